This is an optimization exercise on Yosys and OpenROAD, whose aim is small area, a short achievable clock period and few clock cycles per item, not a production implementation. Only simulation tests tie the RTL to the original design; equivalence was not proved. Order is by start time. A run may have started before the one above it ended, and the first run may already hold edits. Some runs may be left out. An edit can pass the tests and still lose a function that they never use.

==> flow/design.v <==
package trli_pkg;
  localparam int unsigned HOUR_W    = 5;
  localparam int unsigned MIN_W     = 6;
  localparam int unsigned LVL_W     = 8;
  localparam int unsigned NCH       = 4;
  localparam int unsigned HOURS_DAY = 24;
  localparam int unsigned NOON_HOUR = 12;
  localparam int unsigned LVL_MAX   = 255;
  localparam int unsigned MIN_PER_H = 60;
  localparam int unsigned SEC_PER_M = 60;
  localparam int unsigned QUO_W     = 9;
  localparam logic OP_LOAD = 1'b0;
  localparam logic OP_TICK = 1'b1;
  typedef struct packed {
    logic [HOUR_W-1:0] hour;
    logic [MIN_W-1:0]  minute;
  } hm_t;
  typedef struct packed {
    hm_t                       hm;
    logic [NCH-1:0][LVL_W-1:0] lvl;
  } entry_t;
  typedef enum logic [4:0] {
    ST_IDLE,
    ST_SCAN_RD,
    ST_SCAN_EV,
    ST_SCAN_END,
    ST_WALK_RD,
    ST_WALK_EV,
    ST_TP_BOTH,
    ST_ADV_CHK,
    ST_ADV_RD,
    ST_ADV_EV,
    ST_TP_NEXT,
    ST_PLV_RD,
    ST_PLV_EV,
    ST_NLV_RD,
    ST_NLV_EV,
    ST_ND,
    ST_MUL,
    ST_SUM,
    ST_DIV,
    ST_STORE,
    ST_DONE
  } state_e;
  typedef enum logic [2:0] {
    A_HOLD,
    A_ZERO,
    A_INC,
    A_NEXT_INC,
    A_PREV,
    A_NEXT
  } addr_sel_e;
  typedef struct packed {
    addr_sel_e addr_sel;
    logic      write_entry;
    logic      capture_now;
    logic      start_scan;
    logic      set_no_entries;
    logic      set_prev;
    logic      set_first;
    logic      set_next;
    logic      next_from_first;
    logic      prev_from_next;
    logic      tp_both;
    logic      adv;
    logic      tp_next;
    logic      load_plev;
    logic      load_nlev;
    logic      calc_nd;
    logic      ch_clr;
    logic      ch_inc;
    logic      mul;
    logic      sum;
    logic      div_step;
    logic      store;
    logic      out_load;
  } cmd_t;
  typedef struct packed {
    logic rescan_pending;
    logic no_entries;
    logic rd_valid;
    logic rd_later;
    logic rd_same_next;
    logic rd_last;
    logic adv_needed;
    logic div_done;
    logic ch_last;
    logic out_free;
  } status_t;
endpackage
module trli_ctrl (
  input  logic              clk_i,
  input  logic              rst_ni,
  input  logic              in_valid_i,
  input  logic              in_op_i,
  output logic              in_ready_o,
  input  trli_pkg::status_t status_i,
  output trli_pkg::cmd_t    cmd_o
);
  trli_pkg::state_e state_q, state_d;
  logic             have_prev_q, have_prev_d;
  always_ff @(posedge clk_i or negedge rst_ni) begin
    if (!rst_ni) begin
      state_q     <= trli_pkg::ST_IDLE;
      have_prev_q <= 1'b0;
    end else begin
      state_q     <= state_d;
      have_prev_q <= have_prev_d;
    end
  end
  assign in_ready_o = (state_q == trli_pkg::ST_IDLE);
  always_comb begin
    state_d = state_q;
    unique case (state_q)
      trli_pkg::ST_IDLE: begin
        if (in_valid_i && (in_op_i == trli_pkg::OP_TICK)) begin
          priority if (status_i.rescan_pending) state_d = trli_pkg::ST_SCAN_RD;
          else if (status_i.no_entries)         state_d = trli_pkg::ST_DONE;
          else                                  state_d = trli_pkg::ST_ADV_CHK;
        end
      end
      trli_pkg::ST_SCAN_RD: state_d = trli_pkg::ST_SCAN_EV;
      trli_pkg::ST_SCAN_EV: begin
        priority if (status_i.rd_valid && status_i.rd_later) begin
          state_d = have_prev_q ? trli_pkg::ST_TP_BOTH : trli_pkg::ST_WALK_RD;
        end else if (status_i.rd_last) begin
          state_d = trli_pkg::ST_SCAN_END;
        end else begin
          state_d = trli_pkg::ST_SCAN_RD;
        end
      end
      trli_pkg::ST_SCAN_END: begin
        state_d = have_prev_q ? trli_pkg::ST_TP_BOTH : trli_pkg::ST_DONE;
      end
      trli_pkg::ST_WALK_RD: state_d = trli_pkg::ST_WALK_EV;
      trli_pkg::ST_WALK_EV: begin
        if (status_i.rd_valid && status_i.rd_same_next) state_d = trli_pkg::ST_TP_BOTH;
        else                                            state_d = trli_pkg::ST_WALK_RD;
      end
      trli_pkg::ST_TP_BOTH: state_d = trli_pkg::ST_ADV_CHK;
      trli_pkg::ST_ADV_CHK: begin
        state_d = status_i.adv_needed ? trli_pkg::ST_ADV_RD : trli_pkg::ST_PLV_RD;
      end
      trli_pkg::ST_ADV_RD: state_d = trli_pkg::ST_ADV_EV;
      trli_pkg::ST_ADV_EV: begin
        state_d = status_i.rd_valid ? trli_pkg::ST_TP_NEXT : trli_pkg::ST_ADV_RD;
      end
      trli_pkg::ST_TP_NEXT: state_d = trli_pkg::ST_PLV_RD;
      trli_pkg::ST_PLV_RD:  state_d = trli_pkg::ST_PLV_EV;
      trli_pkg::ST_PLV_EV:  state_d = trli_pkg::ST_NLV_RD;
      trli_pkg::ST_NLV_RD:  state_d = trli_pkg::ST_NLV_EV;
      trli_pkg::ST_NLV_EV:  state_d = trli_pkg::ST_ND;
      trli_pkg::ST_ND:      state_d = trli_pkg::ST_MUL;
      trli_pkg::ST_MUL:     state_d = trli_pkg::ST_SUM;
      trli_pkg::ST_SUM:     state_d = trli_pkg::ST_DIV;
      trli_pkg::ST_DIV: begin
        if (status_i.div_done) state_d = trli_pkg::ST_STORE;
      end
      trli_pkg::ST_STORE: begin
        state_d = status_i.ch_last ? trli_pkg::ST_DONE : trli_pkg::ST_MUL;
      end
      trli_pkg::ST_DONE: begin
        if (status_i.out_free) state_d = trli_pkg::ST_IDLE;
      end
      default: state_d = trli_pkg::ST_IDLE;
    endcase
  end
  always_comb begin
    cmd_o       = '0;
    cmd_o.addr_sel = trli_pkg::A_HOLD;
    have_prev_d = have_prev_q;
    unique case (state_q)
      trli_pkg::ST_IDLE: begin
        if (in_valid_i) begin
          if (in_op_i == trli_pkg::OP_LOAD) begin
            cmd_o.write_entry = 1'b1;
          end else begin
            cmd_o.capture_now = 1'b1;
            if (status_i.rescan_pending) begin
              cmd_o.start_scan = 1'b1;
              cmd_o.addr_sel   = trli_pkg::A_ZERO;
              have_prev_d      = 1'b0;
            end
          end
        end
      end
      trli_pkg::ST_SCAN_EV: begin
        if (status_i.rd_valid && status_i.rd_later) begin
          cmd_o.set_next = 1'b1;
          if (!have_prev_q) cmd_o.addr_sel = trli_pkg::A_INC;
        end else begin
          if (status_i.rd_valid) begin
            cmd_o.set_prev  = 1'b1;
            cmd_o.set_first = !have_prev_q;
            have_prev_d     = 1'b1;
          end
          if (!status_i.rd_last) cmd_o.addr_sel = trli_pkg::A_INC;
        end
      end
      trli_pkg::ST_SCAN_END: begin
        if (have_prev_q) cmd_o.next_from_first = 1'b1;
        else             cmd_o.set_no_entries  = 1'b1;
      end
      trli_pkg::ST_WALK_EV: begin
        if (status_i.rd_valid && status_i.rd_same_next) begin
          cmd_o.prev_from_next = !have_prev_q;
        end else begin
          if (status_i.rd_valid) begin
            cmd_o.set_prev = 1'b1;
            have_prev_d    = 1'b1;
          end
          cmd_o.addr_sel = trli_pkg::A_INC;
        end
      end
      trli_pkg::ST_TP_BOTH: cmd_o.tp_both = 1'b1;
      trli_pkg::ST_ADV_CHK: begin
        if (status_i.adv_needed) begin
          cmd_o.adv      = 1'b1;
          cmd_o.addr_sel = trli_pkg::A_NEXT_INC;
        end else begin
          cmd_o.addr_sel = trli_pkg::A_PREV;
        end
      end
      trli_pkg::ST_ADV_EV: begin
        if (status_i.rd_valid) cmd_o.set_next = 1'b1;
        else                   cmd_o.addr_sel = trli_pkg::A_INC;
      end
      trli_pkg::ST_TP_NEXT: begin
        cmd_o.tp_next  = 1'b1;
        cmd_o.addr_sel = trli_pkg::A_PREV;
      end
      trli_pkg::ST_PLV_EV: begin
        cmd_o.load_plev = 1'b1;
        cmd_o.addr_sel  = trli_pkg::A_NEXT;
      end
      trli_pkg::ST_NLV_EV: cmd_o.load_nlev = 1'b1;
      trli_pkg::ST_ND: begin
        cmd_o.calc_nd = 1'b1;
        cmd_o.ch_clr  = 1'b1;
      end
      trli_pkg::ST_MUL:  cmd_o.mul = 1'b1;
      trli_pkg::ST_SUM:  cmd_o.sum = 1'b1;
      trli_pkg::ST_DIV:  cmd_o.div_step = 1'b1;
      trli_pkg::ST_STORE: begin
        cmd_o.store  = 1'b1;
        cmd_o.ch_inc = !status_i.ch_last;
      end
      trli_pkg::ST_DONE: cmd_o.out_load = status_i.out_free;
      default: ;
    endcase
  end
endmodule
module trli_datapath #(
  parameter int unsigned SLOTS = 16
) (
  input  logic              clk_i,
  input  logic              rst_ni,
  input  trli_pkg::cmd_t    cmd_i,
  output trli_pkg::status_t status_o,
  input  logic [3:0]        entry_index_i,
  input  logic              entry_valid_i,
  input  logic [4:0]        entry_hour_i,
  input  logic [5:0]        entry_minute_i,
  input  logic [7:0]        entry_red_i,
  input  logic [7:0]        entry_green_i,
  input  logic [7:0]        entry_blue_i,
  input  logic [7:0]        entry_white_i,
  input  logic [31:0]       now_unix_i,
  input  logic [4:0]        now_hour_i,
  input  logic [5:0]        now_minute_i,
  input  logic              out_ready_i,
  output logic              out_valid_o,
  output logic              active_o,
  output logic [7:0]        level_red_o,
  output logic [7:0]        level_green_o,
  output logic [7:0]        level_blue_o,
  output logic [7:0]        level_white_o
);
  localparam int unsigned IW = (SLOTS > 1) ? $clog2(SLOTS) : 1;
  localparam int unsigned LW = trli_pkg::LVL_W;
  localparam int unsigned NC = trli_pkg::NCH;
  function automatic logic [IW-1:0] slot_inc(input logic [IW-1:0] a);
    slot_inc = (a == IW'(SLOTS - 1)) ? '0 : a + 1'b1;
  endfunction
  function automatic logic [31:0] tp_offset(input trli_pkg::hm_t e, input trli_pkg::hm_t n,
                                            input logic after);
    logic signed [7:0]  dh;
    logic signed [7:0]  dm;
    logic signed [31:0] t;
    dh = $signed(8'(e.hour)) - $signed(8'(n.hour));
    dm = $signed(8'(e.minute)) - $signed(8'(n.minute));
    if (after) begin
      if (dh < 0 || (dh == 0 && dm < 0)) dh = dh + 8'(trli_pkg::HOURS_DAY);
    end else begin
      if (dh > 0 || (dh == 0 && dm > 0)) dh = dh - 8'(trli_pkg::HOURS_DAY);
    end
    t = (32'(dh) * 32'sd60 + 32'(dm)) * 32'sd60;
    tp_offset = t;
  endfunction
  logic [trli_pkg::HOUR_W+trli_pkg::MIN_W+trli_pkg::NCH*trli_pkg::LVL_W-1:0] mem_q [SLOTS];
  trli_pkg::entry_t rd_mem_q, rd_ent, wr_ent;
  logic [SLOTS-1:0] valid_q, written_q;
  logic [IW-1:0]    addr_q, addr_d, rd_slot_q, wr_addr;
  logic             rd_wr_q, rd_valid_q, wr_en;
  logic [31:0]      now_unix_q;
  trli_pkg::hm_t    now_hm_q, prev_hm_q, next_hm_q, first_hm_q;
  logic [IW-1:0]    prev_slot_q, next_slot_q, first_slot_q;
  logic [31:0]      prev_tp_q, next_tp_q;
  logic             pending_q, no_entries_q;
  logic [NC-1:0][LW-1:0] plev_q, nlev_q, res_q, out_lvl_q;
  logic [31:0]      num_q, den_q, nd_den, nd_num;
  logic [1:0]       ch_q;
  logic [39:0]      m1_q, m2_q;
  logic [41:0]      rem_q, dsh_q;
  logic [trli_pkg::QUO_W-1:0] quo_q;
  logic [3:0]       cnt_q;
  logic             out_valid_q, out_active_q;
  assign wr_addr = IW'((IW + 4)'(entry_index_i));
  assign wr_en   = cmd_i.write_entry && ((IW + 4)'(entry_index_i) < (IW + 4)'(SLOTS));
  always_comb begin
    wr_ent.hm.hour   = entry_hour_i;
    wr_ent.hm.minute = entry_minute_i;
    wr_ent.lvl       = {entry_white_i, entry_blue_i, entry_green_i, entry_red_i};
  end
  always_comb begin
    rd_ent = '0;
    if (rd_wr_q) begin
      rd_ent = rd_mem_q;
    end else if (rd_slot_q == IW'(1)) begin
      rd_ent.hm.hour = trli_pkg::HOUR_W'(trli_pkg::NOON_HOUR);
      rd_ent.lvl     = {NC{LW'(trli_pkg::LVL_MAX)}};
    end
  end
  always_comb begin
    unique case (cmd_i.addr_sel)
      trli_pkg::A_HOLD:     addr_d = addr_q;
      trli_pkg::A_ZERO:     addr_d = '0;
      trli_pkg::A_INC:      addr_d = slot_inc(addr_q);
      trli_pkg::A_NEXT_INC: addr_d = slot_inc(next_slot_q);
      trli_pkg::A_PREV:     addr_d = prev_slot_q;
      trli_pkg::A_NEXT:     addr_d = next_slot_q;
      default:              addr_d = addr_q;
    endcase
  end
  assign nd_den = next_tp_q - prev_tp_q;
  assign nd_num = now_unix_q - prev_tp_q;
  always_ff @(posedge clk_i) begin
    if (wr_en) mem_q[wr_addr] <= wr_ent;
    rd_mem_q  <= mem_q[addr_q];
    rd_slot_q <= addr_q;
  end
  always_ff @(posedge clk_i or negedge rst_ni) begin
    if (!rst_ni) begin
      valid_q      <= SLOTS'(2'b11);
      written_q    <= '0;
      addr_q       <= '0;
      rd_wr_q      <= 1'b0;
      rd_valid_q   <= 1'b0;
      prev_slot_q  <= '0;
      next_slot_q  <= '0;
      first_slot_q <= '0;
      prev_tp_q    <= '0;
      next_tp_q    <= '0;
      pending_q    <= 1'b1;
      no_entries_q <= 1'b0;
      ch_q         <= '0;
      cnt_q        <= '0;
      out_valid_q  <= 1'b0;
    end else begin
      addr_q     <= addr_d;
      rd_wr_q    <= written_q[addr_q];
      rd_valid_q <= valid_q[addr_q];
      if (wr_en) begin
        valid_q[wr_addr]   <= entry_valid_i;
        written_q[wr_addr] <= 1'b1;
        pending_q          <= 1'b1;
      end
      if (cmd_i.start_scan)     pending_q    <= 1'b0;
      if (cmd_i.set_no_entries) no_entries_q <= 1'b1;
      if (cmd_i.tp_both)        no_entries_q <= 1'b0;
      if (cmd_i.set_prev)       prev_slot_q  <= rd_slot_q;
      if (cmd_i.set_first)      first_slot_q <= rd_slot_q;
      if (cmd_i.set_next)       next_slot_q  <= rd_slot_q;
      if (cmd_i.next_from_first) next_slot_q <= first_slot_q;
      if (cmd_i.prev_from_next) prev_slot_q  <= next_slot_q;
      if (cmd_i.tp_both) begin
        next_tp_q <= now_unix_q + tp_offset(next_hm_q, now_hm_q, 1'b1);
        prev_tp_q <= now_unix_q + tp_offset(prev_hm_q, now_hm_q, 1'b0);
      end
      if (cmd_i.adv) begin
        prev_slot_q <= next_slot_q;
        prev_tp_q   <= next_tp_q;
      end
      if (cmd_i.tp_next) next_tp_q <= now_unix_q + tp_offset(next_hm_q, now_hm_q, 1'b1);
      if (cmd_i.ch_clr)  ch_q <= '0;
      if (cmd_i.ch_inc)  ch_q <= ch_q + 1'b1;
      if (cmd_i.sum)      cnt_q <= 4'(trli_pkg::QUO_W - 1);
      if (cmd_i.div_step) cnt_q <= cnt_q - 1'b1;
      if (cmd_i.out_load)    out_valid_q <= 1'b1;
      else if (out_ready_i)  out_valid_q <= 1'b0;
    end
  end
  always_ff @(posedge clk_i) begin
    if (cmd_i.capture_now) begin
      now_unix_q       <= now_unix_i;
      now_hm_q.hour    <= now_hour_i;
      now_hm_q.minute  <= now_minute_i;
    end
    if (cmd_i.set_prev)        prev_hm_q  <= rd_ent.hm;
    if (cmd_i.set_first)       first_hm_q <= rd_ent.hm;
    if (cmd_i.set_next)        next_hm_q  <= rd_ent.hm;
    if (cmd_i.next_from_first) next_hm_q  <= first_hm_q;
    if (cmd_i.prev_from_next)  prev_hm_q  <= next_hm_q;
    if (cmd_i.adv)             prev_hm_q  <= next_hm_q;
    if (cmd_i.load_plev)       plev_q     <= rd_ent.lvl;
    if (cmd_i.load_nlev)       nlev_q     <= rd_ent.lvl;
    if (cmd_i.calc_nd) begin
      den_q <= nd_den;
      num_q <= (nd_num > nd_den) ? nd_den : nd_num;
    end
    if (cmd_i.mul) begin
      m1_q <= 40'(plev_q[ch_q]) * 40'(den_q - num_q);
      m2_q <= 40'(nlev_q[ch_q]) * 40'(num_q);
    end
    if (cmd_i.sum) begin
      rem_q <= {41'(m1_q) + 41'(m2_q), 1'b0} + 42'(den_q);
      dsh_q <= 42'({den_q, 1'b0}) << (trli_pkg::QUO_W - 1);
      quo_q <= '0;
    end
    if (cmd_i.div_step) begin
      if (rem_q >= dsh_q) begin
        rem_q <= rem_q - dsh_q;
        quo_q <= {quo_q[trli_pkg::QUO_W-2:0], 1'b1};
      end else begin
        quo_q <= {quo_q[trli_pkg::QUO_W-2:0], 1'b0};
      end
      dsh_q <= dsh_q >> 1;
    end
    if (cmd_i.store) begin
      priority if (den_q == '0)
        res_q[ch_q] <= plev_q[ch_q];
      else if (quo_q > trli_pkg::QUO_W'(trli_pkg::LVL_MAX))
        res_q[ch_q] <= LW'(trli_pkg::LVL_MAX);
      else
        res_q[ch_q] <= quo_q[LW-1:0];
    end
    if (cmd_i.out_load) begin
      out_active_q <= !no_entries_q;
      out_lvl_q    <= no_entries_q ? '0 : res_q;
    end
  end
  always_comb begin
    status_o.rescan_pending = pending_q;
    status_o.no_entries     = no_entries_q;
    status_o.rd_valid       = rd_valid_q;
    status_o.rd_later       = (rd_ent.hm.hour != now_hm_q.hour) ?
                              (rd_ent.hm.hour > now_hm_q.hour) :
                              (rd_ent.hm.minute > now_hm_q.minute);
    status_o.rd_same_next   = (rd_ent.hm == next_hm_q);
    status_o.rd_last        = (rd_slot_q == IW'(SLOTS - 1));
    status_o.adv_needed     = (next_tp_q < now_unix_q);
    status_o.div_done       = (cnt_q == '0);
    status_o.ch_last        = (ch_q == 2'(NC - 1));
    status_o.out_free       = !out_valid_q || out_ready_i;
  end
  assign out_valid_o   = out_valid_q;
  assign active_o      = out_active_q;
  assign level_red_o   = out_lvl_q[0];
  assign level_green_o = out_lvl_q[1];
  assign level_blue_o  = out_lvl_q[2];
  assign level_white_o = out_lvl_q[3];
endmodule
module timed_rgbw_light_interpolator_top #(
  parameter int unsigned SLOTS = 16
) (
  input  logic        clk_i,
  input  logic        rst_ni,
  input  logic        in_valid_i,
  output logic        in_ready_o,
  input  logic        op_i,
  input  logic [3:0]  entry_index_i,
  input  logic        entry_valid_i,
  input  logic [4:0]  entry_hour_i,
  input  logic [5:0]  entry_minute_i,
  input  logic [7:0]  entry_red_i,
  input  logic [7:0]  entry_green_i,
  input  logic [7:0]  entry_blue_i,
  input  logic [7:0]  entry_white_i,
  input  logic [31:0] now_unix_i,
  input  logic [4:0]  now_hour_i,
  input  logic [5:0]  now_minute_i,
  output logic        out_valid_o,
  input  logic        out_ready_i,
  output logic        active_o,
  output logic [7:0]  level_red_o,
  output logic [7:0]  level_green_o,
  output logic [7:0]  level_blue_o,
  output logic [7:0]  level_white_o
);
  trli_pkg::cmd_t    cmd;
  trli_pkg::status_t status;
  trli_ctrl u_ctrl (
    .clk_i      (clk_i),
    .rst_ni     (rst_ni),
    .in_valid_i (in_valid_i),
    .in_op_i    (op_i),
    .in_ready_o (in_ready_o),
    .status_i   (status),
    .cmd_o      (cmd)
  );
  trli_datapath #(
    .SLOTS (SLOTS)
  ) u_datapath (
    .clk_i          (clk_i),
    .rst_ni         (rst_ni),
    .cmd_i          (cmd),
    .status_o       (status),
    .entry_index_i  (entry_index_i),
    .entry_valid_i  (entry_valid_i),
    .entry_hour_i   (entry_hour_i),
    .entry_minute_i (entry_minute_i),
    .entry_red_i    (entry_red_i),
    .entry_green_i  (entry_green_i),
    .entry_blue_i   (entry_blue_i),
    .entry_white_i  (entry_white_i),
    .now_unix_i     (now_unix_i),
    .now_hour_i     (now_hour_i),
    .now_minute_i   (now_minute_i),
    .out_ready_i    (out_ready_i),
    .out_valid_o    (out_valid_o),
    .active_o       (active_o),
    .level_red_o    (level_red_o),
    .level_green_o  (level_green_o),
    .level_blue_o   (level_blue_o),
    .level_white_o  (level_white_o)
  );
endmodule
==> flow/run.sh <==
#!/bin/bash
# synth_recipe.tcl (not shown) runs the flow's synth.tcl, then flattens the netlist and writes it again
# the make line also repeats each setting of config.mk as NAME=value (left out here)
make -C /OpenROAD-flow-scripts/flow DESIGN_CONFIG=/design/flow/config.mk WORK_HOME=/design/flow/orfs CLKGATE_MAP_FILE= SYNTH_SCRIPT=/design/flow/synth_recipe.tcl finish
==> flow/config.mk <==
export PLATFORM = sky130hd
export DESIGN_NAME = timed_rgbw_light_interpolator_top
export DESIGN_NICKNAME = timed_rgbw_light_interpolator_top
export VERILOG_FILES = /design/flow/design.v
export SDC_FILE = /design/flow/constraint.sdc
export NUM_CORES = 4
export LEC_CHECK = 0
export CAP_MARGIN = 20
export CORE_MARGIN = 2
export CORE_UTILIZATION = 45
export PLACE_DENSITY = 0.6
export SLEW_MARGIN = 20
==> flow/constraint.sdc <==
create_clock -name core_clock -period 12.0 [get_ports {clk_i}]
set_input_delay 2.4000 -clock core_clock [delete_from_list [all_inputs] [get_ports {clk_i}]]
set_output_delay 2.4000 -clock core_clock [all_outputs]
set_load 0.01 [all_outputs]
==> flow_metrics.env, run 1 <==
export IMPL_cell_types_with_the_largest_area_share_after_synthesis="sky130_fd_sc_hd__edfxtp_1 (37%), sky130_fd_sc_hd__fa_1 (11%), sky130_fd_sc_hd__ha_1 (9.0%)"
export IMPL_total_setup_violations_reported_at_the_end_of_the_flow=0
export IMPL_place_gp_congestion=0.9380
export IMPL_min_delay_path_depth=1
export IMPL_synth_edff_count=1087
export IMPL_grt_pass1_wl_mm=366.1
export IMPL_dp_hpwl_mm=169.7
export IMPL_path_max_fanout=7
export IMPL_report_final_slew_viol_count=0
export IMPL_max_stage_delay_ps=520
export IMPL_crit_path_cell_count=56
export IMPL_dp_cells=10450
export IMPL_postSynth_topFlopCell="sky130_fd_sc_hd__edfxtp_1"
export IMPL_status="no timing/DRC/antenna violations"
export IMPL_syn_mean_instance_area_um2=11.24
export IMPL_port_buffers=130
export IMPL_routed_len_inst_um=22.32
export IMPL_timing_reg2reg_worst_path_depth=56
export IMPL_postRouteWirelength_mm=239.8
export IMPL_tritoncts_num_sinks=1305
export IMPL_vias_in_the_first_global_route=61400
export IMPL_worst_r2r_startpoint="u_datapath.prev_hm_q[0]"
export IMPL_die_area_um2=199500
export IMPL_cp_data_required_time_ps=12650
export IMPL_cts_inserted_buffers=149
export IMPL_die_h_um=446.7
export IMPL_cell_variety_after_synth=115
export IMPL_synth_top_area_share_pct=37.01
export IMPL_synth_net_count=9039
export IMPL_drc_errors=0
export IMPL_ys_warn_count=2
export IMPL_postLayoutCellArea_um2=98390
export IMPL_synth_sequential_area_ratio_pct=42.70
export IMPL_cpLargestDelayFamily="adder cells"
export IMPL_criticalPathCategory="reg -> reg"
export IMPL_startpoint_type="flop"
export IMPL_grt_use_total_pct=23.95
export IMPL_postPlaceCellArea_um2=92830
export IMPL_via_per_inst=5.652
export IMPL_cp_arrival_ps=12050
export IMPL_drv_cap=0
export IMPL_post_route_period_util_pct=94.99
export IMPL_effective_utilization_at_floorplan_pct=45.28
export IMPL_synthDominantAreaCellType="sky130_fd_sc_hd__edfxtp_1"
export IMPL_ys_ff_latch=1305
export IMPL_timing_slew_headroom_pct=15.30
export IMPL_path_buf_inv=9
export IMPL_cts_clk_slew_worst_paths_ps=60
export IMPL_dp_slack_ps=-20.55
export IMPL_num_nets_final=9179
export IMPL_final_cell_count_no_fill=10740
export IMPL_dr_pass1_iters=8
export IMPL_io_pin_count=131
export IMPL_min_from="u_datapath.written_q[3]"
export IMPL_critPathLaunch="u_datapath.prev_hm_q[0]"
export IMPL_floorplan_die_width_um=446.7
export IMPL_post_synth_top_count_cell="sky130_fd_sc_hd__edfxtp_1"
export IMPL_clk_path_buf_depth=3
export IMPL_final_setup_skew_ps=65.20
export IMPL_ctsRootBufferMaster="sky130_fd_sc_hd__clkbuf_16"
export IMPL_cts_tree="built"
export IMPL_syn_cell_area_um2=88190
export IMPL_initial_antenna_violation_count=13
export IMPL_cts_hold_buffers_added=0
export IMPL_maximum_number_of_pins_on_one_net_before_global_route_repair=73
export IMPL_globalRouteOverflowTotal=0
export IMPL_number_of_rows_created_at_floorplan=162
export IMPL_layout_overhead_on_the_synthesized_area_pct=11.56
export IMPL_fmaxAchievable_mhz=87.73
export IMPL_async_reset_ff_share_pct=9.885
export IMPL_htree_levels=4
export IMPL_fin_crit_ps=11400
export IMPL_detail_route_antenna_nets=0
export IMPL_timing_worst_slew_pin_value_ps=1259
export IMPL_initialDrtViolationCount=4586
export IMPL_timing_critical_path_mode_cell="sky130_fd_sc_hd__inv_1"
export IMPL_post_route_cells_drive_above_1_share_pct=8.410
export IMPL_timing_final_hold_violations=0
export IMPL_synthTopCellsByCount="sky130_fd_sc_hd__edfxtp_1 (1,087), sky130_fd_sc_hd__inv_1 (798), sky130_fd_sc_hd__nand2_1 (672)"
export IMPL_syn_inst=7846
export IMPL_final_critical_path_setup_slack_ps=601.6
export IMPL_hold_class="reg -> reg"
export IMPL_vias=60700
export IMPL_clk_latency_ps=840
export IMPL_crit_path_end_kind="flop"
export IMPL_coreArea_um2=194800
export IMPL_critical_path_slowest_cell="sky130_fd_sc_hd__fa_1"
-- state kept, by name, summed over array words and instances (netlist names), 5 cells and up --
name	count
u_ctrl.state_q	5
u_datapath.den_q	32
u_datapath.dsh_q	41
u_datapath.first_hm_q	11
u_datapath.m1_q	40
u_datapath.m2_q	40
u_datapath.mem_q	688
u_datapath.next_hm_q	11
u_datapath.next_tp_q	32
u_datapath.nlev_q	32
u_datapath.now_hm_q	11
u_datapath.now_unix_q	32
u_datapath.num_q	32
u_datapath.out_lvl_q	32
u_datapath.plev_q	32
u_datapath.prev_hm_q	11
u_datapath.prev_tp_q	32
u_datapath.quo_q	9
u_datapath.rd_mem_q	43
u_datapath.rem_q	42
u_datapath.res_q	32
u_datapath.valid_q	16
u_datapath.written_q	16
-- layer usage --
layer / vias to the layer above / global-route usage [%] / share of wire, %
li1: 28410 / - / -
met1: 30400 / 31.54 / 43
met2: 1529 / 40.77 / 49
met3: 359 / 2.907 / 4.8
met4: 6 / 8.340 / 3.3
met5: - / 0 / 0.019
-- cells by family (layout without fill, tap and decap cells) --
| family | after synthesis | count (layout) | synth area share [%] |
|---|---|---|---|
| AOI/OAI and AO/OA | 1697 | 1697 | 12.89 |
| xor gates and xnor gates | 429 | 429 | 4.277 |
| adders and majority gates | 1097 | 1097 | 19.53 |
| buffers and inverters | 1066 | 1329 | 4.577 |
| DFF | 1305 | 1305 | 42.70 |
| muxes | 376 | 376 | 5.811 |
| other | 0 | 7 | 0 |
| and+or+nand+nor | 1876 | 1876 | 10.22 |
-- repair_timing --
| item | in CTS | in global routing |
|---|---|---|
| setup buffers | 0 | 7 |
| pin swaps | 0 | 17 |
| setup endpoints to repair | 3 | 14 |
| gates resized for setup | 3 | 58 |
-- path summary, 6_finish.rpt --
check	slack, ps	end
worst min register to register	460	u_datapath.written_q[3]
min in group asynchronous	1430	u_datapath.ch_q[1]
worst max register to register	600	u_datapath.prev_tp_q[31]
max in group asynchronous	8690	u_datapath.rd_wr_q
worst max-delay path	600	u_datapath.prev_tp_q[31]
worst min-delay path	460	u_datapath.written_q[3]
-- metrics by stage --
stage	hold slack [ps]	TNS [ps]	util [%]
floorplan	371.6	0	-
global placement	436.2	0	47.66
detailed placement	447.1	-38.52	47.66
CTS	460.4	0	50.34
global route	472.6	-145.1	50.50
finish	459.1	0	50.51
-- cell usage in the layout, fill, tap and decap left out, types with 25 or more instances in the layout --
cell	instances
sky130_fd_sc_hd__dfrtp_1	121
sky130_fd_sc_hd__and3_1	36
sky130_fd_sc_hd__o211ai_1	26
sky130_fd_sc_hd__o21a_1	79
sky130_fd_sc_hd__a221o_1	27
sky130_fd_sc_hd__a211oi_1	58
sky130_fd_sc_hd__clkinv_2	25
sky130_fd_sc_hd__nand2_1	670
sky130_fd_sc_hd__clkdlybuf4s50_1	129
sky130_fd_sc_hd__buf_4	124
sky130_fd_sc_hd__o21ai_0	330
sky130_fd_sc_hd__nand4_1	39
sky130_fd_sc_hd__nand2b_1	104
sky130_fd_sc_hd__a21o_1	254
sky130_fd_sc_hd__inv_1	797
sky130_fd_sc_hd__xnor2_1	271
sky130_fd_sc_hd__nand3_1	82
sky130_fd_sc_hd__or3_1	30
sky130_fd_sc_hd__o21bai_1	44
sky130_fd_sc_hd__a22oi_1	65
sky130_fd_sc_hd__mux4_2	103
sky130_fd_sc_hd__nor2b_1	116
sky130_fd_sc_hd__nor2_1	388
sky130_fd_sc_hd__a31oi_1	43
sky130_fd_sc_hd__nor3_1	103
sky130_fd_sc_hd__edfxtp_1	1087
sky130_fd_sc_hd__clkbuf_16	150
sky130_fd_sc_hd__ha_1	628
sky130_fd_sc_hd__and2_1	152
sky130_fd_sc_hd__o221ai_1	36
sky130_fd_sc_hd__mux2_2	58
sky130_fd_sc_hd__xor2_1	151
sky130_fd_sc_hd__a221oi_1	101
sky130_fd_sc_hd__fa_1	466
sky130_fd_sc_hd__dfxtp_1	89
sky130_fd_sc_hd__clkbuf_1	28
sky130_fd_sc_hd__mux2i_1	214
sky130_fd_sc_hd__o31ai_1	27
sky130_fd_sc_hd__a21oi_1	398
-- final cells by class --
class                   instances  area, µm²
well taps                    2624       3283
repair buffers                254       2233
multi-input cells            5475      46970
flip-flops and latches       1305      37670
clock buffers                 190       4024
diodes                          7      17.52
clock inverters                84       1181
inverters                     801       3008
fillers                     17200      96400
Testbench counts, summed over its fixed seeds: cycles 111,445, ticks 1,920.
Power of run 1 is not shown: default switching activity piles up to over one toggle a cycle in this logic, so the estimate is an artifact.
==> run 2: changes to the inputs <==
==> flow/design.v (replaced) <==
package trli_pkg;
  localparam int unsigned SLOTS   = 16;
  localparam int unsigned IW      = 4;
  localparam int unsigned HM_W    = 11;    
  localparam int unsigned LVL_W   = 8;
  localparam int unsigned NCH     = 4;
  localparam int unsigned SEC_DAY = 86400;
  localparam logic OP_LOAD = 1'b0;
  localparam logic OP_TICK = 1'b1;
endpackage
module trli_ctrl (
  input  logic        clk_i,
  input  logic        rst_ni,
  input  logic        in_valid_i,
  output logic        in_ready_o,
  input  logic        op_i,
  input  logic [3:0]  entry_index_i,
  input  logic        entry_valid_i,
  input  logic [4:0]  entry_hour_i,
  input  logic [5:0]  entry_minute_i,
  input  logic [7:0]  entry_red_i,
  input  logic [7:0]  entry_green_i,
  input  logic [7:0]  entry_blue_i,
  input  logic [7:0]  entry_white_i,
  input  logic [31:0] now_unix_i,
  input  logic [4:0]  now_hour_i,
  input  logic [5:0]  now_minute_i,
  input  logic        go_i,        
  output logic        done_o,      
  output logic        empty_o,
  output logic [31:0] prev_tp_o,
  output logic [31:0] next_tp_o,
  output logic [31:0] unix_o,
  output logic [31:0] plvl_o,
  output logic [31:0] nlvl_o
);
  localparam int unsigned SLOTS   = trli_pkg::SLOTS;
  localparam int unsigned IW      = trli_pkg::IW;
  localparam int unsigned HM_W    = trli_pkg::HM_W;
  localparam int unsigned SEC_DAY = trli_pkg::SEC_DAY;
  function automatic logic [16:0] hm_sec(input logic [HM_W-1:0] hm);
    hm_sec = 17'(hm[10:6]) * 17'd3600 + 17'(hm[5:0]) * 17'd60;
  endfunction
  function automatic logic [IW-1:0] first_set(input logic [SLOTS-1:0] v);
    first_set = '0;
    for (int i = SLOTS - 1; i >= 0; i--) if (v[i]) first_set = IW'(i);
  endfunction
  function automatic logic [IW-1:0] last_set(input logic [SLOTS-1:0] v);
    last_set = '0;
    for (int i = 0; i < SLOTS; i++) if (v[i]) last_set = IW'(i);
  endfunction
  function automatic logic [SLOTS-1:0] above(input logic [IW-1:0] a);
    for (int i = 0; i < SLOTS; i++) above[i] = (IW'(i) > a);
  endfunction
  localparam logic [1:0] PH_NORM = 2'd0;
  localparam logic [1:0] PH_R1   = 2'd1;
  localparam logic [1:0] PH_R2   = 2'd2;
  logic [SLOTS-1:0]            valid_q;
  logic [SLOTS-1:0][HM_W-1:0]  hm_q;
  logic [SLOTS-1:0][31:0]      lvl_q;
  logic                        pending_q;
  logic                        t_valid_q;
  logic [1:0]                  ph_q;
  logic [31:0]                 u_q;
  logic [HM_W-1:0]             n_q;
  logic [IW-1:0]               prev_q, next_q, next2_q, walk_q;
  logic [HM_W-1:0]             hm2_q;
  logic [16:0]                 t2_q;
  logic [31:0]                 prev_tp_q, next_tp_q;
  logic                        empty_q;
  logic accept, wr;
  assign in_ready_o = go_i && (!t_valid_q || (ph_q == PH_NORM));
  assign accept     = in_valid_i && in_ready_o;
  assign wr         = accept && (op_i == trli_pkg::OP_LOAD);
  logic [HM_W-1:0] wr_hm;
  logic [31:0]     wr_lvl;
  assign wr_hm  = {entry_hour_i, entry_minute_i};
  assign wr_lvl = {entry_white_i, entry_blue_i, entry_green_i, entry_red_i};
  always_ff @(posedge clk_i or negedge rst_ni) begin
    if (!rst_ni) begin
      hm_q[0]  <= '0;
      lvl_q[0] <= '0;
      hm_q[1]  <= {5'd12, 6'd0};
      lvl_q[1] <= '1;
    end else begin
      if (wr && entry_index_i == 4'd0) begin
        hm_q[0]  <= wr_hm;
        lvl_q[0] <= wr_lvl;
      end
      if (wr && entry_index_i == 4'd1) begin
        hm_q[1]  <= wr_hm;
        lvl_q[1] <= wr_lvl;
      end
    end
  end
  for (genvar s = 2; s < SLOTS; s++) begin : g_slot
    always_ff @(posedge clk_i) begin
      if (wr && entry_index_i == 4'(s)) begin
        hm_q[s]  <= wr_hm;
        lvl_q[s] <= wr_lvl;
      end
    end
  end
  always_ff @(posedge clk_i or negedge rst_ni) begin
    if (!rst_ni) begin
      valid_q <= SLOTS'(2'b11);
    end else if (wr) begin
      valid_q[entry_index_i] <= entry_valid_i;
    end
  end
  logic [IW-1:0]    fv, lv, walk_d, stop;
  logic [HM_W-1:0]  fv_hm;
  logic [SLOTS-1:0] same_m, walk_m;
  always_comb begin
    fv    = first_set(valid_q);
    lv    = last_set(valid_q);
    fv_hm = hm_q[fv];
    for (int j = 0; j < SLOTS; j++)
      same_m[j] = valid_q[j] && (hm_q[j] == fv_hm);
    same_m = same_m & above(fv);
    stop   = first_set(same_m);
    walk_m = valid_q & above(fv);
    if (|same_m) walk_m = walk_m & ~above(stop) & ~(SLOTS'(1) << stop);
    walk_d = (|walk_m) ? last_set(walk_m) : fv;
  end
  logic [SLOTS-1:0] later_m, before_m;
  logic [IW-1:0]    nx, pv;
  always_comb begin
    for (int s = 0; s < SLOTS; s++) later_m[s] = valid_q[s] && (hm_q[s] > n_q);
    nx       = first_set(later_m);
    before_m = valid_q & ~above(nx) & ~(SLOTS'(1) << nx);
    pv       = last_set(before_m);
  end
  logic [16:0] tn;
  assign tn = hm_sec(n_q);
  logic            adv;
  logic [IW-1:0]   prev_n, next_n, nv_in, nv;
  logic [31:0]     cand_tp, r2_ntp, r2_ptp;
  logic [HM_W-1:0] hm_p, hm_n, hm_nv;
  logic [SLOTS-1:0] nv_hi;
  assign adv    = (ph_q == PH_NORM) && !empty_q && (next_tp_q < u_q);
  assign prev_n = adv ? next_q  : prev_q;
  assign next_n = adv ? next2_q : next_q;
  assign hm_p   = hm_q[prev_n];
  assign hm_n   = hm_q[next_n];
  assign nv_in = (ph_q == PH_R2) ? next_q : next2_q;
  assign nv_hi = valid_q & above(nv_in);
  assign nv    = (|nv_hi) ? first_set(nv_hi) : first_set(valid_q);
  assign hm_nv = hm_q[nv];
  assign cand_tp = u_q + 32'(t2_q) - 32'(tn) + ((hm2_q < n_q) ? 32'(SEC_DAY) : 32'd0);
  assign r2_ntp  = u_q + 32'(hm_sec(hm_n)) - 32'(tn) + ((hm_n < n_q) ? 32'(SEC_DAY) : 32'd0);
  assign r2_ptp  = u_q + 32'(hm_sec(hm_p)) - 32'(tn) - ((hm_p > n_q) ? 32'(SEC_DAY) : 32'd0);
  assign done_o    = t_valid_q && (ph_q == PH_NORM) && go_i;
  assign empty_o   = empty_q;
  assign prev_tp_o = adv ? next_tp_q : prev_tp_q;
  assign next_tp_o = adv ? cand_tp   : next_tp_q;
  assign unix_o    = u_q;
  assign plvl_o    = lvl_q[prev_n];
  assign nlvl_o    = lvl_q[next_n];
  always_ff @(posedge clk_i or negedge rst_ni) begin
    if (!rst_ni) begin
      pending_q <= 1'b1;
      t_valid_q <= 1'b0;
      ph_q      <= PH_NORM;
      empty_q   <= 1'b0;
    end else begin
      if (wr) pending_q <= 1'b1;
      if (accept && (op_i == trli_pkg::OP_TICK)) begin
        t_valid_q <= 1'b1;
        ph_q      <= pending_q ? PH_R1 : PH_NORM;
      end else if (done_o) begin
        t_valid_q <= 1'b0;
      end
      if (t_valid_q && (ph_q == PH_R1)) begin
        pending_q <= 1'b0;
        empty_q   <= !(|valid_q);
        ph_q      <= (|valid_q) ? PH_R2 : PH_NORM;
      end
      if (t_valid_q && (ph_q == PH_R2)) ph_q <= PH_NORM;
    end
  end
  always_ff @(posedge clk_i) begin
    walk_q <= walk_d;
    if (accept && (op_i == trli_pkg::OP_TICK)) begin
      u_q <= now_unix_i;
      n_q <= {now_hour_i, now_minute_i};
    end
    if (t_valid_q && (ph_q == PH_R1)) begin
      if (!(|later_m)) begin
        next_q <= fv;
        prev_q <= lv;
      end else if (|before_m) begin
        next_q <= nx;
        prev_q <= pv;
      end else begin
        next_q <= nx;
        prev_q <= walk_q;
      end
    end
    if (t_valid_q && (ph_q == PH_R2)) begin
      prev_tp_q <= r2_ptp;
      next_tp_q <= r2_ntp;
      next2_q   <= nv;
      hm2_q     <= hm_nv;
      t2_q      <= hm_sec(hm_nv);
    end
    if (done_o && adv) begin
      prev_q    <= next_q;
      next_q    <= next2_q;
      prev_tp_q <= next_tp_q;
      next_tp_q <= cand_tp;
      next2_q   <= nv;
      hm2_q     <= hm_nv;
      t2_q      <= hm_sec(hm_nv);
    end
  end
endmodule
module trli_datapath (
  input  logic        clk_i,
  input  logic        rst_ni,
  output logic        go_o,
  input  logic        in_valid_i,
  input  logic        empty_i,
  input  logic [31:0] prev_tp_i,
  input  logic [31:0] next_tp_i,
  input  logic [31:0] unix_i,
  input  logic [31:0] plvl_i,
  input  logic [31:0] nlvl_i,
  input  logic        out_ready_i,
  output logic        out_valid_o,
  output logic        active_o,
  output logic [31:0] level_o
);
  localparam int unsigned NCH = trli_pkg::NCH;
  localparam int unsigned NS = 4;    
  logic go;
  logic skid_valid_q, out_valid_q;
  assign go   = !skid_valid_q;
  assign go_o = go;
  logic        v2_q, emp2_q;
  logic [31:0] ptp2_q, ntp2_q, u2_q;
  logic [NCH-1:0][7:0] pl2_q, nl2_q;
  logic [31:0] den2, nr2, num2;
  logic [NCH-1:0][7:0] e2;
  logic [NCH-1:0]      neg2;
  always_comb begin
    den2 = ntp2_q - ptp2_q;
    nr2  = u2_q - ptp2_q;
    num2 = (nr2 > den2) ? den2 : nr2;
    for (int c = 0; c < NCH; c++) begin
      neg2[c] = (nl2_q[c] < pl2_q[c]);
      e2[c]   = neg2[c] ? (pl2_q[c] - nl2_q[c]) : (nl2_q[c] - pl2_q[c]);
    end
  end
  logic        v3_q, emp3_q;
  logic [31:0] den3_q, num3_q;
  logic [NCH-1:0][7:0] e3_q, p3_q;
  logic [NCH-1:0]      neg3_q;
  logic [NCH-1:0][39:0] x3;
  always_comb begin
    for (int c = 0; c < NCH; c++) x3[c] = 40'(e3_q[c]) * 40'(num3_q);
  end
  logic [NS:0]      vd_q, empd_q, den0d_q;
  logic [NS:0][31:0] dend_q;
  logic [NS:0][NCH-1:0][31:0] rd_q;
  logic [NS:0][NCH-1:0][7:0]  qd_q;    
  logic [NS:0][NCH-1:0][7:0]  pd_q;
  logic [NS:0][NCH-1:0]       negd_q;
  logic [NS-1:0][NCH-1:0][31:0] rd_n;
  logic [NS-1:0][NCH-1:0][7:0]  qd_n;
  always_comb begin
    for (int k = 0; k < NS; k++) begin
      for (int c = 0; c < NCH; c++) begin
        logic [31:0] r;
        logic [7:0]  q;
        logic [32:0] t;
        r = rd_q[k][c];
        q = qd_q[k][c];
        for (int b = 0; b < 2; b++) begin
          t = {r, q[7]};
          if (t >= {1'b0, dend_q[k]}) begin
            r = 32'(t - {1'b0, dend_q[k]});
            q = {q[6:0], 1'b1};
          end else begin
            r = t[31:0];
            q = {q[6:0], 1'b0};
          end
        end
        rd_n[k][c] = r;
        qd_n[k][c] = q;
      end
    end
  end
  logic [NCH-1:0][7:0] res;
  always_comb begin
    for (int c = 0; c < NCH; c++) begin
      logic [32:0] r2;
      logic        up;
      logic [8:0]  k;
      r2 = {rd_q[NS][c], 1'b0};
      up = negd_q[NS][c] ? (r2 > {1'b0, dend_q[NS]}) : (r2 >= {1'b0, dend_q[NS]});
      k  = 9'(qd_q[NS][c]) + 9'(up);
      if (den0d_q[NS])
        res[c] = pd_q[NS][c];
      else if (negd_q[NS][c])
        res[c] = 8'(9'(pd_q[NS][c]) - k);
      else
        res[c] = 8'(9'(pd_q[NS][c]) + k);
      if (empd_q[NS]) res[c] = '0;
    end
  end
  always_ff @(posedge clk_i or negedge rst_ni) begin
    if (!rst_ni) begin
      v2_q <= 1'b0;
      v3_q <= 1'b0;
      vd_q <= '0;
    end else if (go) begin
      v2_q <= in_valid_i;
      v3_q <= v2_q;
      vd_q <= {vd_q[NS-1:0], v3_q};
    end
  end
  always_ff @(posedge clk_i) begin
    if (go) begin
      emp2_q <= empty_i;
      ptp2_q <= prev_tp_i;
      ntp2_q <= next_tp_i;
      u2_q   <= unix_i;
      pl2_q  <= plvl_i;
      nl2_q  <= nlvl_i;
      emp3_q <= emp2_q;
      den3_q <= den2;
      num3_q <= num2;
      e3_q   <= e2;
      p3_q   <= pl2_q;
      neg3_q <= neg2;
      empd_q[0]  <= emp3_q;
      den0d_q[0] <= (den3_q == '0);
      dend_q[0]  <= den3_q;
      pd_q[0]    <= p3_q;
      negd_q[0]  <= neg3_q;
      for (int c = 0; c < NCH; c++) begin
        rd_q[0][c] <= x3[c][39:8];
        qd_q[0][c] <= x3[c][7:0];
      end
      for (int k = 0; k < NS; k++) begin
        empd_q[k+1]  <= empd_q[k];
        den0d_q[k+1] <= den0d_q[k];
        dend_q[k+1]  <= dend_q[k];
        pd_q[k+1]    <= pd_q[k];
        negd_q[k+1]  <= negd_q[k];
        rd_q[k+1]    <= rd_n[k];
        qd_q[k+1]    <= qd_n[k];
      end
    end
  end
  logic        new_res, pop;
  logic [32:0] out_q, skid_q, res_w;
  assign new_res = go && vd_q[NS];
  assign pop     = out_valid_q && out_ready_i;
  assign res_w   = {!empd_q[NS], res};
  always_ff @(posedge clk_i or negedge rst_ni) begin
    if (!rst_ni) begin
      out_valid_q  <= 1'b0;
      skid_valid_q <= 1'b0;
    end else begin
      if (skid_valid_q) begin
        if (pop) begin
          out_valid_q  <= 1'b1;
          skid_valid_q <= 1'b0;
        end
      end else if (new_res) begin
        if (!out_valid_q || pop) out_valid_q  <= 1'b1;
        else                     skid_valid_q <= 1'b1;
      end else if (pop) begin
        out_valid_q <= 1'b0;
      end
    end
  end
  always_ff @(posedge clk_i) begin
    if (skid_valid_q) begin
      if (pop) out_q <= skid_q;
    end else if (new_res) begin
      if (!out_valid_q || pop) out_q  <= res_w;
      else                     skid_q <= res_w;
    end
  end
  assign out_valid_o = out_valid_q;
  assign active_o    = out_q[32];
  assign level_o     = out_q[31:0];
endmodule
module timed_rgbw_light_interpolator_top #(
  parameter int unsigned SLOTS = 16
) (
  input  logic        clk_i,
  input  logic        rst_ni,
  input  logic        in_valid_i,
  output logic        in_ready_o,
  input  logic        op_i,
  input  logic [3:0]  entry_index_i,
  input  logic        entry_valid_i,
  input  logic [4:0]  entry_hour_i,
  input  logic [5:0]  entry_minute_i,
  input  logic [7:0]  entry_red_i,
  input  logic [7:0]  entry_green_i,
  input  logic [7:0]  entry_blue_i,
  input  logic [7:0]  entry_white_i,
  input  logic [31:0] now_unix_i,
  input  logic [4:0]  now_hour_i,
  input  logic [5:0]  now_minute_i,
  output logic        out_valid_o,
  input  logic        out_ready_i,
  output logic        active_o,
  output logic [7:0]  level_red_o,
  output logic [7:0]  level_green_o,
  output logic [7:0]  level_blue_o,
  output logic [7:0]  level_white_o
);
  logic        go, done, empty;
  logic [31:0] prev_tp, next_tp, unix, plvl, nlvl, level;
  trli_ctrl u_ctrl (
    .clk_i          (clk_i),
    .rst_ni         (rst_ni),
    .in_valid_i     (in_valid_i),
    .in_ready_o     (in_ready_o),
    .op_i           (op_i),
    .entry_index_i  (entry_index_i),
    .entry_valid_i  (entry_valid_i),
    .entry_hour_i   (entry_hour_i),
    .entry_minute_i (entry_minute_i),
    .entry_red_i    (entry_red_i),
    .entry_green_i  (entry_green_i),
    .entry_blue_i   (entry_blue_i),
    .entry_white_i  (entry_white_i),
    .now_unix_i     (now_unix_i),
    .now_hour_i     (now_hour_i),
    .now_minute_i   (now_minute_i),
    .go_i           (go),
    .done_o         (done),
    .empty_o        (empty),
    .prev_tp_o      (prev_tp),
    .next_tp_o      (next_tp),
    .unix_o         (unix),
    .plvl_o         (plvl),
    .nlvl_o         (nlvl)
  );
  trli_datapath u_datapath (
    .clk_i       (clk_i),
    .rst_ni      (rst_ni),
    .go_o        (go),
    .in_valid_i  (done),
    .empty_i     (empty),
    .prev_tp_i   (prev_tp),
    .next_tp_i   (next_tp),
    .unix_i      (unix),
    .plvl_i      (plvl),
    .nlvl_i      (nlvl),
    .out_ready_i (out_ready_i),
    .out_valid_o (out_valid_o),
    .active_o    (active_o),
    .level_o     (level)
  );
  assign level_red_o   = level[7:0];
  assign level_green_o = level[15:8];
  assign level_blue_o  = level[23:16];
  assign level_white_o = level[31:24];
endmodule
==> run 2 against run 1 <==
Net effect:
- still clean on timing, DRC and antenna
- clock skew is 31 ps higher
- register-to-register slack improved by 70 ps
- flip-flop and latch count is 1071 higher
- count of clock-buffer cells in the layout is 175 higher
- global-route usage grew 7.4 points
- area after synthesis is 140% higher
==> flow_metrics.env, run 2 <==
export IMPL_status="no timing/DRC/antenna violations"
export IMPL_postSynth_topFlopCell="sky130_fd_sc_hd__edfxtp_1"
export IMPL_cts_inserted_buffers=289
export IMPL_cell_types_with_the_largest_area_share_after_synthesis="sky130_fd_sc_hd__edfxtp_1 (33%), sky130_fd_sc_hd__ha_1 (13%), sky130_fd_sc_hd__fa_1 (8.6%)"
export IMPL_synth_top_area_share_pct=32.63
export IMPL_clk_latency_ps=990
export IMPL_synth_sequential_area_ratio_pct=34.08
export IMPL_criticalPathCategory="reg -> reg"
export IMPL_timing_slew_headroom_pct=10.50
export IMPL_postPlaceCellArea_um2=217800
export IMPL_synth_edff_count=2256
export IMPL_top_regs="u_datapath.rd_q (640), u_ctrl.lvl_q (512), u_ctrl.hm_q (176)"
export IMPL_post_route_period_util_pct=94.41
export IMPL_effective_utilization_at_floorplan_pct=45.15
export IMPL_number_of_rows_created_at_floorplan=249
export IMPL_syn_mean_instance_area_um2=9.874
export IMPL_crit_path_end_kind="flop"
export IMPL_fillers=42580
export IMPL_seqCellArea_um2=70780
export IMPL_dr_pass1_iters=6
export IMPL_total_setup_violations_reported_at_the_end_of_the_flow=0
export IMPL_num_nets_final=24270
export IMPL_tritoncts_num_sinks=2376
export IMPL_cell_variety_after_synth=114
export IMPL_vias_in_the_first_global_route=159100
export IMPL_io_pin_count=131
export IMPL_die_h_um=683.3
export IMPL_ys_ff_latch=2376
export IMPL_cp_arrival_ps=12060
export IMPL_critical_path_slowest_cell="sky130_fd_sc_hd__fa_1"
export IMPL_ctsRootBufferMaster="sky130_fd_sc_hd__clkbuf_16"
export IMPL_htree_levels=5
export IMPL_drc_errors=0
export IMPL_synthTopCellsByCount="sky130_fd_sc_hd__nand2_1 (2,344), sky130_fd_sc_hd__edfxtp_1 (2,256), sky130_fd_sc_hd__ha_1 (2,092)"
export IMPL_initialDrtViolationCount=16260
export IMPL_cts_tree="built"
export IMPL_ys_warn_count=2
export IMPL_syn_inst=21030
export IMPL_multi_input_area_um2=128600
export IMPL_layout_overhead_on_the_synthesized_area_pct=9.596
export IMPL_grt_pass1_wl_mm=1082
export IMPL_initial_antenna_violation_count=98
export IMPL_timing_worst_slew_pin_value_ps=1332
export IMPL_report_final_slew_viol_count=0
export IMPL_fmaxAchievable_mhz=88.27
export IMPL_final_cell_count_no_fill=27610
export IMPL_synthDominantAreaCellType="sky130_fd_sc_hd__edfxtp_1"
export IMPL_clk_path_buf_depth=4
export IMPL_hold_class="reg -> reg"
export IMPL_die_area_um2=466900
export IMPL_cp_data_required_time_ps=12730
export IMPL_startpoint_type="flop"
export IMPL_grt_use_total_pct=31.35
export IMPL_maximum_number_of_pins_on_one_net_before_global_route_repair=174
export IMPL_mostFrequentLayoutCell="sky130_fd_sc_hd__nand2_1"
export IMPL_hold_slack_ps=387.4
export IMPL_post_synth_top_count_cell="sky130_fd_sc_hd__nand2_1"
export IMPL_postRouteWirelength_mm=756.7
export IMPL_totalNegativeSetupSlack_ps=0
export IMPL_cts_clk_slew_worst_paths_ps=60
export IMPL_place_gp_congestion=1.053
export IMPL_synth_net_count=24110
export IMPL_max_stage_delay_ps=580
export IMPL_detail_route_antenna_nets=0
export IMPL_dp_cells=27030
export IMPL_max_ffs_per_register=640
export IMPL_postLayoutCellArea_um2=227600
export IMPL_vias=167300
export IMPL_fin_crit_ps=11330
export IMPL_most_common_layout_cells="sky130_fd_sc_hd__nand2_1 (2,333), sky130_fd_sc_hd__edfxtp_1 (2,256), sky130_fd_sc_hd__ha_1 (2,092), sky130_fd_sc_hd__inv_1 (1,599), sky130_fd_sc_hd__a21oi_1 (1,302)"
export IMPL_grt_setup_unrepaired="false"
export IMPL_timing_critical_path_mode_cell="sky130_fd_sc_hd__o21ai_0"
export IMPL_coreArea_um2=459800
export IMPL_largest_register="u_datapath.rd_q"
export IMPL_via_per_inst=6.058
export IMPL_final_setup_skew_ps=96.41
export IMPL_syn_cell_area_um2=207600
export IMPL_post_route_cells_drive_above_1_share_pct=9.243
export IMPL_floorplan_die_width_um=683.3
export IMPL_globalRouteOverflowTotal=0
export IMPL_port_buffers=130
export IMPL_path_max_fanout=10
export IMPL_timing_final_hold_violations=0
export IMPL_dp_hpwl_mm=569.3
export IMPL_async_reset_ff_share_pct=4.882
export IMPL_routed_len_inst_um=27.41
export IMPL_drv_cap=0
-- run 2: cell types whose count changed in the layout (fill, tap and decap cells not counted), sizes merged, moves of 425 or more --
cell    change
nand2    +1674
ha       +1461
edfxtp   +1169
a21oi     +905
inv       +824
nor2      +766
o21ai     +683
xnor2     +643
nand3     +614
mux2      +576
fa        +425
-- run 2: worst paths after layout --
check,to,cells past startpoint,startpoint,slack (ps)
min reg2reg,u_datapath.qd_q[100],0,u_datapath.qd_q[66],390
max in group asynchronous,u_ctrl.hm_q[4],2,rst_ni,9230
max,u_ctrl.next_tp_q[26],48,u_ctrl.u_q[1],670
min,u_datapath.qd_q[100],0,u_datapath.qd_q[66],390
min in group asynchronous,u_datapath.out_valid_q,1,rst_ni,1370
max reg2reg,u_ctrl.next_tp_q[26],48,u_ctrl.u_q[1],670
-- run 2: cell type report --
cell class                 instances  share of cell area, %
antenna                           37                0.04069
clock inverter                   157                 0.7642
clock buffer                     365                  3.421
sequential                      2376                  31.10
inverter                        1618                  2.670
timing repair buffer             577                  2.121
multi-input combinational      16330                  56.50
tap                             6149                  3.381
-- run 2: cells by family after synthesis --
group,synth area share [%]
and+or+nand+nor,15.15
xor gates and xnor gates,5.892
adders and majority gates,21.20
DFF,34.08
AOI/OAI and AO/OA,13.50
muxes,5.921
buffers and inverters,4.255
-- run 2: what timing repair did --
action,4_1_cts,5_1_grt
endpoints found under the hold margin,0,0
setup buffers,0,14
resized for setup,0,14
setup endpoints to repair,0,19
hold buffers,0,0
-- run 2: worst max-delay path: cells and delay by family (launching register included) --
| family | cells | cell delay (ps) |
|---|---|---|
| flip-flops | 1 | 390 |
| XOR/XNOR | 3 | 290 |
| AO/OA/AOI/OAI | 25 | 4650 |
| multiplexers | 2 | 780 |
| adder cells (fa/ha/maj) | 8 | 3160 |
| buffers and inverters | 6 | 980 |
| AND/OR/NAND/NOR | 4 | 790 |
-- run 2: metrics by stage --
step | setup slack [ps] | util [%]
final | 670.9 | 49.49
after global routing | 1.613 | 49.47
after CTS | 107.9 | 49.43
after detailed placement | 137.2 | 47.36
after global placement | 338.3 | 47.36
after floorplan | -10810 | -
-- run 2: routing by layer --
metal	vias to the layer above	wire length [µm]	part of all wire, %	global-route usage [%]
met5	-	264	0.035	0.09184
met4	36	50550	6.7	17.61
met3	1951	60080	7.9	5.418
met2	7161	344600	46	50.76
met1	82080	301200	40	39.80
li1	76030	-	-	-
Testbench counts for the RTL of run 2, summed over its fixed seeds: cycles 2,455, ticks 1,920.
Power of run 2 is left out for the same reason.
==> run 3: changes to the inputs <==
==> flow/design.v (replaced) <==
package trli_pkg;
  localparam int unsigned SLOTS   = 16;
  localparam int unsigned IW      = 4;
  localparam int unsigned HM_W    = 11;    
  localparam int unsigned LVL_W   = 8;
  localparam int unsigned NCH     = 4;
  localparam int unsigned SEC_DAY = 86400;
  localparam logic OP_LOAD = 1'b0;
  localparam logic OP_TICK = 1'b1;
endpackage
module trli_ctrl (
  input  logic        clk_i,
  input  logic        rst_ni,
  input  logic        in_valid_i,
  output logic        in_ready_o,
  input  logic        op_i,
  input  logic [3:0]  entry_index_i,
  input  logic        entry_valid_i,
  input  logic [4:0]  entry_hour_i,
  input  logic [5:0]  entry_minute_i,
  input  logic [7:0]  entry_red_i,
  input  logic [7:0]  entry_green_i,
  input  logic [7:0]  entry_blue_i,
  input  logic [7:0]  entry_white_i,
  input  logic [31:0] now_unix_i,
  input  logic [4:0]  now_hour_i,
  input  logic [5:0]  now_minute_i,
  input  logic        go_i,        
  output logic        done_o,      
  output logic        empty_o,
  output logic [31:0] prev_tp_o,
  output logic [31:0] next_tp_o,
  output logic [31:0] unix_o,
  output logic [31:0] plvl_o,
  output logic [31:0] nlvl_o
);
  localparam int unsigned SLOTS   = trli_pkg::SLOTS;
  localparam int unsigned IW      = trli_pkg::IW;
  localparam int unsigned HM_W    = trli_pkg::HM_W;
  localparam int unsigned SEC_DAY = trli_pkg::SEC_DAY;
  localparam logic [1:0] PH_NORM = 2'd0;
  localparam logic [1:0] PH_WALK = 2'd1;
  localparam logic [1:0] PH_SCAN = 2'd2;
  function automatic logic [16:0] hm_sec(input logic [HM_W-1:0] hm);
    hm_sec = 17'(hm[10:6]) * 17'd3600 + 17'(hm[5:0]) * 17'd60;
  endfunction
  function automatic logic [17:0] hm_sec_day(input logic [HM_W-1:0] hm);
    hm_sec_day = (18'(hm[10:6]) + 18'd24) * 18'd3600 + 18'(hm[5:0]) * 18'd60;
  endfunction
  function automatic logic [IW-1:0] first_set(input logic [SLOTS-1:0] v);
    first_set = '0;
    for (int i = SLOTS - 1; i >= 0; i--) if (v[i]) first_set = IW'(i);
  endfunction
  function automatic logic [IW-1:0] last_set(input logic [SLOTS-1:0] v);
    last_set = '0;
    for (int i = 0; i < SLOTS; i++) if (v[i]) last_set = IW'(i);
  endfunction
  function automatic logic [SLOTS-1:0] above(input logic [IW-1:0] a);
    for (int i = 0; i < SLOTS; i++) above[i] = (IW'(i) > a);
  endfunction
  logic [SLOTS-1:0]            valid_q;
  logic [SLOTS-1:0][HM_W-1:0]  hm_q;
  logic [SLOTS-1:0][31:0]      lvl_q;
  logic                        pending_q;
  function automatic logic [IW-1:0] next_valid(input logic [SLOTS-1:0] v, input logic [IW-1:0] a);
    logic [SLOTS-1:0] hi;
    hi = v & above(a);
    next_valid = (|hi) ? first_set(hi) : first_set(v);
  endfunction
  logic            in_v_q, in_op_q, in_ev_q;
  logic [IW-1:0]   in_idx_q;
  logic [HM_W-1:0] in_hm_q;      
  logic [31:0]     in_w_q;       
  logic            t_valid_q;
  logic [1:0]      ph_q;
  logic            s1_free, move, wr, tick_in, accept;
  assign s1_free    = !t_valid_q || ((ph_q == PH_NORM) && go_i);
  assign move       = in_v_q && s1_free;
  assign wr         = move && (in_op_q == trli_pkg::OP_LOAD);
  assign tick_in    = move && (in_op_q == trli_pkg::OP_TICK);
  assign in_ready_o = !in_v_q || s1_free;
  assign accept     = in_valid_i && in_ready_o;
  always_ff @(posedge clk_i or negedge rst_ni) begin
    if (!rst_ni) begin
      in_v_q <= 1'b0;
    end else if (accept) begin
      in_v_q <= 1'b1;
    end else if (move) begin
      in_v_q <= 1'b0;
    end
  end
  always_ff @(posedge clk_i) begin
    if (accept) begin
      in_op_q  <= op_i;
      in_idx_q <= entry_index_i;
      in_ev_q  <= entry_valid_i;
      in_hm_q  <= op_i ? {now_hour_i, now_minute_i} : {entry_hour_i, entry_minute_i};
      in_w_q   <= op_i ? now_unix_i
                       : {entry_white_i, entry_blue_i, entry_green_i, entry_red_i};
    end
  end
  always_ff @(posedge clk_i or negedge rst_ni) begin
    if (!rst_ni) begin
      hm_q[0]  <= '0;
      lvl_q[0] <= '0;
      hm_q[1]  <= {5'd12, 6'd0};
      lvl_q[1] <= '1;
    end else begin
      if (wr && in_idx_q == 4'd0) begin
        hm_q[0]  <= in_hm_q;
        lvl_q[0] <= in_w_q;
      end
      if (wr && in_idx_q == 4'd1) begin
        hm_q[1]  <= in_hm_q;
        lvl_q[1] <= in_w_q;
      end
    end
  end
  for (genvar s = 2; s < SLOTS; s++) begin : g_slot
    always_ff @(posedge clk_i) begin
      if (wr && in_idx_q == 4'(s)) begin
        hm_q[s]  <= in_hm_q;
        lvl_q[s] <= in_w_q;
      end
    end
  end
  always_ff @(posedge clk_i or negedge rst_ni) begin
    if (!rst_ni) begin
      valid_q <= SLOTS'(2'b11);
    end else if (wr) begin
      valid_q[in_idx_q] <= in_ev_q;
    end
  end
  logic [SLOTS-1:0] later_m, before_m;
  logic [IW-1:0]    nx, pv, fv0, lv0, r_next0, r_prev0, r_next2_0;
  logic             has_later, r_walk0, r_empty0;
  always_comb begin
    for (int s = 0; s < SLOTS; s++) later_m[s] = valid_q[s] && (hm_q[s] > in_hm_q);
    nx        = first_set(later_m);
    before_m  = valid_q & ~above(nx) & ~(SLOTS'(1) << nx);
    pv        = last_set(before_m);
    fv0       = first_set(valid_q);
    lv0       = last_set(valid_q);
    has_later = |later_m;
    r_next0   = has_later ? nx : fv0;
    r_prev0   = has_later ? pv : lv0;
    r_walk0   = has_later && !(|before_m);
    r_empty0  = !(|valid_q);
    r_next2_0 = next_valid(valid_q, r_next0);
  end
  logic [IW-1:0]    fv_q, walk_q, walk_d, stop;
  logic [HM_W-1:0]  fvhm_q;
  logic [SLOTS-1:0] same_m, walk_m;
  always_comb begin
    for (int j = 0; j < SLOTS; j++)
      same_m[j] = valid_q[j] && (hm_q[j] == fvhm_q);
    same_m = same_m & above(fv_q);
    stop   = first_set(same_m);
    walk_m = valid_q & above(fv_q);
    if (|same_m) walk_m = walk_m & ~above(stop) & ~(SLOTS'(1) << stop);
    walk_d = (|walk_m) ? last_set(walk_m) : fv_q;
  end
  logic [31:0]     u_q, ut_q;      
  logic [HM_W-1:0] n_q;
  logic [IW-1:0]   r_next_q, r_prev_q, r_next2_q;
  logic            r_walk_q, r_empty_q;
  logic [IW-1:0]   prev_q, next_q, next2_q, next3_q;
  logic [HM_W-1:0] hm2_q;
  logic [16:0]     t2_q;
  logic [17:0]     t2d_q;
  logic [31:0]     prev_tp_q, next_tp_q;
  logic            empty_q;
  logic [IW-1:0]   prev_sel, nv3;
  logic [HM_W-1:0] hm_p, hm_n, hm_2, hm_3;
  logic [31:0]     r_ptp, r_ntp, cand_tp;
  logic            adv;
  logic [IW-1:0]   prev_n, next_n;
  assign prev_sel = r_walk_q ? walk_q : r_prev_q;
  assign hm_p     = hm_q[prev_sel];
  assign hm_n     = hm_q[r_next_q];
  assign hm_2     = hm_q[r_next2_q];
  assign hm_3     = hm_q[next3_q];
  assign nv3      = next_valid(valid_q, (ph_q == PH_SCAN) ? r_next2_q : next3_q);
  assign r_ntp = ut_q + 32'(hm_sec(hm_n)) + ((hm_n < n_q) ? 32'(SEC_DAY) : 32'd0);
  assign r_ptp = ut_q + 32'(hm_sec(hm_p)) - ((hm_p > n_q) ? 32'(SEC_DAY) : 32'd0);
  assign adv     = (ph_q == PH_NORM) && !empty_q && (next_tp_q < u_q);
  assign cand_tp = ut_q + ((hm2_q < n_q) ? 32'(t2d_q) : 32'(t2_q));
  assign prev_n  = adv ? next_q  : prev_q;
  assign next_n  = adv ? next2_q : next_q;
  assign done_o    = t_valid_q && (ph_q == PH_NORM) && go_i;
  assign empty_o   = empty_q;
  assign prev_tp_o = adv ? next_tp_q : prev_tp_q;
  assign next_tp_o = adv ? cand_tp   : next_tp_q;
  assign unix_o    = u_q;
  assign plvl_o    = lvl_q[prev_n];
  assign nlvl_o    = lvl_q[next_n];
  always_ff @(posedge clk_i or negedge rst_ni) begin
    if (!rst_ni) begin
      pending_q <= 1'b1;
      t_valid_q <= 1'b0;
      ph_q      <= PH_NORM;
      empty_q   <= 1'b0;
    end else begin
      if (wr) pending_q <= 1'b1;
      if (tick_in) begin
        t_valid_q <= 1'b1;
        pending_q <= 1'b0;
        ph_q      <= !pending_q ? PH_NORM : (r_walk0 && !r_empty0) ? PH_WALK : PH_SCAN;
      end else if (done_o) begin
        t_valid_q <= 1'b0;
      end
      if (t_valid_q && (ph_q == PH_WALK)) ph_q <= PH_SCAN;
      if (t_valid_q && (ph_q == PH_SCAN)) begin
        ph_q    <= PH_NORM;
        empty_q <= r_empty_q;
      end
    end
  end
  always_ff @(posedge clk_i) begin
    fv_q   <= first_set(valid_q);
    fvhm_q <= hm_q[first_set(valid_q)];
    walk_q <= walk_d;
    if (tick_in) begin
      u_q       <= in_w_q;
      n_q       <= in_hm_q;
      ut_q      <= in_w_q - 32'(hm_sec(in_hm_q));
      r_next_q  <= r_next0;
      r_prev_q  <= r_prev0;
      r_next2_q <= r_next2_0;
      r_walk_q  <= r_walk0;
      r_empty_q <= r_empty0;
    end
    if (t_valid_q && (ph_q == PH_SCAN)) begin
      prev_q    <= prev_sel;
      next_q    <= r_next_q;
      next2_q   <= r_next2_q;
      next3_q   <= nv3;
      prev_tp_q <= r_ptp;
      next_tp_q <= r_ntp;
      hm2_q     <= hm_2;
      t2_q      <= hm_sec(hm_2);
      t2d_q     <= hm_sec_day(hm_2);
    end
    if (done_o && adv) begin
      prev_q    <= next_q;
      next_q    <= next2_q;
      next2_q   <= next3_q;
      next3_q   <= nv3;
      prev_tp_q <= next_tp_q;
      next_tp_q <= cand_tp;
      hm2_q     <= hm_3;
      t2_q      <= hm_sec(hm_3);
      t2d_q     <= hm_sec_day(hm_3);
    end
  end
endmodule
module trli_datapath (
  input  logic        clk_i,
  input  logic        rst_ni,
  output logic        go_o,
  input  logic        in_valid_i,
  input  logic        empty_i,
  input  logic [31:0] prev_tp_i,
  input  logic [31:0] next_tp_i,
  input  logic [31:0] unix_i,
  input  logic [31:0] plvl_i,
  input  logic [31:0] nlvl_i,
  input  logic        out_ready_i,
  output logic        out_valid_o,
  output logic        active_o,
  output logic [31:0] level_o
);
  localparam int unsigned NCH = trli_pkg::NCH;
  localparam int unsigned WW  = 43;    
  localparam int unsigned NS  = 4;     
  localparam int unsigned CAP = 12;    
  function automatic logic [4:0] lzc32(input logic [31:0] v);
    lzc32 = 5'd31;
    for (int i = 0; i < 32; i++) if (v[i]) lzc32 = 5'(31 - i);
  endfunction
  logic go;
  logic [3:0] credit_q, fill_q;
  assign go   = (credit_q != 4'(CAP));
  assign go_o = go;
  logic        va_q, empa_q;
  logic [31:0] ptpa_q, ntpa_q, ua_q;
  logic [NCH-1:0][7:0] pla_q, nla_q;
  logic [31:0] dena, nra;
  logic [NCH-1:0][7:0] ea, basea;
  logic [NCH-1:0]      nega;
  always_comb begin
    dena = ntpa_q - ptpa_q;
    nra  = ua_q - ptpa_q;
    for (int c = 0; c < NCH; c++) begin
      nega[c]  = (nla_q[c] < pla_q[c]);
      ea[c]    = nega[c] ? (pla_q[c] - nla_q[c]) : (nla_q[c] - pla_q[c]);
      basea[c] = nega[c] ? nla_q[c] : pla_q[c];
    end
  end
  logic        vb_q, empb_q;
  logic [31:0] denb_q, nrb_q;
  logic [NCH-1:0][7:0] eb_q, baseb_q, pb_q;
  logic [NCH-1:0]      negb_q;
  logic [31:0] numb, nmcb;
  logic        den0b, gtb;
  logic [NCH-1:0][7:0] baseb;
  logic [NCH-1:0]      negb;
  always_comb begin
    gtb   = (nrb_q > denb_q);
    numb  = gtb ? denb_q : nrb_q;
    nmcb  = gtb ? '0 : (denb_q - nrb_q);
    den0b = (denb_q == '0);
    for (int c = 0; c < NCH; c++) begin
      negb[c]  = negb_q[c] && !den0b;
      baseb[c] = den0b ? pb_q[c] : baseb_q[c];
    end
  end
  logic        vc_q, empc_q, den0c_q;
  logic [31:0] denc_q, numc_q, nmcc_q;
  logic [NCH-1:0][7:0] ec_q, basec_q;
  logic [NCH-1:0]      negc_q;
  logic [4:0]  zc;
  logic [31:0] dnc, nnc, ncc;
  always_comb begin
    zc  = lzc32(denc_q);
    dnc = denc_q << zc;
    nnc = numc_q << zc;
    ncc = nmcc_q << zc;
  end
  logic        vd_q, empd_q, den0d_q;
  logic [31:0] dd_q, nnd_q, ncd_q;
  logic [NCH-1:0][7:0] ed_q, based_q;
  logic [NCH-1:0]      negd_q;
  logic [NCH-1:0][WW-1:0] xs_d, xc_d;
  always_comb begin
    for (int c = 0; c < NCH; c++) begin
      logic [WW-1:0] m, pp0, pp1, pp2, pp3, pp4, pp5, pp6, pp7;
      logic [WW-1:0] s1a, c1a, s1b, c1b, s2a, c2a, s2b, c2b, s3, c3;
      m   = WW'(negd_q[c] ? ncd_q : nnd_q);
      pp0 = ed_q[c][0] ? (m << 0) : '0;
      pp1 = ed_q[c][1] ? (m << 1) : '0;
      pp2 = ed_q[c][2] ? (m << 2) : '0;
      pp3 = ed_q[c][3] ? (m << 3) : '0;
      pp4 = ed_q[c][4] ? (m << 4) : '0;
      pp5 = ed_q[c][5] ? (m << 5) : '0;
      pp6 = ed_q[c][6] ? (m << 6) : '0;
      pp7 = ed_q[c][7] ? (m << 7) : '0;
      s1a = pp0 ^ pp1 ^ pp2;
      c1a = ((pp0 & pp1) | (pp0 & pp2) | (pp1 & pp2)) << 1;
      s1b = pp3 ^ pp4 ^ pp5;
      c1b = ((pp3 & pp4) | (pp3 & pp5) | (pp4 & pp5)) << 1;
      s2a = s1a ^ c1a ^ s1b;
      c2a = ((s1a & c1a) | (s1a & s1b) | (c1a & s1b)) << 1;
      s2b = c1b ^ pp6 ^ pp7;
      c2b = ((c1b & pp6) | (c1b & pp7) | (pp6 & pp7)) << 1;
      s3  = s2a ^ c2a ^ s2b;
      c3  = ((s2a & c2a) | (s2a & s2b) | (c2a & s2b)) << 1;
      xs_d[c] = s3 ^ c3 ^ c2b;
      xc_d[c] = ((s3 & c3) | (s3 & c2b) | (c3 & c2b)) << 1;
    end
  end
  logic [NS:0]            vs_q, emps_q, den0s_q;
  logic [NS:0][31:0]      ds_q;
  logic [NS:0][NCH-1:0][WW-1:0] ss_q, cs_q;
  logic [NS:0][NCH-1:0][7:0]    qps_q, qns_q, bases_q;
  logic [NS-1:0][NCH-1:0][WW-1:0] ss_d, cs_d;
  logic [NS-1:0][NCH-1:0][7:0]    qps_d, qns_d;
  always_comb begin
    for (int k = 0; k < NS; k++) begin
      logic [WW-1:0] dx, ndx;
      dx  = {3'b000, ds_q[k], 8'b0};
      ndx = -dx;
      for (int c = 0; c < NCH; c++) begin
        logic [WW-1:0] s, cy, s2, c2, t;
        logic [3:0]    y;
        logic [7:0]    qp, qn;
        logic          qpos, qneg;
        s  = ss_q[k][c];
        cy = cs_q[k][c];
        qp = qps_q[k][c];
        qn = qns_q[k][c];
        for (int b = 0; b < 2; b++) begin
          s2   = s << 1;
          c2   = cy << 1;
          y    = s2[WW-1:WW-4] + c2[WW-1:WW-4];
          qpos = !y[3];
          qneg = y[3] && (y != 4'b1111);
          t    = qpos ? ndx : (qneg ? dx : '0);
          s    = s2 ^ c2 ^ t;
          cy   = ((s2 & c2) | (s2 & t) | (c2 & t)) << 1;
          qp   = {qp[6:0], qpos};
          qn   = {qn[6:0], qneg};
        end
        ss_d[k][c]  = s;
        cs_d[k][c]  = cy;
        qps_d[k][c] = qp;
        qns_d[k][c] = qn;
      end
    end
  end
  logic        vf_q, empf_q;
  logic [NCH-1:0]      negf_q, upf_q;
  logic [NCH-1:0][7:0] qpf_q, qnf_q, basef_q;
  logic                den0f_q;
  logic [NCH-1:0] negf, upf;
  always_comb begin
    logic [WW-1:0] dh, ndh;
    dh  = {4'b0000, ds_q[NS], 7'b0};
    ndh = -dh;
    for (int c = 0; c < NCH; c++) begin
      logic [WW-1:0] w, wl, wh;
      w       = ss_q[NS][c] + cs_q[NS][c];
      wl      = ss_q[NS][c] + cs_q[NS][c] + ndh;
      wh      = ss_q[NS][c] + cs_q[NS][c] + dh;
      negf[c] = w[WW-1];
      upf[c]  = w[WW-1] ? !wh[WW-1] : !wl[WW-1];
    end
  end
  logic [NCH-1:0][7:0] res;
  always_comb begin
    for (int c = 0; c < NCH; c++) begin
      res[c] = basef_q[c] + qpf_q[c] - qnf_q[c] - 8'(negf_q[c]) + 8'(upf_q[c]);
      if (den0f_q) res[c] = basef_q[c];
      if (empf_q)  res[c] = '0;
    end
  end
  always_ff @(posedge clk_i or negedge rst_ni) begin
    if (!rst_ni) begin
      va_q <= 1'b0;
      vb_q <= 1'b0;
      vc_q <= 1'b0;
      vd_q <= 1'b0;
      vs_q <= '0;
      vf_q <= 1'b0;
    end else begin
      va_q <= in_valid_i;
      vb_q <= va_q;
      vc_q <= vb_q;
      vd_q <= vc_q;
      vs_q <= {vs_q[NS-1:0], vd_q};
      vf_q <= vs_q[NS];
    end
  end
  always_ff @(posedge clk_i) begin
    begin
      empa_q  <= empty_i;
      ptpa_q  <= prev_tp_i;
      ntpa_q  <= next_tp_i;
      ua_q    <= unix_i;
      pla_q   <= plvl_i;
      nla_q   <= nlvl_i;
      empb_q  <= empa_q;
      denb_q  <= dena;
      nrb_q   <= nra;
      eb_q    <= ea;
      baseb_q <= basea;
      pb_q    <= pla_q;
      negb_q  <= nega;
      empc_q  <= empb_q;
      den0c_q <= den0b;
      denc_q  <= denb_q;
      numc_q  <= numb;
      nmcc_q  <= nmcb;
      ec_q    <= eb_q;
      basec_q <= baseb;
      negc_q  <= negb;
      empd_q  <= empc_q;
      den0d_q <= den0c_q;
      dd_q    <= dnc;
      nnd_q   <= nnc;
      ncd_q   <= ncc;
      ed_q    <= ec_q;
      based_q <= basec_q;
      negd_q  <= negc_q;
      emps_q[0]  <= empd_q;
      den0s_q[0] <= den0d_q;
      ds_q[0]    <= dd_q;
      ss_q[0]    <= xs_d;
      cs_q[0]    <= xc_d;
      qps_q[0]   <= '0;
      qns_q[0]   <= '0;
      bases_q[0] <= based_q;
      for (int k = 0; k < NS; k++) begin
        emps_q[k+1]  <= emps_q[k];
        den0s_q[k+1] <= den0s_q[k];
        ds_q[k+1]    <= ds_q[k];
        ss_q[k+1]    <= ss_d[k];
        cs_q[k+1]    <= cs_d[k];
        qps_q[k+1]   <= qps_d[k];
        qns_q[k+1]   <= qns_d[k];
        bases_q[k+1] <= bases_q[k];
      end
      empf_q  <= emps_q[NS];
      den0f_q <= den0s_q[NS];
      negf_q  <= negf;
      upf_q   <= upf;
      qpf_q   <= qps_q[NS];
      qnf_q   <= qns_q[NS];
      basef_q <= bases_q[NS];
    end
  end
  logic [CAP-1:0][32:0] q_q;
  logic [3:0]           head_q, tail_q;
  logic                 pop;
  logic [32:0]          res_w;
  assign res_w = {!empf_q, res};
  assign pop   = (fill_q != '0) && out_ready_i;
  always_ff @(posedge clk_i or negedge rst_ni) begin
    if (!rst_ni) begin
      credit_q <= '0;
      fill_q   <= '0;
      head_q   <= '0;
      tail_q   <= '0;
    end else begin
      credit_q <= credit_q + 4'(in_valid_i) - 4'(pop);
      fill_q   <= fill_q + 4'(vf_q) - 4'(pop);
      if (vf_q) tail_q <= (tail_q == 4'(CAP - 1)) ? '0 : tail_q + 1'b1;
      if (pop)  head_q <= (head_q == 4'(CAP - 1)) ? '0 : head_q + 1'b1;
    end
  end
  always_ff @(posedge clk_i) begin
    for (int i = 0; i < CAP; i++)
      if (vf_q && tail_q == 4'(i)) q_q[i] <= res_w;
  end
  assign out_valid_o = (fill_q != '0);
  assign active_o    = q_q[head_q][32];
  assign level_o     = q_q[head_q][31:0];
endmodule
module timed_rgbw_light_interpolator_top #(
  parameter int unsigned SLOTS = 16
) (
  input  logic        clk_i,
  input  logic        rst_ni,
  input  logic        in_valid_i,
  output logic        in_ready_o,
  input  logic        op_i,
  input  logic [3:0]  entry_index_i,
  input  logic        entry_valid_i,
  input  logic [4:0]  entry_hour_i,
  input  logic [5:0]  entry_minute_i,
  input  logic [7:0]  entry_red_i,
  input  logic [7:0]  entry_green_i,
  input  logic [7:0]  entry_blue_i,
  input  logic [7:0]  entry_white_i,
  input  logic [31:0] now_unix_i,
  input  logic [4:0]  now_hour_i,
  input  logic [5:0]  now_minute_i,
  output logic        out_valid_o,
  input  logic        out_ready_i,
  output logic        active_o,
  output logic [7:0]  level_red_o,
  output logic [7:0]  level_green_o,
  output logic [7:0]  level_blue_o,
  output logic [7:0]  level_white_o
);
  logic        go, done, empty;
  logic [31:0] prev_tp, next_tp, unix, plvl, nlvl, level;
  trli_ctrl u_ctrl (
    .clk_i          (clk_i),
    .rst_ni         (rst_ni),
    .in_valid_i     (in_valid_i),
    .in_ready_o     (in_ready_o),
    .op_i           (op_i),
    .entry_index_i  (entry_index_i),
    .entry_valid_i  (entry_valid_i),
    .entry_hour_i   (entry_hour_i),
    .entry_minute_i (entry_minute_i),
    .entry_red_i    (entry_red_i),
    .entry_green_i  (entry_green_i),
    .entry_blue_i   (entry_blue_i),
    .entry_white_i  (entry_white_i),
    .now_unix_i     (now_unix_i),
    .now_hour_i     (now_hour_i),
    .now_minute_i   (now_minute_i),
    .go_i           (go),
    .done_o         (done),
    .empty_o        (empty),
    .prev_tp_o      (prev_tp),
    .next_tp_o      (next_tp),
    .unix_o         (unix),
    .plvl_o         (plvl),
    .nlvl_o         (nlvl)
  );
  trli_datapath u_datapath (
    .clk_i       (clk_i),
    .rst_ni      (rst_ni),
    .go_o        (go),
    .in_valid_i  (done),
    .empty_i     (empty),
    .prev_tp_i   (prev_tp),
    .next_tp_i   (next_tp),
    .unix_i      (unix),
    .plvl_i      (plvl),
    .nlvl_i      (nlvl),
    .out_ready_i (out_ready_i),
    .out_valid_o (out_valid_o),
    .active_o    (active_o),
    .level_o     (level)
  );
  assign level_red_o   = level[7:0];
  assign level_green_o = level[15:8];
  assign level_blue_o  = level[23:16];
  assign level_white_o = level[31:24];
endmodule
--- a/flow/config.mk
+++ b/flow/config.mk
@@ -7,2 +7,3 @@
 export LEC_CHECK = 0
+export ABC_CLOCK_PERIOD_IN_PS = 4000
 export CAP_MARGIN = 20
@@ -11,2 +12,3 @@
 export PLACE_DENSITY = 0.6
+export SETUP_SLACK_MARGIN = 5
 export SLEW_MARGIN = 20
==> run 3 against run 2 <==
Net effect:
- synthesized cell count increased by 4.5%
- sequential share of layout area increased by 3.4 points
- wire length increased by 13%
- core utilization increased by 2.9 points
- register-to-register slack improved by 3000 ps
- area after synthesis increased by 14%
- critical endpoint is now u_ctrl.prev_tp_q[30]
- flip-flop and latch count increased by 1665
- design area increased by 20%
- worst setup slack improved by 3000 ps
- first-iteration DRC count increased by 16%
- maximum frequency increased by 36%
- final cell count increased by 7.8%
==> flow_metrics.env, run 3 <==
export IMPL_syn_mean_instance_area_um2=10.72
export IMPL_startpoint_type="flop"
export IMPL_postLayoutCellArea_um2=273200
export IMPL_top_regs="u_datapath.ss_q (752), u_datapath.cs_q (672), u_ctrl.lvl_q (512)"
export IMPL_cp_data_required_time_ps=12770
export IMPL_most_common_layout_cells="sky130_fd_sc_hd__dfxtp_1 (2,609), sky130_fd_sc_hd__nand2_1 (1,918), sky130_fd_sc_hd__inv_1 (1,774), sky130_fd_sc_hd__fa_1 (1,735), sky130_fd_sc_hd__ha_1 (1,367)"
export IMPL_maximum_number_of_pins_on_one_net_before_global_route_repair=159
export IMPL_routed_len_inst_um=28.63
export IMPL_timing_worst_slew_pin_value_ps=1321
export IMPL_coreArea_um2=521200
export IMPL_globalRouteOverflowTotal=0
export IMPL_timing_reg2reg_worst_path_depth=37
export IMPL_report_final_slew_viol_count=0
export IMPL_synthTopCellsByCount="sky130_fd_sc_hd__dfxtp_1 (2,657), sky130_fd_sc_hd__nand2_1 (1,961), sky130_fd_sc_hd__fa_1 (1,901)"
export IMPL_totalNegativeSetupSlack_ps=0
export IMPL_dp_cells=28370
export IMPL_fmaxAchievable_mhz=120.2
export IMPL_dr_pass1_iters=8
export IMPL_ctsRootBufferMaster="sky130_fd_sc_hd__clkbuf_16"
export IMPL_synth_edff_count=1250
export IMPL_synth_sequential_area_ratio_pct=39.93
export IMPL_layout_overhead_on_the_synthesized_area_pct=15.89
export IMPL_effective_utilization_at_floorplan_pct=45.23
export IMPL_vias=174300
export IMPL_grt_pass1_wl_mm=1214
export IMPL_worst_setup_path_endpoint="u_ctrl.prev_tp_q[30]"
export IMPL_final_cell_count_no_fill=29760
export IMPL_cts_inserted_buffers=426
export IMPL_number_of_rows_created_at_floorplan=265
export IMPL_seqCellArea_um2=94220
export IMPL_path_max_fanout=5
export IMPL_cp_arrival_ps=9090
export IMPL_cts_tree="built"
export IMPL_cell_types_with_the_largest_area_share_after_synthesis="sky130_fd_sc_hd__dfxtp_1 (23%), sky130_fd_sc_hd__fa_1 (16%), sky130_fd_sc_hd__edfxtp_1 (16%)"
export IMPL_post_route_cells_drive_above_1_share_pct=14.53
export IMPL_tritoncts_num_sinks=4041
export IMPL_fin_crit_ps=8322
export IMPL_worst_r2r_startpoint="u_ctrl.r_walk_q"
export IMPL_ff2ff_setup_slack_ps=3680
export IMPL_clk_latency_ps=1100
export IMPL_dp_hpwl_mm=610.7
export IMPL_max_ffs_per_register=752
export IMPL_rr_endpoint="u_ctrl.prev_tp_q[30]"
export IMPL_total_setup_violations_reported_at_the_end_of_the_flow=0
export IMPL_clk_path_buf_depth=4
export IMPL_max_stage_delay_ps=560
export IMPL_post_route_period_util_pct=69.35
export IMPL_critical_path_slowest_cell="sky130_fd_sc_hd__fa_1"
export IMPL_grt_setup_unrepaired="true"
export IMPL_final_core_utilization_pct=52.41
export IMPL_critPathLaunch="u_ctrl.r_walk_q"
export IMPL_timing_final_hold_violations=0
export IMPL_hold_class="reg -> reg"
export IMPL_status="no timing/DRC/antenna violations"
export IMPL_grt_use_total_pct=31.22
export IMPL_final_setup_skew_ps=111.5
export IMPL_async_reset_ff_share_pct=3.316
export IMPL_vias_in_the_first_global_route=173300
export IMPL_multi_input_area_um2=136600
export IMPL_floorplan_die_width_um=727.8
export IMPL_drv_cap=0
export IMPL_io_pin_count=131
export IMPL_criticalPathCategory="reg -> reg"
export IMPL_via_per_inst=5.855
export IMPL_post_synth_top_count_cell="sky130_fd_sc_hd__dfxtp_1"
export IMPL_postPlaceCellArea_um2=246900
export IMPL_syn_inst=21980
export IMPL_cts_clk_slew_worst_paths_ps=70
export IMPL_drc_errors=0
export IMPL_port_buffers=130
export IMPL_die_h_um=727.8
export IMPL_die_area_um2=529600
export IMPL_htree_levels=5
export IMPL_syn_cell_area_um2=235700
export IMPL_cell_variety_after_synth=93
export IMPL_synthDominantAreaCellType="sky130_fd_sc_hd__dfxtp_1"
export IMPL_initialDrtViolationCount=18880
export IMPL_synth_top_area_share_pct=22.56
export IMPL_cts_hold_buffers_added=0
export IMPL_mostFrequentLayoutCell="sky130_fd_sc_hd__dfxtp_1"
export IMPL_place_gp_congestion=0.9841
export IMPL_ys_ff_latch=4041
export IMPL_timing_slew_headroom_pct=11.26
export IMPL_postRouteWirelength_mm=852.2
export IMPL_synth_net_count=25380
export IMPL_num_nets_final=25800
export IMPL_detail_route_antenna_nets=0
export IMPL_initial_antenna_violation_count=67
export IMPL_fillers=45410
export IMPL_crit_path_end_kind="flop"
export IMPL_ys_warn_count=2
export IMPL_largest_register="u_datapath.ss_q"
export IMPL_postSynth_topFlopCell="sky130_fd_sc_hd__dfxtp_1"
-- run 3: cell count changes in the layout (fill, tap and decap cells not counted), moves of 524 or more --
cell	before	now
sky130_fd_sc_hd__dfxtp_1	4	2609
sky130_fd_sc_hd__a21oi_1	1302	699
sky130_fd_sc_hd__edfxtp_1	2256	1250
sky130_fd_sc_hd__fa_1	891	1735
sky130_fd_sc_hd__ha_1	2092	1367
sky130_fd_sc_hd__nor2b_1	225	930
sky130_fd_sc_hd__and2_1	567	43
-- run 3: layout make-up --
cell class,instances,share of cell area (%)
antenna,52,0.04763
clock buffer,577,4.458
clock inverter,223,1.001
inverter,1851,2.632
multi-input combinational,15030,49.98
sequential,4041,34.49
tap,6942,3.179
timing repair buffer,1034,4.126
timing repair inverter,12,0.08427
-- run 3: logic make-up after synthesis --
logic type | share of synthesized area (%)
AND/OR/NAND/NOR | 12.54
flip-flops | 39.93
AO/OA/AOI/OAI | 9.907
adder cells (fa/ha/maj) | 23.61
buffers and inverters | 4.687
multiplexers | 6.110
XOR/XNOR | 3.213
-- run 3: through the flow --
stage / setup slack [ps] / hold slack [ps]
2_1_floorplan: 3980 / 309.6
3_3_place_gp: 2140 / 310.4
3_5_place_dp: 2194 / 312.0
4_1_cts: 3817 / 271.9
5_1_grt: 3331 / 285.6
6_report: 3678 / 279.3
-- run 3: how the worst min path moves through the flow --
stage | cells past startpoint | endpoint | slack [ps] | from
2_1_floorplan | 0 | u_datapath.based_q[0] | 310 | u_datapath.basec_q[0]
3_3_place_gp | 0 | u_datapath.negd_q[0] | 310 | u_datapath.negc_q[0]
3_5_place_dp | 0 | u_datapath.ed_q[0] | 310 | u_datapath.ec_q[0]
4_1_cts | 0 | u_datapath.qps_q[115] | 270 | u_datapath.qps_q[81]
5_1_grt | 0 | u_datapath.qns_q[115] | 290 | u_datapath.qns_q[81]
6_report | 0 | u_datapath.bases_q[143] | 280 | u_datapath.bases_q[111]
-- run 3: worst max-delay path, delay by kind of cell, from the launching register on --
kind / cells / cell delay, ps
buffers and inverters: 7 / 750
AO/OA/AOI/OAI: 12 / 1950
flip-flops: 1 / 410
multiplexers: 4 / 1130
XOR/XNOR: 3 / 450
AND/OR/NAND/NOR: 5 / 1070
adder cells (fa/ha/maj): 6 / 2310
-- run 3: repair_timing --
item                       4_1_cts  5_1_grt
gates cloned                    72        7
pin swaps                      323      186
resized for setup             1007      279
setup buffers                  346      115
setup endpoints to repair     1229     1084
-- run 3: per-layer routing --
layer | share of wire, % | vias to the layer above | track usage (%)
li1 | - | 76300 | -
met1 | 39 | 86370 | 40.06
met2 | 44 | 9233 | 49.14
met3 | 8.9 | 2341 | 6.320
met4 | 7.3 | 32 | 18.14
met5 | 0.056 | - | 0.2993
Testbench counts for the RTL of run 3, summed over its fixed seeds: cycles 2,385, ticks 1,920.
Power of run 3 is left out for the same reason.
==> run 4: changes to the inputs <==
--- a/flow/design.v
+++ b/flow/design.v
@@ -43,7 +43,4 @@
   localparam logic [1:0] PH_SCAN = 2'd2;
-  function automatic logic [16:0] hm_sec(input logic [HM_W-1:0] hm);
-    hm_sec = 17'(hm[10:6]) * 17'd3600 + 17'(hm[5:0]) * 17'd60;
-  endfunction
-  function automatic logic [17:0] hm_sec_day(input logic [HM_W-1:0] hm);
-    hm_sec_day = (18'(hm[10:6]) + 18'd24) * 18'd3600 + 18'(hm[5:0]) * 18'd60;
+  function automatic logic [10:0] hm_min(input logic [HM_W-1:0] hm);
+    hm_min = 11'(hm[10:6]) * 11'd60 + 11'(hm[5:0]);
   endfunction
@@ -63,2 +60,3 @@
   logic [SLOTS-1:0][31:0]      lvl_q;
+  logic [SLOTS-1:0][16:0]      sec_q;     
   logic                        pending_q;
@@ -73,2 +71,4 @@
   logic [31:0]     in_w_q;       
+  logic [10:0]     in_m_q;       
+  logic [16:0]     in_t;         
   logic            t_valid_q;
@@ -99,4 +99,6 @@
                        : {entry_white_i, entry_blue_i, entry_green_i, entry_red_i};
+      in_m_q   <= hm_min(op_i ? {now_hour_i, now_minute_i} : {entry_hour_i, entry_minute_i});
     end
   end
+  assign in_t = (17'(in_m_q) << 6) - (17'(in_m_q) << 2);
   always_ff @(posedge clk_i or negedge rst_ni) begin
@@ -105,4 +107,6 @@
       lvl_q[0] <= '0;
+      sec_q[0] <= '0;
       hm_q[1]  <= {5'd12, 6'd0};
       lvl_q[1] <= '1;
+      sec_q[1] <= 17'd43200;
     end else begin
@@ -111,2 +115,3 @@
         lvl_q[0] <= in_w_q;
+        sec_q[0] <= in_t;
       end
@@ -115,2 +120,3 @@
         lvl_q[1] <= in_w_q;
+        sec_q[1] <= in_t;
       end
@@ -123,2 +129,3 @@
         lvl_q[s] <= in_w_q;
+        sec_q[s] <= in_t;
       end
@@ -133,7 +140,11 @@
   end
-  logic [SLOTS-1:0] later_m, before_m;
+  logic [SLOTS-1:0] later_m, before_m, gt_m, lt_m;
   logic [IW-1:0]    nx, pv, fv0, lv0, r_next0, r_prev0, r_next2_0;
-  logic             has_later, r_walk0, r_empty0;
+  logic             has_later, r_walk0, r_empty0, r_bn0;
   always_comb begin
-    for (int s = 0; s < SLOTS; s++) later_m[s] = valid_q[s] && (hm_q[s] > in_hm_q);
+    for (int s = 0; s < SLOTS; s++) begin
+      gt_m[s] = (hm_q[s] > in_hm_q);
+      lt_m[s] = (hm_q[s] < in_hm_q);
+    end
+    later_m   = valid_q & gt_m;
     nx        = first_set(later_m);
@@ -147,2 +158,3 @@
     r_walk0   = has_later && !(|before_m);
+    r_bn0     = !has_later && lt_m[fv0];
     r_empty0  = !(|valid_q);
@@ -169,3 +181,3 @@
   logic [16:0]     t2_q;
-  logic [17:0]     t2d_q;
+  logic [17:0]     t2d_q;       
   logic [31:0]     prev_tp_q, next_tp_q;
@@ -173,3 +185,6 @@
   logic [IW-1:0]   prev_sel, nv3;
-  logic [HM_W-1:0] hm_p, hm_n, hm_2, hm_3;
+  logic [HM_W-1:0] hm_2, hm_3;
+  logic [SLOTS-1:0] r_gt_q;
+  logic            r_bn_q, r_bp_q;
+  logic [16:0]     sec_p, sec_n, sec_2, sec_3;
   logic [31:0]     r_ptp, r_ntp, cand_tp;
@@ -178,9 +193,11 @@
   assign prev_sel = r_walk_q ? walk_q : r_prev_q;
-  assign hm_p     = hm_q[prev_sel];
-  assign hm_n     = hm_q[r_next_q];
   assign hm_2     = hm_q[r_next2_q];
   assign hm_3     = hm_q[next3_q];
+  assign sec_p    = sec_q[prev_sel];
+  assign sec_n    = sec_q[r_next_q];
+  assign sec_2    = sec_q[r_next2_q];
+  assign sec_3    = sec_q[next3_q];
   assign nv3      = next_valid(valid_q, (ph_q == PH_SCAN) ? r_next2_q : next3_q);
-  assign r_ntp = ut_q + 32'(hm_sec(hm_n)) + ((hm_n < n_q) ? 32'(SEC_DAY) : 32'd0);
-  assign r_ptp = ut_q + 32'(hm_sec(hm_p)) - ((hm_p > n_q) ? 32'(SEC_DAY) : 32'd0);
+  assign r_ntp = ut_q + 32'(sec_n) + (r_bn_q ? 32'(SEC_DAY) : 32'd0);
+  assign r_ptp = ut_q + 32'(sec_p) - (r_bp_q ? 32'(SEC_DAY) : 32'd0);
   assign adv     = (ph_q == PH_NORM) && !empty_q && (next_tp_q < u_q);
@@ -222,2 +239,3 @@
     walk_q <= walk_d;
+    if (t_valid_q && (ph_q == PH_WALK)) r_bp_q <= r_gt_q[walk_d];
     if (tick_in) begin
@@ -225,3 +243,6 @@
       n_q       <= in_hm_q;
-      ut_q      <= in_w_q - 32'(hm_sec(in_hm_q));
+      ut_q      <= in_w_q - 32'(in_t);
+      r_gt_q    <= gt_m;
+      r_bn_q    <= r_bn0;
+      r_bp_q    <= 1'b0;
       r_next_q  <= r_next0;
@@ -240,4 +261,4 @@
       hm2_q     <= hm_2;
-      t2_q      <= hm_sec(hm_2);
-      t2d_q     <= hm_sec_day(hm_2);
+      t2_q      <= sec_2;
+      t2d_q     <= 18'(sec_2) + 18'(SEC_DAY);
     end
@@ -251,4 +272,4 @@
       hm2_q     <= hm_3;
-      t2_q      <= hm_sec(hm_3);
-      t2d_q     <= hm_sec_day(hm_3);
+      t2_q      <= sec_3;
+      t2d_q     <= 18'(sec_3) + 18'(SEC_DAY);
     end
@@ -273,5 +294,4 @@
   localparam int unsigned NCH = trli_pkg::NCH;
-  localparam int unsigned WW  = 43;    
-  localparam int unsigned NS  = 4;     
-  localparam int unsigned CAP = 12;    
+  localparam int unsigned WW  = 44;    
+  localparam int unsigned CAP = 8;     
   function automatic logic [4:0] lzc32(input logic [31:0] v);
@@ -280,2 +300,47 @@
   endfunction
+  function automatic logic [2*WW+15:0] srt(input logic [WW-1:0] s_i, input logic [WW-1:0] c_i,
+                                           input logic [31:0] d, input logic [7:0] qp_i,
+                                           input logic [7:0] qn_i, input int n);
+    logic [WW-1:0] s, cy, s2, c2, t, dx;
+    logic [3:0]    y;
+    logic [7:0]    qp, qn;
+    logic          qpos, qneg;
+    s  = s_i;
+    cy = c_i;
+    qp = qp_i;
+    qn = qn_i;
+    dx = {3'b000, d, 9'b0};
+    for (int b = 0; b < 3; b++) begin
+      if (b < n) begin
+        s2    = s << 1;
+        c2    = cy << 1;
+        y     = s2[WW-1:WW-4] + c2[WW-1:WW-4];
+        qpos  = !y[3];
+        qneg  = y[3] && (y != 4'b1111);
+        t     = qpos ? ~dx : (qneg ? dx : '0);
+        c2[0] = qpos;
+        s     = s2 ^ c2 ^ t;
+        cy    = ((s2 & c2) | (s2 & t) | (c2 & t)) << 1;
+        qp    = {qp[6:0], qpos};
+        qn    = {qn[6:0], qneg};
+      end
+    end
+    srt = {s, cy, qp, qn};
+  endfunction
+  function automatic logic sum_sign(input logic [WW-1:0] s, input logic [WW-1:0] c);
+    logic [63:0] g, p;
+    g = '0;
+    p = '1;
+    for (int i = 0; i < WW - 1; i++) begin
+      g[i] = s[i] & c[i];
+      p[i] = s[i] | c[i];
+    end
+    for (int w = 32; w >= 1; w = w / 2) begin
+      for (int i = 0; i < w; i++) begin
+        g[i] = g[2*i+1] | (p[2*i+1] & g[2*i]);
+        p[i] = p[2*i+1] & p[2*i];
+      end
+    end
+    sum_sign = s[WW-1] ^ c[WW-1] ^ g[0];
+  endfunction
   logic go;
@@ -287,3 +352,4 @@
   logic [NCH-1:0][7:0] pla_q, nla_q;
-  logic [31:0] dena, nra;
+  logic [31:0] dena, nra, numa, nmca;
+  logic        den0a;
   logic [NCH-1:0][7:0] ea, basea;
@@ -291,7 +357,16 @@
   always_comb begin
-    dena = ntpa_q - ptpa_q;
-    nra  = ua_q - ptpa_q;
+    dena  = ntpa_q - ptpa_q;
+    nra   = ua_q - ptpa_q;
+    den0a = (dena == '0);
+    if (((ua_q < ptpa_q) && !(ntpa_q < ptpa_q)) ||
+        (((ua_q < ptpa_q) == (ntpa_q < ptpa_q)) && (ua_q > ntpa_q))) begin
+      numa = dena;
+      nmca = '0;
+    end else begin
+      numa = nra;
+      nmca = ntpa_q - ua_q;
+    end
     for (int c = 0; c < NCH; c++) begin
-      nega[c]  = (nla_q[c] < pla_q[c]);
-      ea[c]    = nega[c] ? (pla_q[c] - nla_q[c]) : (nla_q[c] - pla_q[c]);
+      nega[c]  = (nla_q[c] < pla_q[c]) && !den0a;
+      ea[c]    = (nla_q[c] < pla_q[c]) ? (pla_q[c] - nla_q[c]) : (nla_q[c] - pla_q[c]);
       basea[c] = nega[c] ? nla_q[c] : pla_q[c];
@@ -299,50 +374,27 @@
   end
-  logic        vb_q, empb_q;
-  logic [31:0] denb_q, nrb_q;
-  logic [NCH-1:0][7:0] eb_q, baseb_q, pb_q;
+  logic        vb_q, empb_q, den0b_q;
+  logic [31:0] denb_q, numb_q, nmcb_q;
+  logic [NCH-1:0][7:0] eb_q, baseb_q;
   logic [NCH-1:0]      negb_q;
-  logic [31:0] numb, nmcb;
-  logic        den0b, gtb;
-  logic [NCH-1:0][7:0] baseb;
-  logic [NCH-1:0]      negb;
-  always_comb begin
-    gtb   = (nrb_q > denb_q);
-    numb  = gtb ? denb_q : nrb_q;
-    nmcb  = gtb ? '0 : (denb_q - nrb_q);
-    den0b = (denb_q == '0);
-    for (int c = 0; c < NCH; c++) begin
-      negb[c]  = negb_q[c] && !den0b;
-      baseb[c] = den0b ? pb_q[c] : baseb_q[c];
-    end
-  end
-  logic        vc_q, empc_q, den0c_q;
-  logic [31:0] denc_q, numc_q, nmcc_q;
-  logic [NCH-1:0][7:0] ec_q, basec_q;
-  logic [NCH-1:0]      negc_q;
-  logic [4:0]  zc;
-  logic [31:0] dnc, nnc, ncc;
-  always_comb begin
-    zc  = lzc32(denc_q);
-    dnc = denc_q << zc;
-    nnc = numc_q << zc;
-    ncc = nmcc_q << zc;
-  end
-  logic        vd_q, empd_q, den0d_q;
-  logic [31:0] dd_q, nnd_q, ncd_q;
-  logic [NCH-1:0][7:0] ed_q, based_q;
-  logic [NCH-1:0]      negd_q;
-  logic [NCH-1:0][WW-1:0] xs_d, xc_d;
+  logic [4:0]  zb;
+  logic [31:0] db, nnb, ncb;
+  logic [NCH-1:0][WW-1:0] xs_b, xc_b;
   always_comb begin
+    zb  = lzc32(denb_q);
+    db  = denb_q << zb;
+    nnb = numb_q << zb;
+    ncb = nmcb_q << zb;
     for (int c = 0; c < NCH; c++) begin
-      logic [WW-1:0] m, pp0, pp1, pp2, pp3, pp4, pp5, pp6, pp7;
-      logic [WW-1:0] s1a, c1a, s1b, c1b, s2a, c2a, s2b, c2b, s3, c3;
-      m   = WW'(negd_q[c] ? ncd_q : nnd_q);
-      pp0 = ed_q[c][0] ? (m << 0) : '0;
-      pp1 = ed_q[c][1] ? (m << 1) : '0;
-      pp2 = ed_q[c][2] ? (m << 2) : '0;
-      pp3 = ed_q[c][3] ? (m << 3) : '0;
-      pp4 = ed_q[c][4] ? (m << 4) : '0;
-      pp5 = ed_q[c][5] ? (m << 5) : '0;
-      pp6 = ed_q[c][6] ? (m << 6) : '0;
-      pp7 = ed_q[c][7] ? (m << 7) : '0;
+      logic [WW-1:0] m, dd, pp0, pp1, pp2, pp3, pp4, pp5, pp6, pp7;
+      logic [WW-1:0] s1a, c1a, s1b, c1b, s1c, c1c, s2a, c2a, s2b, c2b, s3, c3;
+      m   = WW'(negb_q[c] ? ncb : nnb);
+      dd  = WW'(db);
+      pp0 = eb_q[c][0] ? (m << 1) : '0;
+      pp1 = eb_q[c][1] ? (m << 2) : '0;
+      pp2 = eb_q[c][2] ? (m << 3) : '0;
+      pp3 = eb_q[c][3] ? (m << 4) : '0;
+      pp4 = eb_q[c][4] ? (m << 5) : '0;
+      pp5 = eb_q[c][5] ? (m << 6) : '0;
+      pp6 = eb_q[c][6] ? (m << 7) : '0;
+      pp7 = eb_q[c][7] ? (m << 8) : '0;
       s1a = pp0 ^ pp1 ^ pp2;
@@ -351,67 +403,42 @@
       c1b = ((pp3 & pp4) | (pp3 & pp5) | (pp4 & pp5)) << 1;
+      s1c = pp6 ^ pp7 ^ dd;
+      c1c = ((pp6 & pp7) | (pp6 & dd) | (pp7 & dd)) << 1;
       s2a = s1a ^ c1a ^ s1b;
       c2a = ((s1a & c1a) | (s1a & s1b) | (c1a & s1b)) << 1;
-      s2b = c1b ^ pp6 ^ pp7;
-      c2b = ((c1b & pp6) | (c1b & pp7) | (pp6 & pp7)) << 1;
+      s2b = c1b ^ s1c ^ c1c;
+      c2b = ((c1b & s1c) | (c1b & c1c) | (s1c & c1c)) << 1;
       s3  = s2a ^ c2a ^ s2b;
       c3  = ((s2a & c2a) | (s2a & s2b) | (c2a & s2b)) << 1;
-      xs_d[c] = s3 ^ c3 ^ c2b;
-      xc_d[c] = ((s3 & c3) | (s3 & c2b) | (c3 & c2b)) << 1;
+      xs_b[c] = s3 ^ c3 ^ c2b;
+      xc_b[c] = ((s3 & c3) | (s3 & c2b) | (c3 & c2b)) << 1;
     end
   end
-  logic [NS:0]            vs_q, emps_q, den0s_q;
-  logic [NS:0][31:0]      ds_q;
-  logic [NS:0][NCH-1:0][WW-1:0] ss_q, cs_q;
-  logic [NS:0][NCH-1:0][7:0]    qps_q, qns_q, bases_q;
-  logic [NS-1:0][NCH-1:0][WW-1:0] ss_d, cs_d;
-  logic [NS-1:0][NCH-1:0][7:0]    qps_d, qns_d;
+  logic        vc_q, empc_q, den0c_q;
+  logic [31:0] dc_q;
+  logic [NCH-1:0][WW-1:0] sc_q, cc_q;
+  logic [NCH-1:0][7:0]    basec_q;
+  logic        vd_q, empd_q, den0d_q;
+  logic [31:0] dd_q;
+  logic [NCH-1:0][WW-1:0] sd_q, cd_q;
+  logic [NCH-1:0][7:0]    qpd_q, qnd_q, based_q;
+  logic        ve_q, empe_q, den0e_q;
+  logic [31:0] de_q;
+  logic [NCH-1:0][WW-1:0] se_q, ce_q;
+  logic [NCH-1:0][7:0]    qpe_q, qne_q, basee_q;
+  logic [NCH-1:0][WW-1:0] sd_d, cd_d, se_d, ce_d, sf_d, cf_d;
+  logic [NCH-1:0][7:0]    qpd_d, qnd_d, qpe_d, qne_d, qpf_d, qnf_d;
   always_comb begin
-    for (int k = 0; k < NS; k++) begin
-      logic [WW-1:0] dx, ndx;
-      dx  = {3'b000, ds_q[k], 8'b0};
-      ndx = -dx;
-      for (int c = 0; c < NCH; c++) begin
-        logic [WW-1:0] s, cy, s2, c2, t;
-        logic [3:0]    y;
-        logic [7:0]    qp, qn;
-        logic          qpos, qneg;
-        s  = ss_q[k][c];
-        cy = cs_q[k][c];
-        qp = qps_q[k][c];
-        qn = qns_q[k][c];
-        for (int b = 0; b < 2; b++) begin
-          s2   = s << 1;
-          c2   = cy << 1;
-          y    = s2[WW-1:WW-4] + c2[WW-1:WW-4];
-          qpos = !y[3];
-          qneg = y[3] && (y != 4'b1111);
-          t    = qpos ? ndx : (qneg ? dx : '0);
-          s    = s2 ^ c2 ^ t;
-          cy   = ((s2 & c2) | (s2 & t) | (c2 & t)) << 1;
-          qp   = {qp[6:0], qpos};
-          qn   = {qn[6:0], qneg};
-        end
-        ss_d[k][c]  = s;
-        cs_d[k][c]  = cy;
-        qps_d[k][c] = qp;
-        qns_d[k][c] = qn;
-      end
+    for (int c = 0; c < NCH; c++) begin
+      {sd_d[c], cd_d[c], qpd_d[c], qnd_d[c]} = srt(sc_q[c], cc_q[c], dc_q, 8'h00, 8'h00, 3);
+      {se_d[c], ce_d[c], qpe_d[c], qne_d[c]} = srt(sd_q[c], cd_q[c], dd_q, qpd_q[c], qnd_q[c], 3);
+      {sf_d[c], cf_d[c], qpf_d[c], qnf_d[c]} = srt(se_q[c], ce_q[c], de_q, qpe_q[c], qne_q[c], 2);
     end
   end
-  logic        vf_q, empf_q;
-  logic [NCH-1:0]      negf_q, upf_q;
+  logic        vf_q, empf_q, den0f_q;
+  logic [NCH-1:0]      negf_q;
   logic [NCH-1:0][7:0] qpf_q, qnf_q, basef_q;
-  logic                den0f_q;
-  logic [NCH-1:0] negf, upf;
+  logic [NCH-1:0] negf;
   always_comb begin
-    logic [WW-1:0] dh, ndh;
-    dh  = {4'b0000, ds_q[NS], 7'b0};
-    ndh = -dh;
     for (int c = 0; c < NCH; c++) begin
-      logic [WW-1:0] w, wl, wh;
-      w       = ss_q[NS][c] + cs_q[NS][c];
-      wl      = ss_q[NS][c] + cs_q[NS][c] + ndh;
-      wh      = ss_q[NS][c] + cs_q[NS][c] + dh;
-      negf[c] = w[WW-1];
-      upf[c]  = w[WW-1] ? !wh[WW-1] : !wl[WW-1];
+      negf[c] = sum_sign(sf_d[c], cf_d[c]);
     end
@@ -421,3 +448,3 @@
     for (int c = 0; c < NCH; c++) begin
-      res[c] = basef_q[c] + qpf_q[c] - qnf_q[c] - 8'(negf_q[c]) + 8'(upf_q[c]);
+      res[c] = basef_q[c] + qpf_q[c] - qnf_q[c] - 8'(negf_q[c]);
       if (den0f_q) res[c] = basef_q[c];
@@ -432,3 +459,3 @@
       vd_q <= 1'b0;
-      vs_q <= '0;
+      ve_q <= 1'b0;
       vf_q <= 1'b0;
@@ -439,4 +466,4 @@
       vd_q <= vc_q;
-      vs_q <= {vs_q[NS-1:0], vd_q};
-      vf_q <= vs_q[NS];
+      ve_q <= vd_q;
+      vf_q <= ve_q;
     end
@@ -444,58 +471,44 @@
   always_ff @(posedge clk_i) begin
-    begin
-      empa_q  <= empty_i;
-      ptpa_q  <= prev_tp_i;
-      ntpa_q  <= next_tp_i;
-      ua_q    <= unix_i;
-      pla_q   <= plvl_i;
-      nla_q   <= nlvl_i;
-      empb_q  <= empa_q;
-      denb_q  <= dena;
-      nrb_q   <= nra;
-      eb_q    <= ea;
-      baseb_q <= basea;
-      pb_q    <= pla_q;
-      negb_q  <= nega;
-      empc_q  <= empb_q;
-      den0c_q <= den0b;
-      denc_q  <= denb_q;
-      numc_q  <= numb;
-      nmcc_q  <= nmcb;
-      ec_q    <= eb_q;
-      basec_q <= baseb;
-      negc_q  <= negb;
-      empd_q  <= empc_q;
-      den0d_q <= den0c_q;
-      dd_q    <= dnc;
-      nnd_q   <= nnc;
-      ncd_q   <= ncc;
-      ed_q    <= ec_q;
-      based_q <= basec_q;
-      negd_q  <= negc_q;
-      emps_q[0]  <= empd_q;
-      den0s_q[0] <= den0d_q;
-      ds_q[0]    <= dd_q;
-      ss_q[0]    <= xs_d;
-      cs_q[0]    <= xc_d;
-      qps_q[0]   <= '0;
-      qns_q[0]   <= '0;
-      bases_q[0] <= based_q;
-      for (int k = 0; k < NS; k++) begin
-        emps_q[k+1]  <= emps_q[k];
-        den0s_q[k+1] <= den0s_q[k];
-        ds_q[k+1]    <= ds_q[k];
-        ss_q[k+1]    <= ss_d[k];
-        cs_q[k+1]    <= cs_d[k];
-        qps_q[k+1]   <= qps_d[k];
-        qns_q[k+1]   <= qns_d[k];
-        bases_q[k+1] <= bases_q[k];
-      end
-      empf_q  <= emps_q[NS];
-      den0f_q <= den0s_q[NS];
-      negf_q  <= negf;
-      upf_q   <= upf;
-      qpf_q   <= qps_q[NS];
-      qnf_q   <= qns_q[NS];
-      basef_q <= bases_q[NS];
-    end
+    empa_q  <= empty_i;
+    ptpa_q  <= prev_tp_i;
+    ntpa_q  <= next_tp_i;
+    ua_q    <= unix_i;
+    pla_q   <= plvl_i;
+    nla_q   <= nlvl_i;
+    empb_q  <= empa_q;
+    den0b_q <= den0a;
+    denb_q  <= dena;
+    numb_q  <= numa;
+    nmcb_q  <= nmca;
+    eb_q    <= ea;
+    baseb_q <= basea;
+    negb_q  <= nega;
+    empc_q  <= empb_q;
+    den0c_q <= den0b_q;
+    dc_q    <= db;
+    sc_q    <= xs_b;
+    cc_q    <= xc_b;
+    basec_q <= baseb_q;
+    empd_q  <= empc_q;
+    den0d_q <= den0c_q;
+    dd_q    <= dc_q;
+    sd_q    <= sd_d;
+    cd_q    <= cd_d;
+    qpd_q   <= qpd_d;
+    qnd_q   <= qnd_d;
+    based_q <= basec_q;
+    empe_q  <= empd_q;
+    den0e_q <= den0d_q;
+    de_q    <= dd_q;
+    se_q    <= se_d;
+    ce_q    <= ce_d;
+    qpe_q   <= qpe_d;
+    qne_q   <= qne_d;
+    basee_q <= based_q;
+    empf_q  <= empe_q;
+    den0f_q <= den0e_q;
+    negf_q  <= negf;
+    qpf_q   <= qpf_d;
+    qnf_q   <= qnf_d;
+    basef_q <= basee_q;
   end
==> run 4 against run 3 <==
Net effect:
- clock skew is 30 ps lower
- still clean on timing, DRC and antenna
- via count is 12% lower
- worst setup slack better by 1300 ps
- maximum frequency is 19% higher
- area after synthesis is 13% lower
- die area is 13% lower
- flip-flop and latch count is 899 lower
- core utilization is 1.3 points lower
- critical endpoint is now u_ctrl.r_next2_q[0]
- first-iteration DRC count is 9.0% lower
- highest routed layer unchanged
==> flow_metrics.env, run 4 <==
export IMPL_synth_net_count=22930
export IMPL_cts_hold_buffers_added=0
export IMPL_io_pin_count=131
export IMPL_worstPathCellList="buf_4 > inv_1 > buf_4 > ha_1 > a21oi_1 > a21oi_1 > or3_1 > o21ai_1 > nand4_1 > nand4bb_1 > o21ai_1 > clkinv_1 > nand2_1 > mux2_2 > a221o_1 > a21o_1 > nor2_1 > o221ai_1"
export IMPL_routed_len_inst_um=27.98
export IMPL_met3RoutedLength_mm=74.23
export IMPL_synthDominantAreaCellType="sky130_fd_sc_hd__fa_1"
export IMPL_total_setup_violations_reported_at_the_end_of_the_flow=0
export IMPL_die_area_um2=463200
export IMPL_postSynth_topFlopCell="sky130_fd_sc_hd__dfxtp_1"
export IMPL_cell_variety_after_synth=93
export IMPL_initial_antenna_violation_count=69
export IMPL_place_gp_congestion=0.9836
export IMPL_grt_setup_unrepaired="true"
export IMPL_tritoncts_num_sinks=3142
export IMPL_drc_errors=0
export IMPL_cts_tree="built"
export IMPL_cell_types_with_the_largest_area_share_after_synthesis="sky130_fd_sc_hd__fa_1 (21%), sky130_fd_sc_hd__edfxtp_1 (20%), sky130_fd_sc_hd__dfxtp_1 (16%)"
export IMPL_most_common_layout_cells="sky130_fd_sc_hd__nand2_1 (3,036), sky130_fd_sc_hd__inv_1 (2,514), sky130_fd_sc_hd__fa_1 (2,096), sky130_fd_sc_hd__dfxtp_1 (1,606), sky130_fd_sc_hd__edfxtp_1 (1,341)"
export IMPL_ys_ff_latch=3142
export IMPL_critical_path_slowest_cell="sky130_fd_sc_hd__o21ai_1"
export IMPL_timing_slew_headroom_pct=18.35
export IMPL_timing_final_hold_violations=0
export IMPL_initialDrtViolationCount=17180
export IMPL_vias=153600
export IMPL_synth_edff_count=1341
export IMPL_path_max_fanout=16
export IMPL_max_ffs_per_register=512
export IMPL_dp_hpwl_mm=528.9
export IMPL_post_route_period_util_pct=58.32
export IMPL_met2_length_mm=328.9
export IMPL_coreArea_um2=456100
export IMPL_num_nets_final=23060
export IMPL_status="no timing/DRC/antenna violations"
export IMPL_detail_route_antenna_nets=0
export IMPL_vias_in_the_first_global_route=151400
export IMPL_htree_levels=5
export IMPL_cts_inserted_buffers=350
export IMPL_post_route_cells_drive_above_1_share_pct=12.19
export IMPL_effective_utilization_at_floorplan_pct=45.17
export IMPL_top_regs="u_ctrl.lvl_q (512), u_datapath.q_q (264), u_ctrl.sec_q (224)"
export IMPL_floorplan_die_width_um=680.6
export IMPL_drv_cap=0
export IMPL_port_buffers=130
export IMPL_cts_clk_slew_worst_paths_ps=60
export IMPL_criticalPathCategory="reg -> reg"
export IMPL_post_synth_top_count_cell="sky130_fd_sc_hd__nand2_1"
export IMPL_grt_use_total_pct=31.11
export IMPL_crit_path_end_kind="flop"
export IMPL_globalRouteOverflowTotal=0
export IMPL_max_stage_delay_ps=680
export IMPL_die_h_um=680.6
export IMPL_grt_pass1_wl_mm=1055
export IMPL_cp_arrival_ps=7670
export IMPL_hold_class="reg -> reg"
export IMPL_syn_cell_area_um2=206000
export IMPL_synth_sequential_area_ratio_pct=37.46
export IMPL_number_of_rows_created_at_floorplan=248
export IMPL_m1WireLength_mm=289.2
export IMPL_postRouteWirelength_mm=738.1
export IMPL_path_buf_inv=4
export IMPL_cp_data_required_time_ps=12670
export IMPL_async_reset_ff_share_pct=5.029
export IMPL_via_per_inst=5.822
export IMPL_synthTopCellsByCount="sky130_fd_sc_hd__nand2_1 (3,079), sky130_fd_sc_hd__inv_1 (2,558), sky130_fd_sc_hd__fa_1 (2,118)"
export IMPL_syn_mean_instance_area_um2=10.35
export IMPL_ys_warn_count=2
export IMPL_cpLargestDelayFamily="compound AO/OA/AOI/OAI gates"
export IMPL_highest_layer="met5"
export IMPL_largest_register="u_ctrl.lvl_q"
export IMPL_timing_worst_slew_pin_value_ps=1214
export IMPL_fmaxAchievable_mhz=142.9
export IMPL_syn_inst=19910
export IMPL_startpoint_type="flop"
export IMPL_maximum_number_of_pins_on_one_net_before_global_route_repair=167
export IMPL_dr_pass1_iters=8
export IMPL_layout_overhead_on_the_synthesized_area_pct=13.13
export IMPL_ctsRootBufferMaster="sky130_fd_sc_hd__clkbuf_16"
export IMPL_mostFrequentLayoutCell="sky130_fd_sc_hd__nand2_1"
export IMPL_totalNegativeSetupSlack_ps=0
export IMPL_clk_latency_ps=1010
export IMPL_report_final_slew_viol_count=0
export IMPL_fin_crit_ps=6999
export IMPL_synth_top_area_share_pct=20.58
export IMPL_clk_path_buf_depth=4
export IMPL_final_setup_skew_ps=81.12
## run 4: cell count changes after synthesis, sizes merged, moves of 150 or more
| cell | change |
|---|---|
| a21oi | +183 |
| nand3 | -488 |
| nand2 | +1117 |
| xnor2 | -256 |
| nor2b | -843 |
| o21ai | -309 |
| inv | +731 |
| a21o | -150 |
| ha | -593 |
| nand2b | -265 |
| a22o | -258 |
| and2 | +209 |
| fa | +217 |
| dfxtp | -1014 |
## run 4: worst reg2reg max path: cells and delay by family, from the launching register on
kind	cells	cell delay, ps
AOI/OAI and AO/OA	7	2190
and+or+nand+nor	5	1780
buffers and inverters	4	1710
DFF	1	370
muxes	1	350
adders and majority gates	1	300
## run 4: final timing paths
kind	start	endpoint	slack [ps]	cells after the start
worst max-delay path	u_ctrl.in_hm_q[6]	u_ctrl.r_next2_q[0]	5000	18
worst min register to register	u_datapath.basee_q[1]	u_datapath.basef_q[1]	320	0
worst min-delay path	u_datapath.basee_q[1]	u_datapath.basef_q[1]	320	0
max in group asynchronous	rst_ni	u_datapath.head_q[0]	8610	3
worst max register to register	u_ctrl.in_hm_q[6]	u_ctrl.r_next2_q[0]	5000	18
min in group asynchronous	rst_ni	u_ctrl.lvl_q[16]	1490	1
## run 4: cell families after synthesis
family | count (synthesis) | synth area share (%)
simple gates | 5684 | 11.92
buf+inv | 3559 | 6.492
flops | 3142 | 37.46
compound gates | 3036 | 8.865
fa+ha+maj | 2977 | 25.74
mux | 962 | 7.211
xor+xnor | 545 | 2.317
## run 4: layout make-up
cell class,count,area (µm²)
Timing Repair Buffer,749,7338
Inverter,2566,9808
Tap cell,6000,7507
Antenna cell,48,120.1
Clock buffer,461,9965
Fill cell,40480,223100
Clock inverter,191,2131
Multi-Input combinational cell,13220,119000
Sequential cell,3142,77230
## run 4: through the flow
step	worst slack [ps]	hold slack (ps)	instances	instance area [µm²]	utilization (%)
4_1_cts	4908	322.0	26240	231300	50.72
5_1_grt	4718	320.9	26360	233000	51.09
2_1_floorplan	4720	309.6	19910	207700	-
3_3_place_gp	2282	310.4	25440	216400	47.44
6_report	5001	316.6	26380	233100	51.10
3_5_place_dp	2303	312.1	25440	216500	47.45
## run 4: layer usage
metal	global-route usage, %	vias to the layer above
li1	-	66750
met1	41.13	76630
met2	48.30	8292
met3	6.594	1884
met4	16.12	32
met5	0	-
## run 4: timing repair
action,CTS,global route
pin swaps,51,114
gates resized for setup,226,169
endpoints found under the setup margin,877,742
setup buffers,106,85
cloned,34,11
Testbench counts for the RTL of run 4, summed over its fixed seeds: cycles 2,353, ticks 1,920.
Power of run 4 is left out for the same reason.
==> run 5: changes to the inputs <==
--- a/flow/design.v
+++ b/flow/design.v
@@ -60,3 +60,3 @@
   logic [SLOTS-1:0][31:0]      lvl_q;
-  logic [SLOTS-1:0][16:0]      sec_q;     
+  logic [SLOTS-1:0][10:0]      min_q;     
   logic                        pending_q;
@@ -107,6 +107,6 @@
       lvl_q[0] <= '0;
-      sec_q[0] <= '0;
+      min_q[0] <= '0;
       hm_q[1]  <= {5'd12, 6'd0};
       lvl_q[1] <= '1;
-      sec_q[1] <= 17'd43200;
+      min_q[1] <= 11'd720;
     end else begin
@@ -115,3 +115,3 @@
         lvl_q[0] <= in_w_q;
-        sec_q[0] <= in_t;
+        min_q[0] <= in_m_q;
       end
@@ -120,3 +120,3 @@
         lvl_q[1] <= in_w_q;
-        sec_q[1] <= in_t;
+        min_q[1] <= in_m_q;
       end
@@ -129,3 +129,3 @@
         lvl_q[s] <= in_w_q;
-        sec_q[s] <= in_t;
+        min_q[s] <= in_m_q;
       end
@@ -195,6 +195,6 @@
   assign hm_3     = hm_q[next3_q];
-  assign sec_p    = sec_q[prev_sel];
-  assign sec_n    = sec_q[r_next_q];
-  assign sec_2    = sec_q[r_next2_q];
-  assign sec_3    = sec_q[next3_q];
+  assign sec_p    = (17'(min_q[prev_sel]) << 6) - (17'(min_q[prev_sel]) << 2);
+  assign sec_n    = (17'(min_q[r_next_q]) << 6) - (17'(min_q[r_next_q]) << 2);
+  assign sec_2    = (17'(min_q[r_next2_q]) << 6) - (17'(min_q[r_next2_q]) << 2);
+  assign sec_3    = (17'(min_q[next3_q]) << 6) - (17'(min_q[next3_q]) << 2);
   assign nv3      = next_valid(valid_q, (ph_q == PH_SCAN) ? r_next2_q : next3_q);
==> run 5 against run 4 <==
Net effect:
- largest cell class unchanged
- wire length down 0.47%
- still clean on timing, DRC and antenna
- count of clock-buffer cells in the layout is 20 higher
- worst hold slack gained 5.8 ps
- flip-flop and latch count fell by 80
- design area up 0.35%
==> flow_metrics.env, run 5 <==
export IMPL_status="no timing/DRC/antenna violations"
export IMPL_cp_arrival_ps=7970
export IMPL_io_pin_count=131
export IMPL_ys_warn_count=2
export IMPL_syn_inst=19810
export IMPL_max_stage_delay_ps=570
export IMPL_fmaxAchievable_mhz=140.5
export IMPL_largest_register="u_ctrl.lvl_q"
export IMPL_timing_critical_path_mode_cell="sky130_fd_sc_hd__a21o_1"
export IMPL_timing_worst_slew_pin_value_ps=1235
export IMPL_num_nets_final=23010
export IMPL_post_synth_top_count_cell="sky130_fd_sc_hd__inv_1"
export IMPL_synthTopCellsByCount="sky130_fd_sc_hd__inv_1 (2,588), sky130_fd_sc_hd__nand2_1 (2,379), sky130_fd_sc_hd__fa_1 (2,118)"
export IMPL_floorplan_die_width_um=678.7
export IMPL_syn_cell_area_um2=204800
export IMPL_ys_ff_latch=3062
export IMPL_detail_route_antenna_nets=0
export IMPL_synth_edff_count=1271
export IMPL_initialDrtViolationCount=17080
export IMPL_cell_types_with_the_largest_area_share_after_synthesis="sky130_fd_sc_hd__fa_1 (21%), sky130_fd_sc_hd__edfxtp_1 (19%), sky130_fd_sc_hd__dfxtp_1 (16%)"
export IMPL_effective_utilization_at_floorplan_pct=45.21
export IMPL_number_of_rows_created_at_floorplan=247
export IMPL_most_common_layout_cells="sky130_fd_sc_hd__inv_1 (2,541), sky130_fd_sc_hd__nand2_1 (2,297), sky130_fd_sc_hd__fa_1 (2,101), sky130_fd_sc_hd__dfxtp_1 (1,601), sky130_fd_sc_hd__edfxtp_1 (1,271)"
export IMPL_timing_final_hold_violations=0
export IMPL_grt_setup_unrepaired="true"
export IMPL_vias_in_the_first_global_route=151300
export IMPL_routed_len_inst_um=27.96
export IMPL_final_setup_skew_ps=75.51
export IMPL_totalNegativeSetupSlack_ps=0
export IMPL_die_area_um2=460600
export IMPL_total_setup_violations_reported_at_the_end_of_the_flow=0
export IMPL_criticalPathCategory="reg -> reg"
export IMPL_cell_variety_after_synth=101
export IMPL_ctsRootBufferMaster="sky130_fd_sc_hd__clkbuf_16"
export IMPL_postRouteWirelength_mm=734.7
export IMPL_report_final_slew_viol_count=0
export IMPL_tritoncts_num_sinks=3062
export IMPL_dp_hpwl_mm=519.1
export IMPL_mostFrequentLayoutCell="sky130_fd_sc_hd__inv_1"
export IMPL_synthDominantAreaCellType="sky130_fd_sc_hd__fa_1"
export IMPL_dr_pass1_iters=8
export IMPL_drv_cap=0
export IMPL_cts_inserted_buffers=346
export IMPL_path_max_fanout=9
export IMPL_coreArea_um2=453100
export IMPL_async_reset_ff_share_pct=4.833
export IMPL_hold_class="reg -> reg"
export IMPL_synth_top_area_share_pct=20.70
export IMPL_post_route_period_util_pct=59.32
export IMPL_fillers=40170
export IMPL_cts_tree="built"
export IMPL_synth_sequential_area_ratio_pct=36.52
export IMPL_postSynth_topFlopCell="sky130_fd_sc_hd__dfxtp_1"
export IMPL_startpoint_type="flop"
export IMPL_synth_net_count=22860
export IMPL_layout_overhead_on_the_synthesized_area_pct=14.18
export IMPL_initial_antenna_violation_count=53
export IMPL_top_regs="u_ctrl.lvl_q (512), u_datapath.q_q (264), u_ctrl.min_q (172)"
export IMPL_clk_latency_ps=990
export IMPL_maximum_number_of_pins_on_one_net_before_global_route_repair=156
export IMPL_globalRouteOverflowTotal=0
export IMPL_timing_slew_headroom_pct=15.31
export IMPL_place_gp_congestion=0.9945
export IMPL_htree_levels=5
export IMPL_post_route_cells_drive_above_1_share_pct=12.93
export IMPL_cp_data_required_time_ps=12850
export IMPL_fin_crit_ps=7119
export IMPL_port_buffers=130
export IMPL_drc_errors=0
export IMPL_via_per_inst=5.785
export IMPL_max_ffs_per_register=512
export IMPL_die_h_um=678.7
export IMPL_vias=152000
export IMPL_clk_path_buf_depth=4
export IMPL_cts_clk_slew_worst_paths_ps=60
export IMPL_syn_mean_instance_area_um2=10.34
export IMPL_grt_pass1_wl_mm=1056
export IMPL_crit_path_end_kind="flop"
export IMPL_critical_path_slowest_cell="sky130_fd_sc_hd__fa_1"
export IMPL_grt_use_total_pct=31.17
## run 5: changes by cell type after synthesis, sizes merged, moves of 85 or more
cell / change
a32oi: -85
nand2: -700
a21oi: +179
mux4: -108
and2: +365
a211oi: +346
o21ai: -118
a31oi: +162
and3: +122
nand3: -270
a311oi: +127
## run 5: logic make-up after synthesis
logic type	Yosys count	synth area share, %
AOI/OAI and AO/OA	3593	10.80
xor gates and xnor gates	580	2.495
adders and majority gates	3013	26.10
buffers and inverters	3628	6.742
DFF	3062	36.52
muxes	878	6.205
and+or+nand+nor	5052	11.13
## run 5: per-stage QoR
stage / cell area, µm² / setup WS, ps / instances / hold slack (ps) / utilization (%)
floorplan: 206600 / 4822 / 19810 / 309.6 / -
global placement: 214500 / 2060 / 25230 / 310.5 / 47.34
detailed placement: 214500 / 2004 / 25230 / 312.1 / 47.35
CTS: 231000 / 4797 / 26100 / 304.7 / 50.99
global route: 233800 / 4682 / 26260 / 322.8 / 51.61
finish: 233900 / 4881 / 26280 / 322.4 / 51.62
## run 5: metal layers
metal  global-route usage (%)  wire [µm]  vias to the layer above
li1                         -          -                    66740
met1                    42.38     299900                    75900
met2                    47.40     321000                     7634
met3                    6.580      69520                     1719
met4                    15.42      44020                       36
met5                        0        231                        -
## run 5: final cells by class
class | count | area, µm² | area share, %
Antenna cell | 56 | 140.1 | 0.05991
Clock buffer | 481 | 9990 | 4.271
Clock inverter | 161 | 2110 | 0.9019
Inverter | 2588 | 9873 | 4.221
Multi-Input combinational cell | 13130 | 120700 | 51.59
Sequential cell | 3062 | 74890 | 32.02
Tap cell | 5976 | 7477 | 3.197
Timing Repair Buffer | 828 | 8755 | 3.743
## run 5: final timing paths
kind                                   startpoint                      to  slack [ps]  cells after the start
setup / recovery             u_datapath.ce_q[172]    u_datapath.negf_q[3]        4880                     33
hold / removal             u_datapath.based_q[17]  u_datapath.basee_q[17]         320                      0
setup reg to reg             u_datapath.ce_q[172]    u_datapath.negf_q[3]        4880                     33
hold reg to reg            u_datapath.based_q[17]  u_datapath.basee_q[17]         320                      0
max in group asynchronous                  rst_ni    u_datapath.head_q[3]        8430                      3
min in group asynchronous                  rst_ni         u_ctrl.lvl_q[0]        1480                      1
## run 5: worst max-delay path: cells and delay by family (launching register included)
kind                       cells  cell delay [ps]
xor gates and xnor gates       4              670
DFF                            1              340
and+or+nand+nor                3              530
buffers and inverters          5              530
AOI/OAI and AO/OA             15             2570
adders and majority gates      6             2350
## run 5: what timing repair did
item,CTS,global route
setup endpoints to repair,799,709
resized for setup,357,376
pin swaps,79,226
gates cloned,47,10
hold buffers,0,0
setup buffers,179,107
Testbench counts for the RTL of run 5, summed over its fixed seeds: cycles 2,353, ticks 1,920.
Power of run 5 is left out for the same reason.
==> run 6: changes to the inputs <==
--- a/flow/config.mk
+++ b/flow/config.mk
@@ -10,4 +10,4 @@
 export CORE_MARGIN = 2
-export CORE_UTILIZATION = 45
-export PLACE_DENSITY = 0.6
+export CORE_UTILIZATION = 60
+export PLACE_DENSITY = 0.7
 export SETUP_SLACK_MARGIN = 5
==> run 6 against run 5 <==
Net effect:
- design area is 1.3% lower
- area after synthesis stayed put
- non-clock buffer count is 11 lower
- critical path depth is 1 higher
- maximum frequency is 0.53% higher
- count of clock-buffer cells in the layout is 46 lower
==> flow_metrics.env, run 6 <==
export IMPL_status="no timing/DRC/antenna violations"
export IMPL_syn_cell_area_um2=204800
export IMPL_num_nets_final=22990
export IMPL_die_h_um=588.3
export IMPL_post_synth_top_count_cell="sky130_fd_sc_hd__inv_1"
export IMPL_top_regs="u_ctrl.lvl_q (512), u_datapath.q_q (264), u_ctrl.min_q (172)"
export IMPL_cp_data_required_time_ps=12880
export IMPL_place_gp_congestion=1.012
export IMPL_cts_tree="built"
export IMPL_globalRouteOverflowTotal=0
export IMPL_synthDominantAreaCellType="sky130_fd_sc_hd__fa_1"
export IMPL_syn_inst=19810
export IMPL_fmaxAchievable_mhz=141.2
export IMPL_tritoncts_num_sinks=3062
export IMPL_port_buffers=130
export IMPL_effective_utilization_at_floorplan_pct=60.29
export IMPL_report_final_slew_viol_count=0
export IMPL_initial_antenna_violation_count=35
export IMPL_mostFrequentLayoutCell="sky130_fd_sc_hd__inv_1"
export IMPL_most_common_layout_cells="sky130_fd_sc_hd__inv_1 (2,539), sky130_fd_sc_hd__nand2_1 (2,303), sky130_fd_sc_hd__fa_1 (2,103), sky130_fd_sc_hd__dfxtp_1 (1,595), sky130_fd_sc_hd__edfxtp_1 (1,271)"
export IMPL_htree_levels=5
export IMPL_maximum_number_of_pins_on_one_net_before_global_route_repair=160
export IMPL_routed_len_inst_um=29.05
export IMPL_total_setup_violations_reported_at_the_end_of_the_flow=0
export IMPL_syn_mean_instance_area_um2=10.34
export IMPL_coreArea_um2=339800
export IMPL_timing_slew_headroom_pct=9.167
export IMPL_synthTopCellsByCount="sky130_fd_sc_hd__inv_1 (2,588), sky130_fd_sc_hd__nand2_1 (2,379), sky130_fd_sc_hd__fa_1 (2,118)"
export IMPL_cts_clk_slew_worst_paths_ps=60
export IMPL_synth_edff_count=1271
export IMPL_async_reset_ff_share_pct=4.833
export IMPL_vias=155400
export IMPL_max_stage_delay_ps=490
export IMPL_final_cell_count_no_fill=24830
export IMPL_post_route_cells_drive_above_1_share_pct=12.74
export IMPL_multi_input_area_um2=120200
export IMPL_dr_pass1_iters=8
export IMPL_worst_r2r_startpoint="u_datapath.se_q[128]"
export IMPL_post_route_period_util_pct=59.01
export IMPL_floorplan_die_width_um=588.3
export IMPL_ff2ff_setup_slack_ps=4920
export IMPL_path_max_fanout=8
export IMPL_ctsRootBufferMaster="sky130_fd_sc_hd__clkbuf_16"
export IMPL_cts_hold_buffers_added=0
export IMPL_grt_setup_unrepaired="true"
export IMPL_max_ffs_per_register=512
export IMPL_synth_net_count=22860
export IMPL_fin_crit_ps=7081
export IMPL_timing_final_hold_violations=0
export IMPL_drc_errors=0
export IMPL_criticalPathCategory="reg -> reg"
export IMPL_totalNegativeSetupSlack_ps=0
export IMPL_final_setup_skew_ps=86.57
export IMPL_synth_sequential_area_ratio_pct=36.52
export IMPL_initialDrtViolationCount=17890
export IMPL_detail_route_antenna_nets=0
export IMPL_fillers=25540
export IMPL_min_from="u_datapath.baseb_q[7]"
export IMPL_number_of_rows_created_at_floorplan=214
export IMPL_cell_variety_after_synth=101
export IMPL_synth_top_area_share_pct=20.70
export IMPL_grt_use_total_pct=40.66
export IMPL_via_per_inst=6.259
export IMPL_dp_cells=23810
export IMPL_layout_overhead_on_the_synthesized_area_pct=12.73
export IMPL_timing_reg2reg_worst_path_depth=34
export IMPL_dp_hpwl_mm=509.6
export IMPL_seqCellArea_um2=74900
export IMPL_die_area_um2=346100
export IMPL_io_pin_count=131
export IMPL_hold_class="reg -> reg"
export IMPL_ys_ff_latch=3062
export IMPL_clk_latency_ps=1000
export IMPL_cts_inserted_buffers=337
export IMPL_hold_endpoint="u_datapath.basec_q[7]"
export IMPL_crit_path_end_kind="flop"
export IMPL_ys_warn_count=2
export IMPL_critical_path_slowest_cell="sky130_fd_sc_hd__fa_1"
export IMPL_postRouteWirelength_mm=721.2
export IMPL_min_delay_path_depth=0
export IMPL_startpoint_type="flop"
export IMPL_rr_endpoint="u_datapath.negf_q[2]"
export IMPL_clk_path_buf_depth=4
export IMPL_postSynth_topFlopCell="sky130_fd_sc_hd__dfxtp_1"
export IMPL_cp_arrival_ps=7960
export IMPL_largest_register="u_ctrl.lvl_q"
export IMPL_grt_pass1_wl_mm=1027
export IMPL_cell_types_with_the_largest_area_share_after_synthesis="sky130_fd_sc_hd__fa_1 (21%), sky130_fd_sc_hd__edfxtp_1 (19%), sky130_fd_sc_hd__dfxtp_1 (16%)"
export IMPL_drv_cap=0
export IMPL_vias_in_the_first_global_route=154100
export IMPL_timing_critical_path_mode_cell="sky130_fd_sc_hd__maj3_2"
export IMPL_timing_worst_slew_pin_value_ps=1348
-- run 6: kinds of logic after synthesis --
| kind of cell | Yosys count | synth area share (%) |
|---|---|---|
| AOI/OAI and AO/OA | 3593 | 10.80 |
| xor gates and xnor gates | 580 | 2.495 |
| adders and majority gates | 3013 | 26.10 |
| buffers and inverters | 3628 | 6.742 |
| DFF | 3062 | 36.52 |
| muxes | 878 | 6.205 |
| and+or+nand+nor | 5052 | 11.13 |
-- run 6: critical path: cells and delay by family, from the launching register on --
| kind | cells | cell delay, ps |
|---|---|---|
| flops | 1 | 360 |
| fa+ha+maj | 10 | 3070 |
| xor+xnor | 4 | 670 |
| compound gates | 10 | 1750 |
| buf+inv | 5 | 640 |
| simple gates | 5 | 470 |
-- run 6: area by class of cell --
cell class | count | area share (%)
Tap cell | 4536 | 2.458
Sequential cell | 3062 | 32.43
Clock inverter | 185 | 0.9769
Timing Repair Buffer | 817 | 3.656
Clock buffer | 435 | 4.062
Inverter | 2588 | 4.284
Antenna cell | 79 | 0.08561
Multi-Input combinational cell | 13130 | 52.04
-- run 6: how the worst max path moves through the flow --
stage                         startpoint                    to  slack (ps)  cells past startpoint
floorplan           u_datapath.sd_q[128]  u_datapath.se_q[128]        4820                     33
global placement    u_datapath.se_q[128]  u_datapath.negf_q[2]        2820                     34
detailed placement  u_datapath.se_q[128]  u_datapath.negf_q[2]        2750                     34
CTS                 u_datapath.denb_q[2]  u_datapath.sc_q[154]        4880                     20
global route        u_datapath.se_q[128]  u_datapath.negf_q[2]        4740                     34
finish              u_datapath.se_q[128]  u_datapath.negf_q[2]        4920                     34
-- run 6: stage by stage --
step	hold WS [ps]	utilization (%)	setup slack [ps]	area, µm²
after floorplan	309.6	-	4822	206600
after global placement	309.9	62.60	2815	212700
after detailed placement	312.1	62.62	2753	212800
after CTS	312.0	67.04	4879	227800
after global routing	326.8	67.95	4736	230900
final	313.8	67.96	4919	230900
-- run 6: metal layers --
layer	up-vias	share of wire, %	track usage [%]
met1	76970	36	50.13
met5	-	0.034	0.1642
met2	9158	45	63.98
met3	2486	10	9.317
li1	66770	-	-
met4	12	8.5	27.88
-- run 6: timing repair --
item,CTS,global route
setup buffers,133,134
hold endpoints to repair,0,0
pin swaps,63,202
cloned,37,18
gates resized for setup,294,346
setup endpoints to repair,902,705
Power of run 6 is left out for the same reason.

## what the ideal ports hide
In the flow no input, the clock included, has a driving cell. The finished layouts below were timed again as built, in two steps. Step 1 sets driving cells, clkbuf_16 on the clock port and buf_2 on the other inputs (assumed; they add their load-dependent delay and slew). Step 2 times the ports against the registers' clock, not the clock port: input delays grow and output delays shrink by t, the midpoint of the rising clock arrivals with the driver on. Slacks: no drivers / after step 1 / after step 2; pairs: no drivers / after step 1.
run	t (ns)	setup WS [ns]	worst setup path at the end	latest minus earliest clock arrival (ns)	slew at the worst register clock pin (ns)
run 1	0.893	0.602 / 0.602 / 0.602	register to register	0.065 / 0.065	0.06 / 0.06
run 2	1.085	0.671 / 0.671 / 0.671	register to register	0.126 / 0.126	0.09 / 0.09
run 3	1.167	3.678 / 3.678 / 3.678	register to register	0.121 / 0.121	0.07 / 0.07
run 4	1.081	5.001 / 5.001 / 5.001	register to register	0.089 / 0.089	0.08 / 0.08
run 5	1.066	4.881 / 4.881 / 4.881	register to register	0.077 / 0.077	0.07 / 0.07
run 6	1.074	4.919 / 4.919 / 4.919	register to register	0.086 / 0.086	0.08 / 0.08
After both steps every run listed still meets setup and hold.
